This is an optimization exercise on Yosys and OpenROAD, whose aim is small area and a short achievable clock period, not a production implementation.
The RTL was checked by simulation tests, not by an equivalence proof against the original design.
Runs are listed by start time; runs that overlapped did not see each other's results, and the first one shown may already differ from the original design.
Not every run is shown, and edits may drop behaviour that the tests do not exercise.
Power is estimated from default activity; no workload was simulated.

`flow/config.mk`:
```
export PLATFORM = sky130hd
export DESIGN_NAME = tcdm_interconnect
export DESIGN_NICKNAME = tcdm_interconnect
export VERILOG_FILES = /design/flow/design.v
export SDC_FILE = /design/flow/constraint.sdc
export NUM_CORES = 4
export LEC_CHECK = 0
export CAP_MARGIN = 20
export CORE_MARGIN = 2
export CORE_UTILIZATION = 25
export PLACE_DENSITY = 0.3
export SLEW_MARGIN = 20
```
`flow/constraint.sdc`:
```
create_clock -name core_clock -period 9.0 [get_ports {clk_i}]
set_input_delay 1.8000 -clock core_clock [delete_from_list [all_inputs] [get_ports {clk_i}]]
set_output_delay 1.8000 -clock core_clock [all_outputs]
set_load 0.01 [all_outputs]
```
`flow/design.v`:
```
package tcdm_pkg;
  localparam int unsigned DataWidth = 32;
  localparam int unsigned BeWidth   = DataWidth / 8;
  localparam int unsigned AddrWidth = 32;
  localparam int unsigned AtopWidth = 6;
  localparam logic [4:0] AmoFunctAdd  = 5'h00;
  localparam logic [4:0] AmoFunctSwap = 5'h01;
  localparam logic [4:0] AmoFunctXor  = 5'h04;
  localparam logic [4:0] AmoFunctOr   = 5'h08;
  localparam logic [4:0] AmoFunctAnd  = 5'h0C;
  localparam logic [4:0] AmoFunctMin  = 5'h10;
  localparam logic [4:0] AmoFunctMax  = 5'h14;
  localparam logic [4:0] AmoFunctMinu = 5'h18;
  localparam logic [4:0] AmoFunctMaxu = 5'h1C;
  typedef enum logic [3:0] {
    AmoNone = 4'h0,
    AmoSwap = 4'h1,
    AmoAdd  = 4'h2,
    AmoAnd  = 4'h3,
    AmoOr   = 4'h4,
    AmoXor  = 4'h5,
    AmoMax  = 4'h6,
    AmoMaxu = 4'h7,
    AmoMin  = 4'h8,
    AmoMinu = 4'h9
  } amo_op_e;
endpackage
`timescale 1ns/100ps
module tcdm_req_xbar #(
  parameter int unsigned NumCores     = 4,
  parameter int unsigned NumBanks     = 8,
  parameter int unsigned AddrMemWidth = 8
) (
  input  logic                                                   clk_i,
  input  logic                                                   rst_ni,
  input  logic [NumCores-1:0]                                    core_req_i,
  input  logic [NumCores-1:0][tcdm_pkg::AddrWidth-1:0]           core_add_i,
  input  logic [NumCores-1:0]                                    core_we_i,
  input  logic [NumCores-1:0][tcdm_pkg::DataWidth-1:0]           core_wdata_i,
  input  logic [NumCores-1:0][tcdm_pkg::BeWidth-1:0]             core_be_i,
  input  logic [NumCores-1:0][tcdm_pkg::AtopWidth-1:0]           core_atop_i,
  input  logic [NumBanks-1:0]                                    bank_gnt_i,
  output logic [NumCores-1:0]                                    core_gnt_o,
  output logic [NumBanks-1:0]                                    bank_req_o,
  output logic [NumBanks-1:0][AddrMemWidth-1:0]                  bank_row_o,
  output logic [NumBanks-1:0]                                    bank_we_o,
  output logic [NumBanks-1:0][tcdm_pkg::DataWidth-1:0]           bank_wdata_o,
  output logic [NumBanks-1:0][tcdm_pkg::BeWidth-1:0]             bank_be_o,
  output logic [NumBanks-1:0][tcdm_pkg::AtopWidth-1:0]           bank_atop_o,
  output logic [NumBanks-1:0][(NumCores > 1 ? $clog2(NumCores) : 1)-1:0] bank_winner_o
);
  localparam int unsigned BankSelWidth = $clog2(NumBanks);
  localparam int unsigned CoreIdxWidth = (NumCores > 1) ? $clog2(NumCores) : 1;
  logic [NumCores-1:0][BankSelWidth-1:0] core_bank;
  logic [NumCores-1:0][AddrMemWidth-1:0] core_row;
  logic [NumBanks-1:0][NumCores-1:0]     bank_core_gnt;
  for (genvar c = 0; c < NumCores; c++) begin : gen_decode
    assign core_bank[c] = core_add_i[c][2 +: BankSelWidth];
    assign core_row[c]  = core_add_i[c][2 + BankSelWidth +: AddrMemWidth];
  end
  for (genvar b = 0; b < NumBanks; b++) begin : gen_bank
    logic [NumCores-1:0]     hit;
    logic                    found;
    logic [CoreIdxWidth-1:0] winner;
    logic [CoreIdxWidth-1:0] rr_q;
    always_comb begin
      for (int unsigned c = 0; c < NumCores; c++) begin
        hit[c] = core_req_i[c] && (core_bank[c] == BankSelWidth'(b));
      end
    end
    always_comb begin
      int unsigned idx;
      found  = 1'b0;
      winner = rr_q;
      for (int unsigned i = 0; i < NumCores; i++) begin
        idx = rr_q + i;
        if (idx >= NumCores) begin
          idx = idx - NumCores;
        end
        if (!found && hit[idx]) begin
          found  = 1'b1;
          winner = CoreIdxWidth'(idx);
        end
      end
    end
    always_ff @(posedge clk_i or negedge rst_ni) begin
      if (!rst_ni) begin
        rr_q <= '0;
      end else if (found && bank_gnt_i[b]) begin
        if (winner == CoreIdxWidth'(NumCores - 1)) begin
          rr_q <= '0;
        end else begin
          rr_q <= winner + 1'b1;
        end
      end
    end
    assign bank_req_o[b]    = found;
    assign bank_winner_o[b] = winner;
    assign bank_row_o[b]    = core_row[winner];
    assign bank_we_o[b]     = core_we_i[winner];
    assign bank_wdata_o[b]  = core_wdata_i[winner];
    assign bank_be_o[b]     = core_be_i[winner];
    assign bank_atop_o[b]   = core_atop_i[winner];
    assign bank_core_gnt[b] = (found && bank_gnt_i[b]) ? (NumCores'(1) << winner) : '0;
  end
  always_comb begin
    core_gnt_o = '0;
    for (int unsigned b = 0; b < NumBanks; b++) begin
      core_gnt_o = core_gnt_o | bank_core_gnt[b];
    end
  end
endmodule
`timescale 1ns/100ps
module tcdm_amo_shim #(
  parameter int unsigned AddrMemWidth = 8
) (
  input  logic                           clk_i,
  input  logic                           rst_ni,
  input  logic                           req_i,
  input  logic [AddrMemWidth-1:0]        row_i,
  input  logic                           we_i,
  input  logic [tcdm_pkg::DataWidth-1:0] wdata_i,
  input  logic [tcdm_pkg::BeWidth-1:0]   be_i,
  input  logic [tcdm_pkg::AtopWidth-1:0] atop_i,
  output logic                           gnt_o,
  output logic [tcdm_pkg::DataWidth-1:0] rdata_o,
  output logic                           sram_req_o,
  output logic                           sram_we_o,
  output logic [AddrMemWidth-1:0]        sram_add_o,
  output logic [tcdm_pkg::DataWidth-1:0] sram_wdata_o,
  output logic [tcdm_pkg::BeWidth-1:0]   sram_be_o,
  input  logic [tcdm_pkg::DataWidth-1:0] sram_rdata_i
);
  tcdm_pkg::amo_op_e              amo_op;
  logic                           amo_start;
  logic                           busy_q;
  tcdm_pkg::amo_op_e              op_q;
  logic [AddrMemWidth-1:0]        row_q;
  logic [tcdm_pkg::DataWidth-1:0] operand_q;
  logic [tcdm_pkg::DataWidth-1:0] amo_result;
  always_comb begin
    amo_op = tcdm_pkg::AmoNone;
    if (atop_i[5]) begin
      if (atop_i[4:0] == tcdm_pkg::AmoFunctAdd) begin
        amo_op = tcdm_pkg::AmoAdd;
      end else if (atop_i[4:0] == tcdm_pkg::AmoFunctSwap) begin
        amo_op = tcdm_pkg::AmoSwap;
      end else begin
        case (atop_i[4:2])
          tcdm_pkg::AmoFunctXor[4:2]:  amo_op = tcdm_pkg::AmoXor;
          tcdm_pkg::AmoFunctOr[4:2]:   amo_op = tcdm_pkg::AmoOr;
          tcdm_pkg::AmoFunctAnd[4:2]:  amo_op = tcdm_pkg::AmoAnd;
          tcdm_pkg::AmoFunctMin[4:2]:  amo_op = tcdm_pkg::AmoMin;
          tcdm_pkg::AmoFunctMax[4:2]:  amo_op = tcdm_pkg::AmoMax;
          tcdm_pkg::AmoFunctMinu[4:2]: amo_op = tcdm_pkg::AmoMinu;
          tcdm_pkg::AmoFunctMaxu[4:2]: amo_op = tcdm_pkg::AmoMaxu;
          default:                     amo_op = tcdm_pkg::AmoNone;
        endcase
      end
    end
  end
  assign gnt_o     = !busy_q;
  assign amo_start = req_i && !busy_q && (amo_op != tcdm_pkg::AmoNone);
  always_ff @(posedge clk_i or negedge rst_ni) begin
    if (!rst_ni) begin
      busy_q <= 1'b0;
    end else begin
      busy_q <= amo_start;
    end
  end
  always_ff @(posedge clk_i) begin
    if (amo_start) begin
      op_q      <= amo_op;
      row_q     <= row_i;
      operand_q <= wdata_i;
    end
  end
  always_comb begin
    case (op_q)
      tcdm_pkg::AmoSwap: amo_result = operand_q;
      tcdm_pkg::AmoAdd:  amo_result = sram_rdata_i + operand_q;
      tcdm_pkg::AmoAnd:  amo_result = sram_rdata_i & operand_q;
      tcdm_pkg::AmoOr:   amo_result = sram_rdata_i | operand_q;
      tcdm_pkg::AmoXor:  amo_result = sram_rdata_i ^ operand_q;
      tcdm_pkg::AmoMax:
        amo_result = ($signed(sram_rdata_i) > $signed(operand_q)) ? sram_rdata_i : operand_q;
      tcdm_pkg::AmoMaxu: amo_result = (sram_rdata_i > operand_q) ? sram_rdata_i : operand_q;
      tcdm_pkg::AmoMin:
        amo_result = ($signed(sram_rdata_i) < $signed(operand_q)) ? sram_rdata_i : operand_q;
      tcdm_pkg::AmoMinu: amo_result = (sram_rdata_i < operand_q) ? sram_rdata_i : operand_q;
      default:           amo_result = sram_rdata_i;
    endcase
  end
  always_comb begin
    sram_req_o   = 1'b0;
    sram_we_o    = 1'b0;
    sram_add_o   = row_i;
    sram_wdata_o = wdata_i;
    sram_be_o    = be_i;
    if (busy_q) begin
      sram_req_o   = 1'b1;
      sram_we_o    = 1'b1;
      sram_add_o   = row_q;
      sram_wdata_o = amo_result;
      sram_be_o    = '1;
    end else if (req_i) begin
      sram_req_o = 1'b1;
      if (amo_op != tcdm_pkg::AmoNone) begin
        sram_be_o = '1;
      end else begin
        sram_we_o = we_i;
      end
    end
  end
  assign rdata_o = sram_rdata_i;
endmodule
`timescale 1ns/100ps
module tcdm_resp_router #(
  parameter int unsigned NumCores = 4,
  parameter int unsigned NumBanks = 8
) (
  input  logic                                                   clk_i,
  input  logic                                                   rst_ni,
  input  logic [NumBanks-1:0]                                    bank_req_i,
  input  logic [NumBanks-1:0]                                    bank_gnt_i,
  input  logic [NumBanks-1:0][(NumCores > 1 ? $clog2(NumCores) : 1)-1:0] bank_winner_i,
  input  logic [NumBanks-1:0][tcdm_pkg::DataWidth-1:0]           bank_rdata_i,
  output logic [NumCores-1:0]                                    core_r_valid_o,
  output logic [NumCores-1:0][tcdm_pkg::DataWidth-1:0]           core_r_rdata_o
);
  localparam int unsigned CoreIdxWidth = (NumCores > 1) ? $clog2(NumCores) : 1;
  logic [NumBanks-1:0]                   served_q;
  logic [NumBanks-1:0][CoreIdxWidth-1:0] winner_q;
  always_ff @(posedge clk_i or negedge rst_ni) begin
    if (!rst_ni) begin
      served_q <= '0;
    end else begin
      served_q <= bank_req_i & bank_gnt_i;
    end
  end
  always_ff @(posedge clk_i) begin
    winner_q <= bank_winner_i;
  end
  always_comb begin
    core_r_valid_o = '0;
    core_r_rdata_o = '0;
    for (int unsigned b = 0; b < NumBanks; b++) begin
      if (served_q[b]) begin
        core_r_valid_o[winner_q[b]] = 1'b1;
        core_r_rdata_o[winner_q[b]] = bank_rdata_i[b];
      end
    end
  end
endmodule
`timescale 1ns/100ps
module tcdm_interconnect #(
  parameter int unsigned NumCores     = 4,
  parameter int unsigned NumBanks     = 8,
  parameter int unsigned AddrMemWidth = 8
) (
  input  logic                                         clk_i,
  input  logic                                         rst_ni,
  input  logic [NumCores-1:0]                          core_req_i,
  input  logic [NumCores-1:0][tcdm_pkg::AddrWidth-1:0] core_add_i,
  input  logic [NumCores-1:0]                          core_we_i,
  input  logic [NumCores-1:0][tcdm_pkg::DataWidth-1:0] core_wdata_i,
  input  logic [NumCores-1:0][tcdm_pkg::BeWidth-1:0]   core_be_i,
  input  logic [NumCores-1:0][tcdm_pkg::AtopWidth-1:0] core_atop_i,
  output logic [NumCores-1:0]                          core_gnt_o,
  output logic [NumCores-1:0]                          core_r_valid_o,
  output logic [NumCores-1:0][tcdm_pkg::DataWidth-1:0] core_r_rdata_o,
  output logic [NumBanks-1:0]                          sram_req_o,
  output logic [NumBanks-1:0]                          sram_we_o,
  output logic [NumBanks-1:0][AddrMemWidth-1:0]        sram_add_o,
  output logic [NumBanks-1:0][tcdm_pkg::DataWidth-1:0] sram_wdata_o,
  output logic [NumBanks-1:0][tcdm_pkg::BeWidth-1:0]   sram_be_o,
  input  logic [NumBanks-1:0][tcdm_pkg::DataWidth-1:0] sram_rdata_i
);
  localparam int unsigned CoreIdxWidth = (NumCores > 1) ? $clog2(NumCores) : 1;
  logic [NumBanks-1:0]                          bank_req;
  logic [NumBanks-1:0]                          bank_gnt;
  logic [NumBanks-1:0][AddrMemWidth-1:0]        bank_row;
  logic [NumBanks-1:0]                          bank_we;
  logic [NumBanks-1:0][tcdm_pkg::DataWidth-1:0] bank_wdata;
  logic [NumBanks-1:0][tcdm_pkg::BeWidth-1:0]   bank_be;
  logic [NumBanks-1:0][tcdm_pkg::AtopWidth-1:0] bank_atop;
  logic [NumBanks-1:0][CoreIdxWidth-1:0]        bank_winner;
  logic [NumBanks-1:0][tcdm_pkg::DataWidth-1:0] bank_rdata;
  tcdm_req_xbar #(
    .NumCores     ( NumCores     ),
    .NumBanks     ( NumBanks     ),
    .AddrMemWidth ( AddrMemWidth )
  ) i_req_xbar (
    .clk_i         ( clk_i        ),
    .rst_ni        ( rst_ni       ),
    .core_req_i    ( core_req_i   ),
    .core_add_i    ( core_add_i   ),
    .core_we_i     ( core_we_i    ),
    .core_wdata_i  ( core_wdata_i ),
    .core_be_i     ( core_be_i    ),
    .core_atop_i   ( core_atop_i  ),
    .bank_gnt_i    ( bank_gnt     ),
    .core_gnt_o    ( core_gnt_o   ),
    .bank_req_o    ( bank_req     ),
    .bank_row_o    ( bank_row     ),
    .bank_we_o     ( bank_we      ),
    .bank_wdata_o  ( bank_wdata   ),
    .bank_be_o     ( bank_be      ),
    .bank_atop_o   ( bank_atop    ),
    .bank_winner_o ( bank_winner  )
  );
  for (genvar b = 0; b < NumBanks; b++) begin : gen_shim
    tcdm_amo_shim #(
      .AddrMemWidth ( AddrMemWidth )
    ) i_amo_shim (
      .clk_i        ( clk_i           ),
      .rst_ni       ( rst_ni          ),
      .req_i        ( bank_req[b]     ),
      .row_i        ( bank_row[b]     ),
      .we_i         ( bank_we[b]      ),
      .wdata_i      ( bank_wdata[b]   ),
      .be_i         ( bank_be[b]      ),
      .atop_i       ( bank_atop[b]    ),
      .gnt_o        ( bank_gnt[b]     ),
      .rdata_o      ( bank_rdata[b]   ),
      .sram_req_o   ( sram_req_o[b]   ),
      .sram_we_o    ( sram_we_o[b]    ),
      .sram_add_o   ( sram_add_o[b]   ),
      .sram_wdata_o ( sram_wdata_o[b] ),
      .sram_be_o    ( sram_be_o[b]    ),
      .sram_rdata_i ( sram_rdata_i[b] )
    );
  end
  tcdm_resp_router #(
    .NumCores ( NumCores ),
    .NumBanks ( NumBanks )
  ) i_resp_router (
    .clk_i          ( clk_i          ),
    .rst_ni         ( rst_ni         ),
    .bank_req_i     ( bank_req       ),
    .bank_gnt_i     ( bank_gnt       ),
    .bank_winner_i  ( bank_winner    ),
    .bank_rdata_i   ( bank_rdata     ),
    .core_r_valid_o ( core_r_valid_o ),
    .core_r_rdata_o ( core_r_rdata_o )
  );
endmodule
```
`flow/run.sh`:
```
#!/bin/bash
# synth_recipe.tcl (not shown) runs the flow's synth.tcl, then flattens the netlist and writes it again
# the make line also repeats each setting of config.mk as NAME=value (left out here)
make -C /OpenROAD-flow-scripts/flow DESIGN_CONFIG=/design/flow/config.mk WORK_HOME=/design/flow/orfs CLKGATE_MAP_FILE= SYNTH_SCRIPT=/design/flow/synth_recipe.tcl finish
```
==> results.sh, run 1 <==
export IMPL_dp_cells=14982
export IMPL_critical_path_depth=17
export IMPL_intPower_w=0.0197
export IMPL_nNetsFinal=12512
export IMPL_clock_skew_final_ns=0.0513
export IMPL_async_flop_share=0.0800
export IMPL_ys_ff_latch=400
export IMPL_place_area_sq_um=94400
export IMPL_postCtsSetupBuffers=0
export IMPL_cts_sinks=400
export IMPL_fillCellCount=32280
export IMPL_setup_viol=0
export IMPL_initial_core_util=0.251
export IMPL_path_buf_inv=7
export IMPL_critical_path_class="input pin to primary output"
export IMPL_die_w_um=555
export IMPL_coreArea_sq_um=302000
export IMPL_drt_iter0_drc=10790
export IMPL_yosysSeqAreaShare=0.154
export IMPL_h_tree_depth=3
export IMPL_power_switching_w=0.0267
export IMPL_swShare=0.575
export IMPL_dp_hpwl_um=476000
export IMPL_die_area_sq_um=308000
export IMPL_pwr_share_comb=0.835
export IMPL_yosys_top_cells_area="ha_1 (14%), edfxtp_1 (14%), nand2_1 (6.1%), o21ai_0 (5.0%), mux4_2 (4.9%)"
export IMPL_hold_class="flip-flop to flip-flop"
export IMPL_startpoint_type="input pin"
export IMPL_vias=92246
export IMPL_grt_max_degree=88
export IMPL_fin_cells=15185
export IMPL_crit_family="buffers and inverters"
export IMPL_synth_common_cells="nand2_1 (1224), ha_1 (857), o21ai_0 (752)"
export IMPL_cp_max_fo=10
export IMPL_ys_types=109
export IMPL_areaGrowthSynthToFinish_pct=28.2
export IMPL_status="complete, no violations"
export IMPL_dp_slack_ns=0.118
export IMPL_ys_flop_type="edfxtp_1"
export IMPL_post_route_cell_area_sq_um=97200
export IMPL_hold_depth=2
export IMPL_cp_required_ns=7.20
export IMPL_crit_path_top_delay_cell="clkdlybuf4s50_1"
export IMPL_tightest_slew_ns=1.36
export IMPL_vdd_ir_drop_max_v=0.000433
export IMPL_slowest_delay_ns=0.80
export IMPL_synth_top_area_share=0.141
export IMPL_tns_ns=0
export IMPL_io_buffers=981
export IMPL_period_minus_slack_ns=8.81
export IMPL_leakagePower_nw=39.3
export IMPL_antenna_found_initial=109
export IMPL_rr_worst_depth=13
export IMPL_clock_power_share=0.070
export IMPL_grt_pass1_vias=86893
export IMPL_rsz0062_at_grt="no"
export IMPL_syn_instance_count=10003
export IMPL_drt_wl_total_um=602000
export IMPL_yosys_area_top_type="ha_1"
export IMPL_relSlewSlack=0.0927
export IMPL_power_density_nw_per_um2=478
export IMPL_cp_arrival_ns=7.01
export IMPL_yosysMostFrequentCell="nand2_1"
export IMPL_row_count=202
export IMPL_cts_resized=0
export IMPL_cp_cell_sequence="clkdlybuf4s50_1 -> inv_1 -> ha_1 -> inv_1 -> a221oi_1 -> nor2_1 -> o31a_1 -> nor4_2 -> buf_4 -> xnor2_1 -> o2111ai_1 -> or2_2 -> buf_4 -> nand2_1 -> a31oi_1 -> buf_4 -> clkdlybuf4s50_1"
export IMPL_avgSynthCellArea_sq_um=7.58
export IMPL_min_period_over_period=0.979
export IMPL_finalHoldViolations=0
export IMPL_timing_max_cap_violations=0
export IMPL_pin_count=1066
export IMPL_ys_warn_count=3
export IMPL_wl_per_cell_um=39.6
export IMPL_root_buffer="clkbuf_16"
export IMPL_p_total_w=0.0464
export IMPL_slew_viol_final=0
export IMPL_worst_path_most_repeated_cell="buf_4"
export IMPL_finalWorstSetupSlack_ns=0.192
export IMPL_numCtsBuffers=79
export IMPL_synth_cell_area_sq_um=75800
export IMPL_dieHeight_um=555
export IMPL_grt_pass1_wl_um=795000
export IMPL_grtUsageTotal=0.375
export IMPL_cts_hold_buf=0
export IMPL_gp_congestion=0.987
export IMPL_first_pass_iters=9
export IMPL_synth_edf_count=352
export IMPL_clk_latency_ns=0.86
export IMPL_grt_overflow=0
export IMPL_antenna_left=0
export IMPL_critPathCaptureType="primary output"
export IMPL_drive_gt1_frac=0.133
export IMPL_path_clk_slew_ns=0.04
export IMPL_avgViaCountPerCell=6.07
export IMPL_cts_tree="built"
export IMPL_synth_nets=11430
export IMPL_p_seq_frac=0.095
export IMPL_fmax_ghz=0.114
export IMPL_drc_errors=0
export IMPL_clk_path_buf_depth=4
==> registers in the layout, summed over array words and instances (netlist names) <==
signal,cells
i_resp_router.winner_q,16
i_resp_router.served_q,8
i_req_xbar.gen_bank.rr_q,16
gen_shim.i_amo_shim.row_q,64
gen_shim.i_amo_shim.busy_q,8
gen_shim.i_amo_shim.op_q,32
gen_shim.i_amo_shim.operand_q,256
==> cell usage in the layout (no fill, tap or decap), types with 66 or more instances in the layout <==
cell type	n
a221oi_1	304
nor4_1	67
o211ai_1	140
clkbuf_16	82
nand2b_1	66
and2_1	75
buf_4	816
xnor2_1	113
a222oi_1	87
o21ai_0	740
a211oi_1	164
o2111ai_1	70
edfxtp_1	352
mux2_2	173
inv_1	720
clkdlybuf4s50_1	959
a22o_1	69
nor2_1	721
mux4_2	165
nor2b_1	102
a21oi_1	689
ha_1	857
a22oi_1	374
a31oi_1	183
nand3_1	152
o22ai_1	100
mux2i_1	309
nand2_1	1219
a21o_1	104
nor3_1	100
==> routing by layer <==
layer / wire (um) / vias up / global-route usage / share of wire
met5: 353 / - / 0 / 0.00059
met4: 44700 / 52 / 0.246 / 0.074
met3: 51900 / 1044 / 0.0992 / 0.086
met2: 256000 / 4937 / 0.560 / 0.42
met1: 249000 / 46489 / 0.472 / 0.41
li1: - / 39724 / - / -
==> cells by family (layout without fill, tap and decap cells) <==
family                   count (synthesis)  count (layout)  synth area share
AND/OR/NAND/NOR                       2843            2843             0.170
buffers and inverters                 1544            2685            0.0806
XOR/XNOR                               146             146            0.0170
multiplexers                           658             658             0.117
adder cells (fa/ha/maj)                865             865             0.144
AO/OA/AOI/OAI                         3547            3547             0.317
flip-flops                             400             400             0.154
other                                    0              63                 0
==> metrics by stage <==
step / util / hold slack, ns
6_report: 0.321 / 0.562
5_1_grt: 0.321 / 0.597
4_1_cts: 0.321 / 0.573
3_5_place_dp: 0.312 / 0.558
3_3_place_gp: 0.312 / 0.551
2_1_floorplan: - / 0.525
==> final timing paths <==
check / from / to / slack, ns
max: sram_rdata_i[131] / sram_wdata_o[140] / 0.19
min: gen_shim[4].i_amo_shim.busy_q / i_req_xbar.gen_bank[4].rr_q[0] / 0.56
max reg2reg: i_req_xbar.gen_bank[2].rr_q[0] / gen_shim[2].i_amo_shim.operand_q[18] / 3.15
min reg2reg: gen_shim[4].i_amo_shim.busy_q / i_req_xbar.gen_bank[4].rr_q[0] / 0.56
max in group asynchronous: rst_ni / gen_shim[1].i_amo_shim.busy_q / 7.14
min in group asynchronous: rst_ni / i_req_xbar.gen_bank[5].rr_q[0] / 0.88
==> power by group through the flow <==
stage / sequential [W] / clock [W] / combinational (W)
finish: 0.00442 / 0.00325 / 0.0387
global placement: 0.00440 / 0 / 0.0379
detailed placement: 0.00441 / 0 / 0.0379
CTS: 0.00439 / 0.00332 / 0.0382
floorplan: 0.00394 / 0 / 0.0182
global route: 0.00451 / 0.00334 / 0.0404
==> area by class of cell <==
| cell class | instances | area [sq um] | area share |
|---|---|---|---|
| multi-input cells | 8059 | 58600 | 0.603 |
| repair buffers | 1812 | 16400 | 0.169 |
| flip-flops and latches | 400 | 11700 | 0.120 |
| well taps | 3978 | 4980 | 0.0512 |
| inverters | 733 | 2750 | 0.0283 |
| clock buffers | 100 | 2160 | 0.0222 |
| clock inverters | 40 | 370 | 0.00381 |
| diodes | 63 | 158 | 0.00162 |
==> tightest hold or removal path: stages, from the launching register on <==
cell	delay, ns
dfrtp_1	0.34
a21oi_1	0.06
xnor2_1	0.12
==> run 2: changes to the inputs <==
==> flow/design.v (replaced) <==
package tcdm_pkg;
  localparam int unsigned DataWidth = 32;
  localparam int unsigned BeWidth   = DataWidth / 8;
  localparam int unsigned AddrWidth = 32;
  localparam int unsigned AtopWidth = 6;
endpackage
`timescale 1ns/100ps
module tcdm_req_xbar #(
  parameter int unsigned NumCores = 4,
  parameter int unsigned NumBanks = 8
) (
  input  logic                                clk_i,
  input  logic                                rst_ni,
  input  logic [NumCores-1:0]                 core_req_i,
  input  logic [NumCores-1:0][NumBanks-1:0]   core_bank_oh_i,
  input  logic [NumBanks-1:0]                 bank_busy_i,
  output logic [NumBanks-1:0]                 bank_hit_o,
  output logic [NumBanks-1:0][NumCores-1:0]   bank_gnt_o
);
  localparam int unsigned CoreIdxWidth = (NumCores > 1) ? $clog2(NumCores) : 1;
  for (genvar b = 0; b < NumBanks; b++) begin : gen_bank
    logic [NumCores-1:0]     hit;
    logic [NumCores-1:0]     win;
    logic [CoreIdxWidth-1:0] rr_q;
    logic [CoreIdxWidth-1:0] rr_d;
    always_comb begin
      for (int unsigned c = 0; c < NumCores; c++) begin
        hit[c] = core_req_i[c] && core_bank_oh_i[c][b];
      end
    end
    always_comb begin
      for (int unsigned c = 0; c < NumCores; c++) begin
        win[c] = hit[c];
        for (int unsigned o = 0; o < NumCores; o++) begin
          if (o != c) begin
            if (CoreIdxWidth'(o - rr_q) < CoreIdxWidth'(c - rr_q)) begin
              win[c] = win[c] && !hit[o];
            end
          end
        end
      end
    end
    assign bank_hit_o[b] = |hit;
    assign bank_gnt_o[b] = bank_busy_i[b] ? '0 : win;
    always_comb begin
      rr_d = '0;
      for (int unsigned c = 0; c < NumCores; c++) begin
        if (win[c]) rr_d = rr_d | CoreIdxWidth'(c + 1);
      end
    end
    always_ff @(posedge clk_i or negedge rst_ni) begin
      if (!rst_ni) begin
        rr_q <= '0;
      end else if (|hit && !bank_busy_i[b]) begin
        rr_q <= rr_d;
      end
    end
  end
endmodule
`timescale 1ns/100ps
module tcdm_amo_shim (
  input  logic                           clk_i,
  input  logic [tcdm_pkg::DataWidth-1:0] wdata_i,
  input  logic [tcdm_pkg::AtopWidth-1:0] atop_i,
  input  logic [tcdm_pkg::DataWidth-1:0] old_i,
  output logic [tcdm_pkg::DataWidth-1:0] result_o
);
  localparam int unsigned DW = tcdm_pkg::DataWidth;
  logic [3:0]    op_q;
  logic [DW-1:0] operand_q;
  always_ff @(posedge clk_i) begin
    op_q      <= {atop_i[4:2], atop_i[0]};
    operand_q <= wdata_i;
  end
  logic          minmax, sgn, pick_min, add;
  logic [2:0]    tt;
  logic [DW-1:0] a, b, sum;
  logic          cout, lt, pick_a;
  assign minmax   = op_q[3];
  assign sgn      = !op_q[2];
  assign pick_min = !op_q[1];
  assign add      = (op_q[3:1] == 3'b000) && !op_q[0];
  assign tt[0]    = !(op_q[2] && op_q[1]);
  assign tt[1]    = op_q[2] ^ op_q[1];
  assign tt[2]    = op_q[2] || !op_q[1];
  assign a = old_i;
  assign b = operand_q;
  assign {cout, sum} = {1'b0, a} + {1'b0, b ^ {DW{minmax}}} + {{DW{1'b0}}, minmax};
  assign lt     = (a[DW-1] ^ b[DW-1]) ? (sgn ? a[DW-1] : b[DW-1]) : !cout;
  assign pick_a = pick_min ? lt : !lt;
  always_comb begin
    for (int unsigned i = 0; i < DW; i++) begin
      if (add) begin
        result_o[i] = sum[i];
      end else if (minmax) begin
        result_o[i] = pick_a ? a[i] : b[i];
      end else begin
        result_o[i] = (a[i] && b[i] && tt[2]) || (a[i] && !b[i] && tt[1]) ||
                      (!a[i] && b[i] && tt[0]);
      end
    end
  end
endmodule
`timescale 1ns/100ps
module tcdm_resp_router #(
  parameter int unsigned NumCores = 4,
  parameter int unsigned NumBanks = 8
) (
  input  logic                                         clk_i,
  input  logic                                         rst_ni,
  input  logic [NumCores-1:0][NumBanks-1:0]            core_bank_oh_i,
  input  logic [NumCores-1:0]                          core_gnt_i,
  input  logic [NumCores-1:0]                          core_amo_i,
  input  logic [NumBanks-1:0][tcdm_pkg::DataWidth-1:0] bank_rdata_i,
  output logic [NumCores-1:0]                          core_r_valid_o,
  output logic [NumCores-1:0][tcdm_pkg::DataWidth-1:0] core_r_rdata_o,
  output logic [NumBanks-1:0][NumCores-1:0]            bank_wb_o
);
  logic [NumCores-1:0]               valid_q;
  logic [NumCores-1:0]               amo_q;
  logic [NumCores-1:0][NumBanks-1:0] bank_q;
  always_ff @(posedge clk_i or negedge rst_ni) begin
    if (!rst_ni) begin
      valid_q <= '0;
      amo_q   <= '0;
    end else begin
      valid_q <= core_gnt_i;
      amo_q   <= core_gnt_i & core_amo_i;
    end
  end
  always_ff @(posedge clk_i) begin
    bank_q <= core_bank_oh_i;
  end
  assign core_r_valid_o = valid_q;
  always_comb begin
    for (int unsigned c = 0; c < NumCores; c++) begin
      core_r_rdata_o[c] = '0;
      for (int unsigned b = 0; b < NumBanks; b++) begin
        core_r_rdata_o[c] = core_r_rdata_o[c] | (bank_rdata_i[b] & {tcdm_pkg::DataWidth{bank_q[c][b]}});
        bank_wb_o[b][c]   = amo_q[c] && bank_q[c][b];
      end
    end
  end
endmodule
`timescale 1ns/100ps
module tcdm_interconnect #(
  parameter int unsigned NumCores     = 4,
  parameter int unsigned NumBanks     = 8,
  parameter int unsigned AddrMemWidth = 8
) (
  input  logic                                         clk_i,
  input  logic                                         rst_ni,
  input  logic [NumCores-1:0]                          core_req_i,
  input  logic [NumCores-1:0][tcdm_pkg::AddrWidth-1:0] core_add_i,
  input  logic [NumCores-1:0]                          core_we_i,
  input  logic [NumCores-1:0][tcdm_pkg::DataWidth-1:0] core_wdata_i,
  input  logic [NumCores-1:0][tcdm_pkg::BeWidth-1:0]   core_be_i,
  input  logic [NumCores-1:0][tcdm_pkg::AtopWidth-1:0] core_atop_i,
  output logic [NumCores-1:0]                          core_gnt_o,
  output logic [NumCores-1:0]                          core_r_valid_o,
  output logic [NumCores-1:0][tcdm_pkg::DataWidth-1:0] core_r_rdata_o,
  output logic [NumBanks-1:0]                          sram_req_o,
  output logic [NumBanks-1:0]                          sram_we_o,
  output logic [NumBanks-1:0][AddrMemWidth-1:0]        sram_add_o,
  output logic [NumBanks-1:0][tcdm_pkg::DataWidth-1:0] sram_wdata_o,
  output logic [NumBanks-1:0][tcdm_pkg::BeWidth-1:0]   sram_be_o,
  input  logic [NumBanks-1:0][tcdm_pkg::DataWidth-1:0] sram_rdata_i
);
  localparam int unsigned DW           = tcdm_pkg::DataWidth;
  localparam int unsigned BankSelWidth = $clog2(NumBanks);
  logic [NumCores-1:0][NumBanks-1:0]     core_bank_oh;
  logic [NumCores-1:0][AddrMemWidth-1:0] core_row;
  logic [NumCores-1:0][AddrMemWidth-1:0] row_q;
  logic [NumCores-1:0]                   core_amo;
  logic [NumCores-1:0][DW-1:0]           amo_result;
  logic [NumBanks-1:0]                   bank_hit;
  logic [NumBanks-1:0]                   bank_busy;
  logic [NumBanks-1:0][NumCores-1:0]     bank_gnt;
  logic [NumBanks-1:0][NumCores-1:0]     bank_wb;
  for (genvar c = 0; c < NumCores; c++) begin : gen_core
    assign core_bank_oh[c] = NumBanks'(1) << core_add_i[c][2 +: BankSelWidth];
    assign core_row[c]     = core_add_i[c][2 + BankSelWidth +: AddrMemWidth];
    assign core_amo[c]     = core_atop_i[c][5] && !(core_atop_i[c][4:2] == 3'b000 && core_atop_i[c][1]);
    tcdm_amo_shim i_amo_shim (
      .clk_i    ( clk_i                 ),
      .wdata_i  ( core_wdata_i[c]       ),
      .atop_i   ( core_atop_i[c]        ),
      .old_i    ( core_r_rdata_o[c]     ),
      .result_o ( amo_result[c]         )
    );
  end
  always_ff @(posedge clk_i) begin
    row_q <= core_row;
  end
  tcdm_req_xbar #(
    .NumCores ( NumCores ),
    .NumBanks ( NumBanks )
  ) i_req_xbar (
    .clk_i          ( clk_i        ),
    .rst_ni         ( rst_ni       ),
    .core_req_i     ( core_req_i   ),
    .core_bank_oh_i ( core_bank_oh ),
    .bank_busy_i    ( bank_busy    ),
    .bank_hit_o     ( bank_hit     ),
    .bank_gnt_o     ( bank_gnt     )
  );
  tcdm_resp_router #(
    .NumCores ( NumCores ),
    .NumBanks ( NumBanks )
  ) i_resp_router (
    .clk_i          ( clk_i          ),
    .rst_ni         ( rst_ni         ),
    .core_bank_oh_i ( core_bank_oh   ),
    .core_gnt_i     ( core_gnt_o     ),
    .core_amo_i     ( core_amo       ),
    .bank_rdata_i   ( sram_rdata_i   ),
    .core_r_valid_o ( core_r_valid_o ),
    .core_r_rdata_o ( core_r_rdata_o ),
    .bank_wb_o      ( bank_wb        )
  );
  always_comb begin
    core_gnt_o = '0;
    for (int unsigned b = 0; b < NumBanks; b++) begin
      core_gnt_o = core_gnt_o | bank_gnt[b];
    end
  end
  always_comb begin
    for (int unsigned b = 0; b < NumBanks; b++) begin
      bank_busy[b]    = |bank_wb[b];
      sram_req_o[b]   = bank_busy[b] || bank_hit[b];
      sram_we_o[b]    = bank_busy[b];
      sram_add_o[b]   = '0;
      sram_wdata_o[b] = '0;
      sram_be_o[b]    = {tcdm_pkg::BeWidth{bank_busy[b]}};
      for (int unsigned c = 0; c < NumCores; c++) begin
        if (bank_gnt[b][c]) begin
          sram_we_o[b]    = sram_we_o[b] | (core_we_i[c] && !core_amo[c]);
          sram_add_o[b]   = sram_add_o[b] | core_row[c];
          sram_wdata_o[b] = sram_wdata_o[b] | core_wdata_i[c];
          sram_be_o[b]    = sram_be_o[b] | core_be_i[c];
        end
        if (bank_wb[b][c]) begin
          sram_add_o[b]   = sram_add_o[b] | row_q[c];
          sram_wdata_o[b] = sram_wdata_o[b] | amo_result[c];
        end
      end
    end
  end
endmodule
==> results.sh, run 2 <==
export IMPL_h_tree_depth=2
export IMPL_vdd_ir_drop_max_v=0.000134
export IMPL_crit_family="buffers and inverters"
export IMPL_vias=72339
export IMPL_grt_max_degree=59
export IMPL_yosys_area_top_type="a22oi_1"
export IMPL_largest_register="gen_core.i_amo_shim.operand_q"
export IMPL_slowest_delay_ns=0.60
export IMPL_ys_types=92
export IMPL_grt_pass1_vias=66787
export IMPL_ys_warn_count=4
export IMPL_critical_path_class="input pin to primary output"
export IMPL_avgViaCountPerCell=7.25
export IMPL_finalWorstSetupSlack_ns=-0.118
export IMPL_drive_gt1_frac=0.162
export IMPL_numCtsBuffers=40
export IMPL_initial_core_util=0.252
export IMPL_leakagePower_nw=25.3
export IMPL_critPathCaptureType="primary output"
export IMPL_dieHeight_um=425
export IMPL_async_flop_share=0.103
export IMPL_yosys_top_cells_area="a22oi_1 (17%), dfxtp_1 (9.4%), nand2_1 (5.8%), ha_1 (5.1%), clkbuf_1 (4.8%)"
export IMPL_setup_viol=46
export IMPL_synth_common_cells="a22oi_1 (1000), nand2_1 (690), clkbuf_1 (563)"
export IMPL_cp_cell_sequence="clkdlybuf4s50_1 -> a22oi_1 -> nand4_1 -> buf_6 -> ha_1 -> a21o_1 -> a31oi_1 -> o21ai_1 -> a31oi_4 -> o21ba_4 -> o41ai_4 -> buf_4 -> xnor2_4 -> buf_4 -> clkbuf_16 -> mux2i_1 -> a21oi_1 -> buf_6 -> a211o_1 -> clkdlybuf4s50_1"
export IMPL_pin_count=1066
export IMPL_antenna_found_initial=76
export IMPL_cp_arrival_ns=7.32
export IMPL_syn_instance_count=6408
export IMPL_gp_congestion=1.07
export IMPL_final_cell_mix="a22oi_1 (998), clkdlybuf4s50_1 (938), buf_4 (798)"
export IMPL_status="complete, but fails checks"
export IMPL_tns_ns=-1.51
export IMPL_crit_path_top_delay_cell="clkdlybuf4s50_1"
export IMPL_path_clk_slew_ns=0.07
export IMPL_min_period_over_period=1.01
export IMPL_drc_errors=0
export IMPL_avgSynthCellArea_sq_um=6.92
export IMPL_synth_top_area_share=0.169
export IMPL_wl_per_cell_um=48.5
export IMPL_fin_util=0.366
export IMPL_fmax_ghz=0.110
export IMPL_clk_latency_ns=0.69
export IMPL_yosysSeqAreaShare=0.107
export IMPL_die_area_sq_um=181000
export IMPL_drt_iter0_drc=13768
export IMPL_final_common_cell="a22oi_1"
export IMPL_hold_class="flip-flop to flip-flop"
export IMPL_ys_ff_latch=232
export IMPL_antenna_left=0
export IMPL_cts_sinks=232
export IMPL_io_buffers=981
export IMPL_grt_overflow=0
export IMPL_power_density_nw_per_um2=154
export IMPL_cts_tree="built"
export IMPL_startpoint_type="input pin"
export IMPL_synth_edf_count=0
export IMPL_finalHoldViolations=0
export IMPL_drt_wl_total_um=484000
export IMPL_timing_max_cap_violations=0
export IMPL_first_pass_iters=10
export IMPL_synth_nets=7154
export IMPL_coreArea_sq_um=176000
export IMPL_dp_hpwl_um=353000
export IMPL_dp_slack_ns=-0.131
export IMPL_path_buf_inv=7
export IMPL_cts_hold_buf=0
export IMPL_nNetsFinal=8308
export IMPL_top_regs="gen_core.i_amo_shim.operand_q: 128 flops, i_resp_router.bank_q: 32 flops, row_q: 32 flops"
export IMPL_relSlewSlack=0.108
export IMPL_row_count=154
export IMPL_clock_skew_final_ns=0.0197
export IMPL_grtUsageTotal=0.507
export IMPL_tightest_slew_ns=1.34
export IMPL_areaGrowthSynthToFinish_pct=45.3
export IMPL_cp_max_fo=10
export IMPL_largest_register_ffs=128
export IMPL_grt_pass1_wl_um=626000
export IMPL_slew_viol_final=0
export IMPL_yosysMostFrequentCell="a22oi_1"
export IMPL_root_buffer="clkbuf_16"
export IMPL_clk_path_buf_depth=3
export IMPL_cp_required_ns=7.20
export IMPL_ys_flop_type="dfxtp_1"
export IMPL_period_minus_slack_ns=9.12
export IMPL_so_faults="negative setup slack"
export IMPL_die_w_um=425
export IMPL_whs_ns=0.562
export IMPL_synth_cell_area_sq_um=44300
## run 2: changes by cell type after synthesis, sizes merged, moves of 238 or more
cell / before / now
a22oi: 377 / 1000
nand2: 1224 / 690
a21oi: 700 / 404
inv: 726 / 108
edfxtp: 352 / 0
mux2i: 320 / 82
nor2: 728 / 378
o21ai: 759 / 242
ha: 857 / 180
## run 2: power breakdown
part | switching (W) | internal [W] | total, W
logic | 0.00414 | 0.00257 | 0.00671
registers | 0.000205 | 0.00110 | 0.00131
clock network | 0.000758 | 0.00117 | 0.00193
total | 0.00511 | 0.00484 | 0.00995
## run 2: final timing paths
check                                                from                             end  slack [ns]  depth (start not counted)
setup / recovery                        sram_rdata_i[201]               sram_wdata_o[156]       -0.12                         20
min in group asynchronous                          rst_ni  i_req_xbar.gen_bank[7].rr_q[0]        1.54                          2
max in group asynchronous                          rst_ni          i_resp_router.amo_q[2]        7.12                          2
hold / removal             i_req_xbar.gen_bank[6].rr_q[0]  i_req_xbar.gen_bank[6].rr_q[0]        0.56                          1
hold reg to reg            i_req_xbar.gen_bank[6].rr_q[0]  i_req_xbar.gen_bank[6].rr_q[0]        0.56                          1
setup reg to reg                   i_resp_router.amo_q[0]          i_resp_router.amo_q[2]        4.25                          9
## run 2: per-stage QoR
step | cell area (sq um) | power, W | std cells
2_1_floorplan | 44300 | 0.00388 | 6408
3_3_place_gp | 62100 | 0.00761 | 9837
3_5_place_dp | 62100 | 0.00760 | 9837
4_1_cts | 63700 | 0.00957 | 9913
5_1_grt | 64300 | 0.0101 | 9951
6_report | 64400 | 0.00995 | 9984
## run 2: cell families after synthesis
kind of cell | Yosys count | synth area share
AO/OA/AOI/OAI | 3080 | 0.517
XOR/XNOR | 211 | 0.0419
adder cells (fa/ha/maj) | 184 | 0.0526
buffers and inverters | 873 | 0.0759
flip-flops | 232 | 0.107
multiplexers | 118 | 0.0277
AND/OR/NAND/NOR | 1710 | 0.178
## run 2: cell type report
class	instances	area, sq um
tap	2340	2930
fill	18826	112000
clock inverter	21	393
inverter	110	413
timing repair buffer	1875	17700
antenna	50	125
sequential	232	4820
multi-input combinational	5303	36900
clock buffer	53	1180
## run 2: timing repair
item / CTS / global route
endpoints found under the setup margin: 36 / 245
cloned: 0 / 1
setup buffers: 2 / 18
gates resized for setup: 12 / 116
pin swaps: 4 / 30
## run 2: per-layer routing
layer / part of all wire / global-route usage
met5: 0.00037 / 0.000265
met1: 0.36 / 0.581
met3: 0.13 / 0.211
met2: 0.40 / 0.719
met4: 0.11 / 0.445
==> run 3: changes to the inputs <==
--- a/flow/design.v
+++ b/flow/design.v
@@ -88,15 +88,17 @@
   assign {cout, sum} = {1'b0, a} + {1'b0, b ^ {DW{minmax}}} + {{DW{1'b0}}, minmax};
   assign lt     = (a[DW-1] ^ b[DW-1]) ? (sgn ? a[DW-1] : b[DW-1]) : !cout;
   assign pick_a = pick_min ? lt : !lt;
+  logic [2:0] ft;
+  assign ft[0] = minmax ? !pick_a : tt[0];
+  assign ft[1] = minmax ?  pick_a : tt[1];
+  assign ft[2] = minmax ?  1'b1   : tt[2];
   always_comb begin
     for (int unsigned i = 0; i < DW; i++) begin
       if (add) begin
         result_o[i] = sum[i];
-      end else if (minmax) begin
-        result_o[i] = pick_a ? a[i] : b[i];
       end else begin
-        result_o[i] = (a[i] && b[i] && tt[2]) || (a[i] && !b[i] && tt[1]) ||
-                      (!a[i] && b[i] && tt[0]);
+        result_o[i] = (a[i] && b[i] && ft[2]) || (a[i] && !b[i] && ft[1]) ||
+                      (!a[i] && b[i] && ft[0]);
       end
     end
   end
==> flow/flow/run.sh (new file) <==
#!/bin/bash
# Standard ORFS layout; the only change is the cell used to buffer the ports
# (the smallest plain buffer instead of the tool's default pick). Timing repair
# still resizes any port buffer that needs more drive.
set -euo pipefail
export BUFFER_PORTS_ARGS="-buffer_cell sky130_fd_sc_hd__buf_1"
bash standard.sh finish > standard_finish.log 2>&1
==> flow/standard.sh (new file) <==
#!/bin/bash
# synth_recipe.tcl (not shown) runs the flow's synth.tcl, then flattens the netlist and writes it again
# the make line also repeats each setting of config.mk as NAME=value (left out here)
make -C /OpenROAD-flow-scripts/flow DESIGN_CONFIG=/design/flow/config.mk WORK_HOME=/design/flow/orfs CLKGATE_MAP_FILE= SYNTH_SCRIPT=/design/flow/synth_recipe.tcl "${@:-finish}"
--- a/flow/config.mk
+++ b/flow/config.mk
@@ -9,4 +9,5 @@
 export CORE_MARGIN = 2
 export CORE_UTILIZATION = 25
 export PLACE_DENSITY = 0.3
+export SETUP_SLACK_MARGIN = 1.0
 export SLEW_MARGIN = 20
removed: flow/run.sh
==> results.sh, run 3 <==
export IMPL_path_buf_inv=6
export IMPL_ys_flop_type="dfxtp_1"
export IMPL_coreArea_sq_um=161000
export IMPL_vias=63036
export IMPL_post_route_cell_area_sq_um=57000
export IMPL_ys_types=101
export IMPL_h_tree_depth=2
export IMPL_startpoint_type="input pin"
export IMPL_power_density_nw_per_um2=159
export IMPL_fmax_ghz=0.120
export IMPL_critical_path_depth=18
export IMPL_ys_warn_count=4
export IMPL_ff2ff_setup_slack_ns=4.32
export IMPL_rsz0062_at_grt="yes"
export IMPL_worstReg2RegStart="i_resp_router.bank_q[29]"
export IMPL_tns_ns=0
export IMPL_die_w_um=407
export IMPL_synth_common_cells="a22oi_1 (848), nand2_1 (523), clkbuf_1 (498)"
export IMPL_areaGrowthSynthToFinish_pct=40.5
export IMPL_crit_path_top_delay_cell="o211ai_1"
export IMPL_finalHoldViolations=0
export IMPL_antenna_found_initial=67
export IMPL_status="complete, no violations"
export IMPL_min_period_over_period=0.924
export IMPL_critical_path_class="input pin to primary output"
export IMPL_nNetsFinal=7419
export IMPL_largest_register="gen_core.i_amo_shim.operand_q"
export IMPL_cts_tree="built"
export IMPL_critPathCaptureType="primary output"
export IMPL_setup_viol=0
export IMPL_cp_required_ns=7.20
export IMPL_r2r_end="i_resp_router.amo_q[2]"
export IMPL_final_cell_mix="a22oi_1 (805), buf_1 (783), buf_4 (544)"
export IMPL_cp_arrival_ns=6.52
export IMPL_dieHeight_um=407
export IMPL_worst_path_most_repeated_cell="buf_6"
export IMPL_dp_cells=8627
export IMPL_vdd_ir_drop_max_v=0.000145
export IMPL_drc_errors=0
export IMPL_synth_top_area_share=0.157
export IMPL_drt_wl_total_um=414000
export IMPL_avgViaCountPerCell=7.08
export IMPL_slew_viol_final=0
export IMPL_pin_count=1066
export IMPL_fin_cells=8908
export IMPL_cp_max_fo=7
export IMPL_timing_max_cap_violations=0
export IMPL_syn_instance_count=5649
export IMPL_crit_family="compound AO/OA/AOI/OAI gates"
export IMPL_first_pass_iters=14
export IMPL_initial_core_util=0.252
export IMPL_yosys_top_cells_area="a22oi_1 (16%), dfxtp_1 (10%), a221oi_1 (5.6%), ha_1 (5.5%), nand2_1 (4.8%)"
export IMPL_final_common_cell="a22oi_1"
export IMPL_hold_class="flip-flop to flip-flop"
export IMPL_leakagePower_nw=21.4
export IMPL_relSlewSlack=0.0545
export IMPL_yosys_area_top_type="a22oi_1"
export IMPL_hold_depth=1
export IMPL_yosysSeqAreaShare=0.117
export IMPL_ys_ff_latch=232
export IMPL_drive_gt1_frac=0.240
export IMPL_synth_cell_area_sq_um=40600
export IMPL_rr_worst_depth=9
export IMPL_whs_ns=0.564
export IMPL_period_minus_slack_ns=8.32
export IMPL_row_count=147
export IMPL_tightest_slew_ns=1.42
export IMPL_grt_pass1_wl_um=536000
export IMPL_grtUsageTotal=0.472
export IMPL_slowest_delay_ns=0.84
export IMPL_gp_congestion=0.991
export IMPL_async_flop_share=0.103
export IMPL_cts_hold_buf=0
export IMPL_place_area_sq_um=49500
export IMPL_path_clk_slew_ns=0.06
export IMPL_io_buffers=981
export IMPL_wl_per_cell_um=46.4
export IMPL_grt_overflow=0
export IMPL_die_area_sq_um=166000
export IMPL_clk_latency_ns=0.69
export IMPL_largest_register_ffs=128
export IMPL_yosysMostFrequentCell="a22oi_1"
export IMPL_clk_path_buf_depth=3
export IMPL_grt_pass1_vias=58325
export IMPL_clock_skew_final_ns=0.0271
export IMPL_numCtsBuffers=42
export IMPL_grt_max_degree=54
export IMPL_top_regs="gen_core.i_amo_shim.operand_q: 128 flops, i_resp_router.bank_q: 32 flops, row_q: 32 flops"
export IMPL_dp_hpwl_um=300000
export IMPL_root_buffer="clkbuf_16"
export IMPL_drt_iter0_drc=10426
export IMPL_avgSynthCellArea_sq_um=7.19
export IMPL_fin_util=0.354
export IMPL_cp_cell_sequence="buf_1 -> a22oi_1 -> nand4_1 -> ha_1 -> nand2_1 -> nor3_1 -> o21ai_2 -> and4_4 -> o31ai_4 -> a31oi_4 -> buf_12 -> nor2_4 -> buf_6 -> a221oi_4 -> buf_6 -> buf_6 -> o211ai_1 -> buf_1"
export IMPL_synth_edf_count=0
export IMPL_hold_end="i_req_xbar.gen_bank[0].rr_q[0]"
export IMPL_synth_nets=6394
export IMPL_antenna_left=0
export IMPL_cts_sinks=232
export IMPL_min_from="i_req_xbar.gen_bank[0].rr_q[0]"
-- run 3: cell count changes after synthesis, moves of 58 or more --
cell	previous run	this run
nor2_1	378	261
nand2_1	690	523
a21oi_1	404	214
o221ai_1	138	215
o211ai_1	154	96
clkbuf_1	563	498
a22oi_1	1000	848
-- run 3: power by group --
group,internal [W],leakage (nW),switching [W],total [W]
Combinational,0.00204,18.5,0.00380,0.00584
Sequential,0.00110,2.06,0.000190,0.00129
Clock,0.00116,0.764,0.000760,0.00192
Total,0.00430,21.4,0.00475,0.00905
-- run 3: kinds of logic after synthesis --
kind of cell / after synthesis / synth area share
AOI/OAI and AO/OA: 2692 / 0.517
xor gates and xnor gates: 234 / 0.0506
adders and majority gates: 183 / 0.0571
buffers and inverters: 875 / 0.0835
DFF: 232 / 0.117
muxes: 51 / 0.0128
and+or+nand+nor: 1382 / 0.162
-- run 3: cell type report --
cell class,count,area [sq um]
flip-flops and latches,232,4820
well taps,2160,2700
inverters,158,593
fillers,17506,104000
multi-input cells,4542,36300
clock buffers,52,1170
diodes,42,105
clock inverters,24,410
repair buffers,1698,10900
-- run 3: stage by stage --
stage               total power, W  setup slack [ns]
CTS                        0.00839             0.980
finish                     0.00905             0.681
global route               0.00926             0.610
detailed placement         0.00619             0.124
floorplan                  0.00362              1.59
global placement           0.00621             0.140
-- run 3: routing by layer --
layer / up-vias / global-route usage / routed length (um)
li1: 24949 / - / -
met3: 1490 / 0.151 / 49000
met4: 44 / 0.402 / 44300
met2: 5175 / 0.689 / 169000
met5: - / 0.00565 / 268
met1: 31378 / 0.557 / 151000
-- run 3: worst max path at each step --
stage	from	endpoint	slack, ns
4_1_cts	sram_rdata_i[128]	sram_wdata_o[197]	0.98
5_1_grt	sram_rdata_i[192]	sram_wdata_o[119]	0.61
2_1_floorplan	sram_rdata_i[0]	sram_wdata_o[113]	1.59
3_5_place_dp	sram_rdata_i[110]	sram_wdata_o[48]	0.12
3_3_place_gp	sram_rdata_i[142]	sram_wdata_o[48]	0.14
6_report	sram_rdata_i[54]	sram_wdata_o[151]	0.68
-- run 3: repair_timing --
action	4_1_cts	5_1_grt
setup buffers	69	92
setup endpoints to repair	256	256
pin swaps	94	157
resized for setup	268	776
==> run 4: changes to the inputs <==
--- a/flow/config.mk
+++ b/flow/config.mk
@@ -9,5 +9,5 @@
 export CORE_MARGIN = 2
 export CORE_UTILIZATION = 25
 export PLACE_DENSITY = 0.3
-export SETUP_SLACK_MARGIN = 1.0
+export SETUP_SLACK_MARGIN = 0.6
 export SLEW_MARGIN = 20
==> results.sh, run 4 <==
export IMPL_root_buffer="clkbuf_16"
export IMPL_cp_max_fo=7
export IMPL_yosys_top_cells_area="a22oi_1 (16%), dfxtp_1 (10%), a221oi_1 (5.6%), ha_1 (5.5%), nand2_1 (4.8%)"
export IMPL_row_count=147
export IMPL_fmax_ghz=0.119
export IMPL_critical_path_class="input pin to primary output"
export IMPL_synth_common_cells="a22oi_1 (848), nand2_1 (523), clkbuf_1 (498)"
export IMPL_ys_ff_latch=232
export IMPL_top_regs="gen_core.i_amo_shim.operand_q: 128 flops, i_resp_router.bank_q: 32 flops, row_q: 32 flops"
export IMPL_crit_path_top_delay_cell="o211ai_1"
export IMPL_ys_types=101
export IMPL_ys_flop_type="dfxtp_1"
export IMPL_pin_count=1066
export IMPL_synth_cell_area_sq_um=40600
export IMPL_grt_pass1_wl_um=533000
export IMPL_grt_max_degree=54
export IMPL_grtUsageTotal=0.471
export IMPL_status="complete, no violations"
export IMPL_cp_required_ns=7.20
export IMPL_nNetsFinal=7317
export IMPL_multi_input_area_sq_um=33400
export IMPL_grt_overflow=0
export IMPL_synth_edf_count=0
export IMPL_setup_viol=0
export IMPL_io_buffers=981
export IMPL_post_route_cell_area_sq_um=52300
export IMPL_power_switching_w=0.00451
export IMPL_antenna_left=0
export IMPL_path_buf_inv=7
export IMPL_vdd_ir_drop_max_v=0.000144
export IMPL_regArea_sq_um=4810
export IMPL_async_flop_share=0.103
export IMPL_timing_max_cap_violations=0
export IMPL_cp_arrival_ns=6.63
export IMPL_areaGrowthSynthToFinish_pct=28.8
export IMPL_final_cell_mix="buf_1 (957), a22oi_1 (838), buf_4 (542)"
export IMPL_synth_comb_area_leader="compound AO/OA/AOI/OAI gates"
export IMPL_wl_per_cell_um=46.7
export IMPL_gp_congestion=0.991
export IMPL_clk_path_buf_depth=3
export IMPL_startpoint_type="input pin"
export IMPL_crit_family="compound AO/OA/AOI/OAI gates"
export IMPL_critical_path_depth=21
export IMPL_synth_simple_area_share=0.162
export IMPL_grt_pass1_vias=57941
export IMPL_syn_instance_count=5649
export IMPL_cts_tree="built"
export IMPL_rsz0062_at_grt="yes"
export IMPL_pwr_share_comb=0.622
export IMPL_critPathCaptureType="primary output"
export IMPL_die_area_sq_um=166000
export IMPL_worst_path_most_repeated_cell="buf_6"
export IMPL_leakagePower_nw=19.5
export IMPL_p_seq_frac=0.152
export IMPL_cp_cell_sequence="buf_2 -> a22oi_2 -> nand4_1 -> buf_6 -> fa_2 -> nand3_1 -> o21ai_1 -> a211o_1 -> a31oi_4 -> o211ai_4 -> buf_6 -> a32oi_4 -> buf_8 -> mux2i_1 -> a221oi_2 -> buf_6 -> buf_6 -> o21ai_0 -> a21oi_1 -> o211ai_1 -> buf_2"
export IMPL_yosysSeqAreaShare=0.117
export IMPL_dieHeight_um=407
export IMPL_avgViaCountPerCell=7.06
export IMPL_antenna_found_initial=66
export IMPL_yosysMostFrequentCell="a22oi_1"
export IMPL_drt_wl_total_um=411000
export IMPL_vias=62181
export IMPL_tns_ns=0
export IMPL_swShare=0.530
export IMPL_avgSynthCellArea_sq_um=7.19
export IMPL_dp_cells=8627
export IMPL_synth_top_area_share=0.157
export IMPL_synthAdderAreaFrac=0.0571
export IMPL_largest_register_ffs=128
export IMPL_hold_class="flip-flop to flip-flop"
export IMPL_slew_viol_final=0
export IMPL_rr_worst_depth=9
export IMPL_drive_gt1_frac=0.153
export IMPL_initial_core_util=0.252
export IMPL_worstReg2RegStart="i_resp_router.bank_q[29]"
export IMPL_clock_skew_final_ns=0.0240
export IMPL_synth_xor_area_frac=0.0506
export IMPL_drc_errors=0
export IMPL_period_minus_slack_ns=8.43
export IMPL_fin_cells=8805
export IMPL_numCtsBuffers=42
export IMPL_finalHoldViolations=0
export IMPL_dp_hpwl_um=300000
export IMPL_synthMuxAreaShare=0.0128
export IMPL_intPower_w=0.00400
export IMPL_tightest_slew_ns=1.28
export IMPL_r2r_end="i_resp_router.amo_q[2]"
export IMPL_path_clk_slew_ns=0.06
export IMPL_relSlewSlack=0.150
export IMPL_min_period_over_period=0.937
export IMPL_place_area_sq_um=49500
export IMPL_first_pass_iters=11
export IMPL_synth_nets=6394
export IMPL_cts_sinks=232
export IMPL_whs_ns=0.563
export IMPL_fillCellCount=17799
export IMPL_clk_latency_ns=0.69
export IMPL_drt_iter0_drc=10596
export IMPL_clock_power_share=0.227
export IMPL_crit_end="sram_wdata_o[183]"
export IMPL_ys_warn_count=4
export IMPL_yosys_area_top_type="a22oi_1"
export IMPL_coreArea_sq_um=161000
export IMPL_startpoint="sram_rdata_i[161]"
export IMPL_power_density_nw_per_um2=162
export IMPL_synth_compound_area_frac=0.517
export IMPL_h_tree_depth=2
export IMPL_final_common_cell="buf_1"
export IMPL_largest_register="gen_core.i_amo_shim.operand_q"
export IMPL_ff2ff_setup_slack_ns=4.38
export IMPL_die_w_um=407
export IMPL_slowest_delay_ns=0.45
export IMPL_p_total_w=0.00850
==> run 4: how the worst min path moves through the flow <==
stage / depth (start not counted) / slack, ns / from / endpoint
floorplan: 1 / 0.52 / i_req_xbar.gen_bank[2].rr_q[0] / i_req_xbar.gen_bank[2].rr_q[0]
global placement: 1 / 0.55 / i_req_xbar.gen_bank[2].rr_q[0] / i_req_xbar.gen_bank[2].rr_q[0]
detailed placement: 1 / 0.56 / i_req_xbar.gen_bank[4].rr_q[0] / i_req_xbar.gen_bank[4].rr_q[0]
CTS: 1 / 0.57 / i_req_xbar.gen_bank[4].rr_q[0] / i_req_xbar.gen_bank[4].rr_q[0]
global route: 1 / 0.59 / i_req_xbar.gen_bank[3].rr_q[0] / i_req_xbar.gen_bank[3].rr_q[0]
finish: 1 / 0.56 / i_req_xbar.gen_bank[0].rr_q[0] / i_req_xbar.gen_bank[0].rr_q[0]
==> run 4: worst reg2reg max path: stages (launching register included) <==
cell and delay, ns:
dfxtp_2 0.54, buf_4 0.30, nand2_1 0.06, buf_4 0.51, nand4_1 0.28, buf_4 0.30
nor3_2 0.82, buf_4 0.83, nor4_1 0.22, a21oi_1 0.57
==> run 4: metal layers <==
metal | share of wire | up-vias | track usage | wire (um)
met5 | 0.00078 | - | 0.00476 | 322
met4 | 0.10 | 36 | 0.393 | 42600
met3 | 0.12 | 1391 | 0.152 | 48400
met2 | 0.41 | 5192 | 0.691 | 169000
met1 | 0.37 | 30882 | 0.554 | 150000
li1 | - | 24680 | - | -
==> run 4: power by group through the flow <==
stage	Combinational (W)	Clock [W]	Sequential, W
CTS	0.00496	0.00195	0.00127
global route	0.00544	0.00197	0.00129
floorplan	0.00245	0	0.00117
finish	0.00529	0.00193	0.00129
detailed placement	0.00489	0	0.00130
global placement	0.00491	0	0.00130
==> run 4: logic make-up (layout without fill, tap and decap cells) <==
| kind of cell | Yosys count | in the layout |
|---|---|---|
| multiplexers | 51 | 51 |
| adder cells (fa/ha/maj) | 183 | 183 |
| flip-flops | 232 | 232 |
| other | 0 | 41 |
| AO/OA/AOI/OAI | 2692 | 2692 |
| XOR/XNOR | 234 | 234 |
| buffers and inverters | 875 | 1830 |
| AND/OR/NAND/NOR | 1382 | 1382 |
==> run 4: area by class of cell <==
type                    count  area share
diodes                     41     0.00196
clock buffers              52      0.0224
clock inverters            24     0.00784
inverters                 158      0.0113
multi-input cells        4542       0.638
flip-flops and latches    232      0.0920
well taps                2160      0.0516
repair buffers           1596       0.175
==> run 4: metrics by stage <==
stage / setup slack [ns] / utilization
floorplan: 1.59 / -
detailed placement: 0.124 / 0.307
finish: 0.567 / 0.325
global placement: 0.140 / 0.307
CTS: 0.537 / 0.319
global route: 0.536 / 0.325
==> run 4: what timing repair did <==
action	4_1_cts	5_1_grt
setup endpoints to repair	224	245
gates resized for setup	42	134
hold buffers	0	0
setup buffers	12	49
pin swaps	9	69
==> run 5: changes to the inputs <==
--- a/flow/config.mk
+++ b/flow/config.mk
@@ -7,7 +7,7 @@
 export LEC_CHECK = 0
 export CAP_MARGIN = 20
 export CORE_MARGIN = 2
-export CORE_UTILIZATION = 25
-export PLACE_DENSITY = 0.3
+export CORE_UTILIZATION = 30
+export PLACE_DENSITY = 0.35
 export SETUP_SLACK_MARGIN = 0.6
 export SLEW_MARGIN = 20
==> results.sh, run 5 <==
export IMPL_status="complete, no violations"
export IMPL_rr_worst_depth=7
export IMPL_vias=63643
export IMPL_drt_iter0_drc=13258
export IMPL_ff2ff_setup_slack_ns=3.80
export IMPL_leakagePower_nw=19.1
export IMPL_largest_register="gen_core.i_amo_shim.operand_q"
export IMPL_tightest_slew_ns=1.36
export IMPL_nNetsFinal=7273
export IMPL_cp_required_ns=7.20
export IMPL_synth_common_cells="a22oi_1 (848), nand2_1 (523), clkbuf_1 (498)"
export IMPL_critPathCaptureType="primary output"
export IMPL_grt_pass1_wl_um=507000
export IMPL_cts_sinks=232
export IMPL_final_cell_mix="buf_1 (962), a22oi_1 (845), buf_4 (534)"
export IMPL_top_regs="gen_core.i_amo_shim.operand_q: 128 flops, i_resp_router.bank_q: 32 flops, row_q: 32 flops"
export IMPL_synth_nets=6394
export IMPL_h_tree_depth=2
export IMPL_initial_core_util=0.301
export IMPL_avgViaCountPerCell=7.58
export IMPL_synth_top_area_share=0.157
export IMPL_slew_viol_final=0
export IMPL_relSlewSlack=0.0958
export IMPL_crit_end="sram_wdata_o[20]"
export IMPL_hold_class="flip-flop to flip-flop"
export IMPL_cts_hold_buf=0
export IMPL_setup_viol=0
export IMPL_r2r_end="i_resp_router.amo_q[3]"
export IMPL_largest_register_ffs=128
export IMPL_row_count=135
export IMPL_critical_path_class="input pin to primary output"
export IMPL_drive_gt1_frac=0.150
export IMPL_drt_wl_total_um=391000
export IMPL_period_minus_slack_ns=8.51
export IMPL_ys_warn_count=4
export IMPL_gp_congestion=1.04
export IMPL_root_buffer="clkbuf_16"
export IMPL_cp_max_fo=11
export IMPL_grtUsageTotal=0.529
export IMPL_ys_types=101
export IMPL_whs_ns=0.560
export IMPL_ys_flop_type="dfxtp_1"
export IMPL_finalHoldViolations=0
export IMPL_drc_errors=0
export IMPL_timing_max_cap_violations=0
export IMPL_die_w_um=372
export IMPL_die_area_sq_um=138000
export IMPL_areaGrowthSynthToFinish_pct=26.3
export IMPL_async_flop_share=0.103
export IMPL_grt_overflow=0
export IMPL_startpoint="sram_rdata_i[4]"
export IMPL_yosysSeqAreaShare=0.117
export IMPL_numCtsBuffers=41
export IMPL_vdd_ir_drop_max_v=0.000137
export IMPL_power_density_nw_per_um2=161
export IMPL_avgSynthCellArea_sq_um=7.19
export IMPL_worstReg2RegStart="i_resp_router.bank_q[30]"
export IMPL_grt_pass1_vias=56871
export IMPL_rsz0062_at_grt="yes"
export IMPL_synth_edf_count=0
export IMPL_first_pass_iters=11
export IMPL_coreArea_sq_um=135000
export IMPL_yosys_top_cells_area="a22oi_1 (16%), dfxtp_1 (10%), a221oi_1 (5.6%), ha_1 (5.5%), nand2_1 (4.8%)"
export IMPL_syn_instance_count=5649
export IMPL_path_clk_slew_ns=0.06
export IMPL_clk_latency_ns=0.70
export IMPL_wl_per_cell_um=46.5
export IMPL_final_common_cell="buf_1"
export IMPL_yosysMostFrequentCell="a22oi_1"
export IMPL_dp_hpwl_um=280000
export IMPL_clk_path_buf_depth=3
export IMPL_pin_count=1066
export IMPL_startpoint_type="input pin"
export IMPL_antenna_found_initial=71
export IMPL_cts_tree="built"
export IMPL_cp_arrival_ns=6.71
export IMPL_min_period_over_period=0.945
export IMPL_clock_skew_final_ns=0.104
export IMPL_tns_ns=0
export IMPL_io_buffers=981
export IMPL_grt_max_degree=49
export IMPL_synth_cell_area_sq_um=40600
export IMPL_fmax_ghz=0.118
export IMPL_p_total_w=0.00826
export IMPL_yosys_area_top_type="a22oi_1"
export IMPL_ys_ff_latch=232
export IMPL_antenna_left=0
export IMPL_dieHeight_um=372
==> run 5: metal layers <==
layer | vias to the layer above | track usage | part of all wire
li1 | 24644 | - | -
met1 | 31027 | 0.622 | 0.36
met2 | 6100 | 0.732 | 0.39
met3 | 1822 | 0.229 | 0.15
met4 | 50 | 0.447 | 0.11
met5 | - | 0.0164 | 0.0013
==> run 5: power breakdown <==
group          switching, W  internal, W
sequential         0.000199      0.00110
clock              0.000770      0.00104
combinational       0.00350      0.00165
==> run 5: kinds of logic after synthesis <==
family                   Yosys count  share of synthesized area
multiplexers                      51                     0.0128
flip-flops                       232                      0.117
AND/OR/NAND/NOR                 1382                      0.162
AO/OA/AOI/OAI                   2692                      0.517
buffers and inverters            875                     0.0835
XOR/XNOR                         234                     0.0506
adder cells (fa/ha/maj)          183                     0.0571
==> run 5: layout make-up <==
| cell class | count | area [sq um] |
|---|---|---|
| inverter | 158 | 593 |
| clock inverter | 19 | 273 |
| multi-input combinational | 4543 | 33700 |
| antenna | 52 | 130 |
| sequential | 232 | 4810 |
| tap | 1781 | 2230 |
| timing repair buffer | 1552 | 8420 |
| clock buffer | 54 | 1170 |
| fill | 14587 | 83700 |
==> run 5: worst min path at each step <==
stage	startpoint	to	slack, ns	cells past startpoint
6_report	i_req_xbar.gen_bank[2].rr_q[0]	i_req_xbar.gen_bank[2].rr_q[0]	0.56	1
3_3_place_gp	i_req_xbar.gen_bank[5].rr_q[0]	i_req_xbar.gen_bank[5].rr_q[0]	0.54	1
3_5_place_dp	i_req_xbar.gen_bank[5].rr_q[0]	i_req_xbar.gen_bank[5].rr_q[0]	0.55	1
2_1_floorplan	i_req_xbar.gen_bank[2].rr_q[0]	i_req_xbar.gen_bank[2].rr_q[0]	0.52	1
5_1_grt	i_req_xbar.gen_bank[5].rr_q[0]	i_req_xbar.gen_bank[5].rr_q[0]	0.59	1
4_1_cts	i_req_xbar.gen_bank[2].rr_q[0]	i_req_xbar.gen_bank[2].rr_q[0]	0.56	1
==> run 5: critical path, cell delays in order <==
cell      delay [ns]
buf_1           0.14
a22oi_1         0.19
nand4_1         0.44
ha_1            0.55
o211ai_1        0.13
o211ai_1        0.22
nand4b_1        0.18
a21bo_2         0.32
a211oi_4        0.36
mux2i_2         0.40
buf_4           0.32
a21oi_1         0.10
a21oi_1         0.15
o21ai_2         0.25
buf_4           0.28
o221ai_2        0.62
buf_1           0.21
==> run 5: repair_timing <==
item,in CTS,in global routing
setup buffers,31,60
resized for setup,45,164
pin swaps,22,54
setup endpoints to repair,252,256
cloned,0,1
==> run 5: stage by stage <==
stage / cell area, sq um / cells / util / worst slack [ns]
final: 51300 / 8391 / 0.380 / 0.493
after global routing: 51200 / 8356 / 0.379 / 0.509
after CTS: 49800 / 8276 / 0.369 / 0.595
after detailed placement: 47900 / 8172 / 0.355 / 0.0985
after global placement: 47900 / 8171 / 0.355 / 0.0515
after floorplan: 40600 / 5649 / - / 1.59
==> run 6: changes to the inputs <==
--- a/flow/design.v
+++ b/flow/design.v
@@ -172,7 +172,8 @@
   localparam int unsigned BankSelWidth = $clog2(NumBanks);
   logic [NumCores-1:0][NumBanks-1:0]     core_bank_oh;
   logic [NumCores-1:0][AddrMemWidth-1:0] core_row;
-  logic [NumCores-1:0][AddrMemWidth-1:0] row_q;
+  logic [NumBanks-1:0][AddrMemWidth-1:0] bank_row;
+  logic [NumBanks-1:0][AddrMemWidth-1:0] bank_row_q;
   logic [NumCores-1:0]                   core_amo;
   logic [NumCores-1:0][DW-1:0]           amo_result;
   logic [NumBanks-1:0]                   bank_hit;
@@ -192,7 +193,7 @@
     );
   end
   always_ff @(posedge clk_i) begin
-    row_q <= core_row;
+    bank_row_q <= bank_row;
   end
   tcdm_req_xbar #(
     .NumCores ( NumCores ),
@@ -231,21 +232,21 @@
       bank_busy[b]    = |bank_wb[b];
       sram_req_o[b]   = bank_busy[b] || bank_hit[b];
       sram_we_o[b]    = bank_busy[b];
-      sram_add_o[b]   = '0;
+      bank_row[b]     = '0;
       sram_wdata_o[b] = '0;
       sram_be_o[b]    = {tcdm_pkg::BeWidth{bank_busy[b]}};
       for (int unsigned c = 0; c < NumCores; c++) begin
         if (bank_gnt[b][c]) begin
           sram_we_o[b]    = sram_we_o[b] | (core_we_i[c] && !core_amo[c]);
-          sram_add_o[b]   = sram_add_o[b] | core_row[c];
+          bank_row[b]     = bank_row[b] | core_row[c];
           sram_wdata_o[b] = sram_wdata_o[b] | core_wdata_i[c];
           sram_be_o[b]    = sram_be_o[b] | core_be_i[c];
         end
         if (bank_wb[b][c]) begin
-          sram_add_o[b]   = sram_add_o[b] | row_q[c];
           sram_wdata_o[b] = sram_wdata_o[b] | amo_result[c];
         end
       end
-    end
-  end
-endmodule
+      sram_add_o[b] = bank_busy[b] ? bank_row_q[b] : bank_row[b];
+    end
+  end
+endmodule
--- a/flow/config.mk
+++ b/flow/config.mk
@@ -7,7 +7,7 @@
 export LEC_CHECK = 0
 export CAP_MARGIN = 20
 export CORE_MARGIN = 2
-export CORE_UTILIZATION = 30
-export PLACE_DENSITY = 0.35
+export CORE_UTILIZATION = 25
+export PLACE_DENSITY = 0.3
 export SETUP_SLACK_MARGIN = 0.6
 export SLEW_MARGIN = 20
==> results.sh, run 6 <==
export IMPL_fin_util=0.320
export IMPL_setup_viol=0
export IMPL_dp_hpwl_um=301000
export IMPL_leakagePower_nw=20.0
export IMPL_avgViaCountPerCell=6.99
export IMPL_grt_pass1_vias=55141
export IMPL_drt_wl_total_um=403000
export IMPL_post_route_cell_area_sq_um=50700
export IMPL_synth_cell_area_sq_um=39800
export IMPL_synth_nets=6226
export IMPL_row_count=146
export IMPL_slew_viol_final=0
export IMPL_hold_class="flip-flop to flip-flop"
export IMPL_drt_met1_wl_um=153000
export IMPL_numCtsBuffers=43
export IMPL_cts_hold_buf=0
export IMPL_cp_max_fo=8
export IMPL_drc_errors=0
export IMPL_ys_ff_latch=264
export IMPL_avgSynthCellArea_sq_um=7.27
export IMPL_cp_arrival_ns=6.60
export IMPL_top_regs="gen_core.i_amo_shim.operand_q: 128 flops, bank_row_q: 64 flops, i_resp_router.bank_q: 32 flops"
export IMPL_async_flop_share=0.0909
export IMPL_vdd_ir_drop_max_v=0.000139
export IMPL_critical_path_class="input pin to primary output"
export IMPL_grt_overflow=0
export IMPL_power_density_nw_per_um2=167
export IMPL_clk_latency_ns=0.67
export IMPL_vias=59808
export IMPL_fillCellCount=17598
export IMPL_root_buffer="clkbuf_16"
export IMPL_yosysMostFrequentCell="a22oi_1"
export IMPL_cts_sinks=264
export IMPL_yosys_top_cells_area="a22oi_1 (18%), dfxtp_1 (12%), ha_1 (5.6%), nand2_1 (5.0%), a221o_1 (4.8%)"
export IMPL_fmax_ghz=0.119
export IMPL_dp_slack_ns=0.183
export IMPL_synth_common_cells="a22oi_1 (972), nand2_1 (532), clkbuf_1 (488)"
export IMPL_period_minus_slack_ns=8.40
export IMPL_dieHeight_um=403
export IMPL_first_pass_iters=9
export IMPL_coreArea_sq_um=158000
export IMPL_tns_ns=0
export IMPL_die_w_um=403
export IMPL_status="complete, no violations"
export IMPL_initial_core_util=0.252
export IMPL_nNetsFinal=7173
export IMPL_timing_max_cap_violations=0
export IMPL_cp_required_ns=7.20
export IMPL_io_buffers=981
export IMPL_synth_edf_count=0
export IMPL_cts_tree="built"
export IMPL_drive_gt1_frac=0.144
export IMPL_finalWorstSetupSlack_ns=0.599
export IMPL_dr_wl_met2_um=166000
export IMPL_yosysSeqAreaShare=0.136
export IMPL_pin_count=1066
export IMPL_synth_top_area_share=0.183
export IMPL_clk_path_buf_depth=3
export IMPL_place_area_sq_um=48300
export IMPL_grtUsageTotal=0.468
export IMPL_ys_warn_count=4
export IMPL_clock_skew_final_ns=0.0256
export IMPL_antenna_found_initial=61
export IMPL_min_period_over_period=0.933
export IMPL_ys_types=94
export IMPL_final_common_cell="a22oi_1"
export IMPL_yosys_area_top_type="a22oi_1"
export IMPL_tightest_slew_ns=1.32
export IMPL_path_clk_slew_ns=0.06
export IMPL_drt_iter0_drc=10022
export IMPL_areaGrowthSynthToFinish_pct=27.3
export IMPL_relSlewSlack=0.121
export IMPL_largest_register="gen_core.i_amo_shim.operand_q"
export IMPL_gp_congestion=1.03
export IMPL_ys_flop_type="dfxtp_1"
export IMPL_syn_instance_count=5481
export IMPL_grt_pass1_wl_um=522000
export IMPL_final_cell_mix="a22oi_1 (972), buf_1 (929), buf_4 (582)"
export IMPL_highest_layer="met5"
export IMPL_antenna_left=0
export IMPL_ff2ff_setup_slack_ns=4.31
export IMPL_largest_register_ffs=128
export IMPL_wl_met3_um=47700
export IMPL_die_area_sq_um=163000
export IMPL_rsz0062_at_grt="yes"
export IMPL_critPathCaptureType="primary output"
export IMPL_h_tree_depth=2
export IMPL_grt_max_degree=49
export IMPL_wl_per_cell_um=47.1
export IMPL_finalHoldViolations=0
export IMPL_startpoint_type="input pin"
==> run 6: cell types whose count changed after synthesis, moves of 30 or more <==
cell	change
a211oi_1	-33
a21o_1	+82
a21oi_1	+54
a221o_1	+87
a221oi_1	-80
a222oi_1	-64
a22o_1	-51
a22oi_1	+124
buf_1	-68
dfxtp_1	+32
inv_1	-30
nand3_1	-83
nor2_1	-45
o221ai_1	-68
==> run 6: path summary, 6_finish.rpt <==
check,startpoint,end,cells past startpoint
max,sram_rdata_i[1],sram_wdata_o[127],17
min,i_req_xbar.gen_bank[0].rr_q[0],i_req_xbar.gen_bank[0].rr_q[0],1
max reg2reg,i_resp_router.bank_q[0],i_resp_router.amo_q[3],8
min reg2reg,i_req_xbar.gen_bank[0].rr_q[0],i_req_xbar.gen_bank[0].rr_q[0],1
max in group asynchronous,rst_ni,i_req_xbar.gen_bank[7].rr_q[1],1
min in group asynchronous,rst_ni,i_req_xbar.gen_bank[6].rr_q[1],1
==> run 6: logic make-up (layout without fill, tap and decap cells) <==
group / Yosys count / after routing / synth area share
AO/OA/AOI/OAI: 2711 / 2711 / 0.515
XOR/XNOR: 236 / 236 / 0.0521
adder cells (fa/ha/maj): 183 / 183 / 0.0582
buffers and inverters: 784 / 1761 / 0.0768
flip-flops: 264 / 264 / 0.136
multiplexers: 36 / 36 / 0.00977
other: 0 / 31 / 0
AND/OR/NAND/NOR: 1267 / 1268 / 0.152
==> run 6: metal layers <==
metal  vias to the layer above  track usage
met4                        38        0.345
met3                      1206        0.153
met5                         -            0
li1                      23927            -
met2                      4972        0.691
met1                     29665        0.567
==> run 6: power by group <==
part / leakage, nW / switching (W) / total, W / internal, W
logic: 16.9 / 0.00350 / 0.00511 / 0.00161
clock network: 0.747 / 0.000799 / 0.00192 / 0.00112
registers: 2.32 / 0.000174 / 0.00143 / 0.00125
total: 20.0 / 0.00447 / 0.00846 / 0.00399
==> run 6: layout make-up <==
cell class | instances | area (sq um) | share of cell area
Antenna cell | 31 | 77.6 | 0.00153
Multi-Input combinational cell | 4434 | 32000 | 0.630
Timing Repair Buffer | 1558 | 8620 | 0.170
Tap cell | 2072 | 2590 | 0.0511
Inverter | 127 | 477 | 0.00940
Sequential cell | 264 | 5450 | 0.107
Clock buffer | 57 | 1250 | 0.0247
Clock inverter | 19 | 277 | 0.00545
==> run 6: timing repair <==
| action | CTS | global route |
|---|---|---|
| resized for setup | 29 | 59 |
| pin swaps | 23 | 30 |
| gates cloned | 1 | 0 |
| setup buffers | 29 | 27 |
| endpoints found under the setup margin | 239 | 230 |
==> run 6: per-stage QoR <==
stage | std cells | hold slack, ns | total power, W
finish | 8562 | 0.566 | 0.00846
global route | 8539 | 0.581 | 0.00863
CTS | 8503 | 0.565 | 0.00820
detailed placement | 8397 | 0.551 | 0.00620
global placement | 8395 | 0.551 | 0.00622
floorplan | 5481 | 0.513 | 0.00372
==> run 6: worst max-delay path, cell delays in order <==
cell      delay [ns]
buf_1           0.17
a22oi_1         0.21
nand4_1         0.39
buf_4           0.33
ha_1            0.31
nand2_1         0.07
o31ai_1         0.34
a221oi_2        0.18
o22ai_1         0.32
o22ai_1         0.31
o41ai_1         0.68
xnor2_1         0.19
a21oi_1         0.10
buf_4           0.21
a221o_1         0.36
a221o_1         0.41
buf_4           0.21

## port drivers added, routing unchanged
Ports are ideal in the flow. The routed layouts listed here were re-timed in OpenROAD. Step 1 (the two cells are an assumption about what drives the block):
set clk [get_ports {clk_i}]
set_driving_cell -lib_cell sky130_fd_sc_hd__clkbuf_16 $clk
set_driving_cell -lib_cell sky130_fd_sc_hd__buf_2 [delete_from_list [all_inputs] $clk]
Step 2 adds t to the input delays and takes it off the output delays; t is the mean of the earliest and latest rising clock arrival at the registers after step 1. Input paths then give back, and output paths get back, about the clock's delay inside the block. a / b / c = ideal ports / drivers / drivers and shift; a / b = the first two.
run | t, ns | slack for setup (ns) | slew at the worst register clock pin (ns) | worst data-port slew with drivers (ns)
run 1 | 0.943 | 0.192 / 0.046 / 0.046 | 0.07 / 0.07 | 0.26
run 2 | 0.756 | -0.118 / -0.147 / -0.147 | 0.07 / 0.07 | 0.20
run 3 | 0.744 | 0.681 / 0.589 / 0.618 | 0.06 / 0.06 | 0.22
run 4 | 0.746 | 0.567 / 0.486 / 0.486 | 0.06 / 0.06 | 0.23
run 5 | 0.752 | 0.493 / 0.466 / 0.466 | 0.07 / 0.07 | 0.22
run 6 | 0.752 | 0.599 / 0.510 / 0.510 | 0.07 / 0.07 | 0.23
The setup slack of run 1, which loses most, moves by -0.146 ns with the drivers and by -0.146 ns with both steps.
